This design comes from an exercise in tuning for small area and a short achievable clock period on the open sky130 flow, not from production work.
Where RTL was checked, it was by simulation tests only, not by an equivalence proof against the original.
The runs stand in the order in which they began. Some may have run side by side, so a run need not build on the results above it, and the first need not be the original design.
Some runs may be left out. An edit can pass the tests and still lose a function that they never use.
For run 2, only the layout was checked, not whether the RTL still works.

==> design/flow/design.v <==
package ifu_pkg;
    localparam int LOC_W = 16;
    localparam logic [3:0] OP_JMP  = 4'b0010;
    localparam logic [3:0] OP_BR   = 4'b0100;
    localparam logic [3:0] OP_MVB  = 4'b0101;
    localparam logic [3:0] OP_MVF  = 4'b0110;
    localparam logic [3:0] OP_IMM0 = 4'b1001;
    localparam logic [3:0] OP_IMM1 = 4'b1101;
    localparam logic [3:0] OP_HALT = 4'b1110;
    localparam logic [3:0] OP_EXT  = 4'b1111;
    typedef enum logic [1:0] {
        FMT_M = 2'd0,
        FMT_C = 2'd1,
        FMT_I = 2'd2,
        FMT_X = 2'd3
    } fmt_t;
    typedef struct packed {
        fmt_t             format;
        logic [3:0]       opcode;
        logic [2:0]       reg1_i;
        logic [2:0]       reg2_i;
        logic [2:0]       reg_o;
        logic [2:0]       imm;
        logic             imm_flag;
        logic [LOC_W-1:0] jmp_loc;
    } dec_t;
    typedef enum logic [1:0] {
        ST_IDLE   = 2'd0,
        ST_RUN    = 2'd1,
        ST_HALTED = 2'd2
    } fsm_t;
endpackage
module ifu_decode
#(
    parameter int ADDR_W  = 16,
    parameter int NUM_LBL = 16
) (
    input  logic [7:0]              instr,
    input  logic [NUM_LBL*ADDR_W-1:0] lbl_flat,
    output ifu_pkg::dec_t                    dec
);
    logic       use_lbl;
    logic [3:0] lbl_idx;
    always_comb begin
        dec        = '0;
        use_lbl    = 1'b0;
        lbl_idx    = '0;
        dec.opcode = instr[7:4];
        case (instr[7:4])
            ifu_pkg::OP_JMP, ifu_pkg::OP_BR: begin
                dec.format = ifu_pkg::FMT_C;
                dec.reg_o  = instr[0] ? 3'd3 : 3'd2;
                use_lbl    = 1'b1;
                lbl_idx    = instr[3:0];
            end
            ifu_pkg::OP_IMM0, ifu_pkg::OP_IMM1: begin
                dec.format   = ifu_pkg::FMT_I;
                dec.reg1_i   = instr[3:1];
                dec.reg2_i   = instr[3:1] + 3'd1;
                dec.reg_o    = instr[3:1];
                dec.imm      = instr[3:1];
                dec.imm_flag = instr[0];
            end
            ifu_pkg::OP_HALT, ifu_pkg::OP_EXT: begin
                dec.format = ifu_pkg::FMT_X;
            end
            ifu_pkg::OP_MVB: begin
                dec.format = ifu_pkg::FMT_M;
                dec.reg1_i = {1'b1, instr[1:0]};
                dec.reg_o  = {1'b0, instr[3:2]};
                use_lbl    = 1'b1;
                lbl_idx    = {2'b11, instr[1:0]};
            end
            default: begin
                dec.format = ifu_pkg::FMT_M;
                dec.reg1_i = {1'b0, instr[3:2]};
                dec.reg2_i = {1'b0, instr[3:2]} + 3'd1;
                dec.reg_o  = {1'b1, instr[1:0]};
                use_lbl    = 1'b1;
                lbl_idx    = {2'b11, instr[1:0]};
            end
        endcase
        if (use_lbl) begin
            dec.jmp_loc = ifu_pkg::LOC_W'(lbl_flat[lbl_idx*ADDR_W +: ADDR_W]);
        end
    end
endmodule
module instr_fetch_unit
#(
    parameter int ADDR_W  = 16,
    parameter int DEPTH   = 256,
    parameter int NUM_LBL = 16
) (
    input  logic                     clk,
    input  logic                     rst_n,
    input  logic                     start,
    input  logic [ADDR_W-1:0]        start_pc,
    input  logic                     redirect_valid,
    input  logic [ADDR_W-1:0]        redirect_pc,
    input  logic                     imem_we,
    input  logic [$clog2(DEPTH)-1:0] imem_waddr,
    input  logic [7:0]               imem_wdata,
    input  logic                     lbl_we,
    input  logic [3:0]               lbl_waddr,
    input  logic [ADDR_W-1:0]        lbl_wdata,
    output logic                     out_valid,
    input  logic                     out_ready,
    output logic [ADDR_W-1:0]        out_pc,
    output ifu_pkg::dec_t                     out_dec,
    output logic                     halted,
    output logic                     err
);
    localparam int IW = $clog2(DEPTH);
    logic [7:0]                imem [DEPTH];
    logic [ADDR_W-1:0]         lbl  [NUM_LBL];
    logic [NUM_LBL*ADDR_W-1:0] lbl_flat;
    logic [ADDR_W-1:0]         pc;
    logic [7:0]                instr;
    ifu_pkg::dec_t                      fetch_dec;
    ifu_pkg::fsm_t                      state;
    always_ff @(posedge clk) begin
        if (imem_we) begin
            imem[imem_waddr] <= imem_wdata;
        end
    end
    always_ff @(posedge clk or negedge rst_n) begin
        if (!rst_n) begin
            for (int i = 0; i < NUM_LBL; i++) begin
                lbl[i] <= '0;
            end
        end else if (lbl_we) begin
            lbl[lbl_waddr] <= lbl_wdata;
        end
    end
    for (genvar g = 0; g < NUM_LBL; g++) begin : g_lbl_flat
        assign lbl_flat[g*ADDR_W +: ADDR_W] = lbl[g];
    end
    assign instr = imem[pc[IW-1:0]];
    ifu_decode #(
        .ADDR_W  (ADDR_W),
        .NUM_LBL (NUM_LBL)
    ) u_decode (
        .instr    (instr),
        .lbl_flat (lbl_flat),
        .dec      (fetch_dec)
    );
    assign err = 1'b0;
    always_ff @(posedge clk or negedge rst_n) begin
        if (!rst_n) begin
            state     <= ifu_pkg::ST_IDLE;
            pc        <= '0;
            out_valid <= 1'b0;
            out_pc    <= '0;
            out_dec   <= '0;
            halted    <= 1'b0;
        end else begin
            case (state)
                ifu_pkg::ST_IDLE: begin
                    if (start) begin
                        state <= ifu_pkg::ST_RUN;
                        pc    <= start_pc;
                    end
                end
                ifu_pkg::ST_RUN: begin
                    if (redirect_valid) begin
                        pc        <= redirect_pc;
                        out_valid <= 1'b0;
                    end else if (!out_valid || out_ready) begin
                        begin
                            out_valid <= 1'b1;
                            out_pc    <= pc;
                            out_dec   <= fetch_dec;
                            pc        <= pc + 1'b1;
                            if (fetch_dec.opcode == ifu_pkg::OP_HALT) begin
                                state  <= ifu_pkg::ST_HALTED;
                                halted <= 1'b1;
                            end
                        end
                    end
                end
                ifu_pkg::ST_HALTED: begin
                    if (out_valid && out_ready) begin
                        out_valid <= 1'b0;
                    end
                    if (start) begin
                        state  <= ifu_pkg::ST_RUN;
                        pc     <= start_pc;
                        halted <= 1'b0;
                    end
                end
                default: state <= ifu_pkg::ST_IDLE;
            endcase
        end
    end
endmodule
==> design/flow/run.sh <==
#!/bin/bash
# synth_recipe.tcl (not shown) runs the flow's synth.tcl, then flattens the netlist and writes it again
# the make line also repeats each setting of config.mk as NAME=value (left out here)
make -C /OpenROAD-flow-scripts/flow DESIGN_CONFIG=/design/flow/config.mk WORK_HOME=/design/flow/orfs CLKGATE_MAP_FILE= SYNTH_SCRIPT=/design/flow/synth_recipe.tcl finish
==> design/flow/config.mk <==
export PLATFORM = sky130hd
export DESIGN_NAME = instr_fetch_unit
export DESIGN_NICKNAME = instr_fetch_unit
export VERILOG_FILES = /design/flow/design.v
export SDC_FILE = /design/flow/constraint.sdc
export NUM_CORES = 4
export LEC_CHECK = 0
export CAP_MARGIN = 20
export CORE_MARGIN = 2
export CORE_UTILIZATION = 40
export SETUP_SLACK_MARGIN = 0.3
export SLEW_MARGIN = 20
==> design/flow/constraint.sdc <==
create_clock -name core_clock -period 5.5 [get_ports {clk}]
set_input_delay 1.1000 -clock core_clock [delete_from_list [all_inputs] [get_ports {clk}]]
set_output_delay 1.1000 -clock core_clock [all_outputs]
set_load 0.01 [all_outputs]
==> results.json, run 1 <==
{
  "grt_pass1_wl_mm": 390.0,
  "nNetsFinal": 5517,
  "syn_nets": 5174,
  "drt_iter0_markers": 7555,
  "cts-root-buf": "clkbuf_16",
  "viasPerCell": 5.928,
  "max_freq_ghz": 0.1933,
  "grt_antenna_before_repair": 13,
  "fin_util_pct": 46.24,
  "synth_area_per_cell_sq_um": 18.69,
  "ios": 129,
  "ant_nets": 0,
  "critPathMaxFanout": 27,
  "groute.usage.overall_pct": 22.40,
  "grt_pass1_vias": 51284,
  "place_congestion": 0.8852,
  "finalCritPeriodShare_pct": 94.05,
  "finalSetupTns_ns": 0,
  "synth_top_area_cell": "edfxtp_1",
  "yosys_warnings": 3,
  "netlist_top_cells_area": "edfxtp_1 65%, mux4_2 11%, dfrtp_1 8.6%",
  "wirelength_mm": 274.4,
  "die_w_microns": 491.9,
  "grt_max_degree": 154,
  "setup_viol_count_final": 0,
  "synthArstFlopShare_pct": 13.77,
  "worst_slack_ns": 0.3272,
  "ys_seq_area_share_pct": 73.17,
  "path_clk_slew_ns": 0.06,
  "max-cap-violations": 0,
  "core_sq_um": 237400,
  "clock-skew-final_ns": 0.08635,
  "period_minus_slack_ns": 5.173,
  "io_buffers": 127,
  "synthMostInstantiatedCell": "edfxtp_1",
  "synth_top_cell_area_share_pct": 64.58,
  "areaGrowthSynthToFinish_pct": 15.27,
  "holdCritPathClass": "in2async",
  "status": "no timing/DRC/antenna violations",
  "maxSlewViolCount": 0,
  "die_area_sq_um": 242000,
  "post-place-ws_ns": -0.04679,
  "max_slew_margin_pct": 22.04,
  "drive_gt1_share_pct": 26.80,
  "worst_slew_pin_slew_ns": 1.169,
  "htree_levels": 4,
  "drc": 0,
  "cp-end-kind": "register",
  "synth_edf_count": 2048,
  "cts-hold-fix-buffers": 0,
  "ys_ff_latch": 2375,
  "rows": 179,
  "nFillCells": 19899,
  "cts_buffer_depth": 3,
  "ys_types": 81,
  "yosys_most_used_dff": "edfxtp_1",
  "rsz0062_at_grt": "no",
  "worst_hold_slack_ns": 0.1562,
  "hold_violations": 0,
  "crit_type": "reg2reg",
  "insertion_delay_ns": 0.91,
  "cts_inserted_buffers": 235,
  "start_util_pct": 40.11,
  "dieHeight_microns": 491.9,
  "routedWlPerCell_microns": 31.13,
  "cts_sinks": 2375,
  "grt_overflow_total": 0,
  "startpoint_type": "register",
  "vias": 52258,
  "syn_inst": 5094,
  "cp.arrival_ns": 5.94,
  "synthTopCellsByCount": "2,048 x edfxtp_1, 479 x mux4_2, 398 x nor2_1",
  "place_hpwl_mm": 173.8,
  "cts_tree": "done",
  "first_pass_iters": 6,
  "required_ns": 6.27,
  "syn_area_sq_um": 95230
}
-- final timing paths --
path	start	endpoint	cells after the start	slack, ns
max	pc[0]	out_dec[7]	15	0.33
max reg2reg	pc[0]	out_dec[7]	15	0.33
min	rst_n	out_dec[16]	1	0.16
min in group core_clock	out_dec[22]	out_dec[22]	2	0.47
min reg2reg	out_dec[22]	out_dec[22]	2	0.47
max in group asynchronous	rst_n	lbl[1][12]	2	4.06
-- cell type report --
type                            instances  area (sq um)  area share (%)
Multi-Input combinational cell       2364         23870           21.74
Inverter                               23         88.84         0.08093
Timing Repair Buffer                  438          4257           3.878
Antenna cell                            4         10.01        0.009119
Tap cell                             3167          3963           3.610
Clock buffer                          287          6210           5.657
Sequential cell                      2375         69700           63.49
Clock inverter                        158          1675           1.526
-- stage by stage --
step           instance area (sq um)  cells
2_1_floorplan                  95230   5094
3_3_place_gp                  101700   8358
3_5_place_dp                  101700   8359
4_1_cts                       109600   8804
5_1_grt                       109800   8813
6_report                      109800   8816
-- cell families after synthesis --
family                     count (synthesis)  share of synthesized area, %
adders and majority gates                  5                       0.06570
AOI/OAI and AO/OA                        597                         4.387
xor gates and xnor gates                  12                        0.1104
and+or+nand+nor                          803                         3.634
DFF                                     2375                         73.17
buffers and inverters                    355                         2.009
muxes                                    946                         16.61
other                                      1                      0.003938
-- worst max-delay path: stages, from the launching register on --
cell,delay (ns)
dfrtp_4,0.55
buf_12,0.18
buf_12,0.24
buf_12,0.26
mux4_2,0.54
a221oi_1,0.91
a41oi_1,0.16
o221ai_1,0.42
nand2_1,0.18
o211ai_2,0.21
o2111ai_4,0.23
buf_12,0.21
mux2_1,0.31
a22o_1,0.24
o31ai_1,0.25
a22oi_1,0.11
-- flip-flops by register name, indices dropped and copies added (netlist names) --
name       cells
out_valid      1
halted         1
imem        2048
pc            16
state          2
out_dec       35
out_pc        16
lbl          256
-- routing by layer --
layer / up-vias / GRT usage [%] / routed length, microns
met2: 2746 / 33.69 / 124500
met4: 6 / 6.906 / 8251
met3: 446 / 5.028 / 27830
li1: 21251 / - / -
met1: 27809 / 32.56 / 113800
met5: - / 0 / 33
-- cell usage in the layout (no fill, tap or decap), types with 85 or more instances in the layout --
cell / instances
a22oi_1: 85
mux4_2: 479
clkbuf_16: 238
nand2_1: 201
mux2_2: 284
a21oi_1: 145
buf_4: 261
mux2i_1: 178
dfrtp_1: 322
nor2_1: 386
clkdlybuf4s50_1: 118
edfxtp_1: 2048
-- timing repair --
action / 4_1_cts / 5_1_grt
setup buffers: 0 / 7
resized for setup: 8 / 12
setup endpoints to repair: 18 / 18
gates cloned: 0 / 1
pin swaps: 0 / 3
Power of run 1 is not shown: the default activity estimate is doubtful for this run.
==> inputs of run 2 (changes only) <==
==> design/flow/design.v (replaced) <==
package ifu_pkg;
    localparam int LOC_W = 16;
    localparam logic [3:0] OP_JMP  = 4'b0010;
    localparam logic [3:0] OP_BR   = 4'b0100;
    localparam logic [3:0] OP_MVB  = 4'b0101;
    localparam logic [3:0] OP_MVF  = 4'b0110;
    localparam logic [3:0] OP_IMM0 = 4'b1001;
    localparam logic [3:0] OP_IMM1 = 4'b1101;
    localparam logic [3:0] OP_HALT = 4'b1110;
    localparam logic [3:0] OP_EXT  = 4'b1111;
    typedef enum logic [1:0] {
        FMT_M = 2'd0,
        FMT_C = 2'd1,
        FMT_I = 2'd2,
        FMT_X = 2'd3
    } fmt_t;
    typedef struct packed {
        fmt_t             format;
        logic [3:0]       opcode;
        logic [2:0]       reg1_i;
        logic [2:0]       reg2_i;
        logic [2:0]       reg_o;
        logic [2:0]       imm;
        logic             imm_flag;
        logic [LOC_W-1:0] jmp_loc;
    } dec_t;
endpackage
module ifu_decode (
    input  logic [7:0]    instr,
    input  logic [255:0]  lbl_flat,    
    input  logic [15:0]   lbl_v,       
    output ifu_pkg::dec_t dec
);
    logic [3:0]  op;
    logic        is_c, is_i, is_x, is_mvb, is_m;
    logic [15:0] lsel;
    logic [15:0] jmp;
    assign op     = instr[7:4];
    assign is_c   = (op == ifu_pkg::OP_JMP)  || (op == ifu_pkg::OP_BR);
    assign is_i   = (op == ifu_pkg::OP_IMM0) || (op == ifu_pkg::OP_IMM1);
    assign is_x   = (op == ifu_pkg::OP_HALT) || (op == ifu_pkg::OP_EXT);
    assign is_mvb = (op == ifu_pkg::OP_MVB);
    assign is_m   = !(is_c || is_i || is_x);
    always_comb begin
        for (int i = 0; i < 16; i++) begin
            if (i >= 12) begin
                lsel[i] = lbl_v[i] && (instr[1:0] == 2'(i)) &&
                          (is_m || (is_c && instr[3:2] == 2'b11));
            end else begin
                lsel[i] = lbl_v[i] && is_c && (instr[3:0] == 4'(i));
            end
        end
        jmp = '0;
        for (int i = 0; i < 16; i++) begin
            jmp = jmp | ({16{lsel[i]}} & lbl_flat[16*i +: 16]);
        end
    end
    always_comb begin
        dec          = '0;
        dec.opcode   = op;
        dec.jmp_loc  = jmp;
        if (is_c) begin
            dec.format = ifu_pkg::FMT_C;
            dec.reg_o  = instr[0] ? 3'd3 : 3'd2;
        end else if (is_i) begin
            dec.format   = ifu_pkg::FMT_I;
            dec.reg1_i   = instr[3:1];
            dec.reg2_i   = instr[3:1] + 3'd1;
            dec.reg_o    = instr[3:1];
            dec.imm      = instr[3:1];
            dec.imm_flag = instr[0];
        end else if (is_x) begin
            dec.format = ifu_pkg::FMT_X;
        end else if (is_mvb) begin
            dec.format = ifu_pkg::FMT_M;
            dec.reg1_i = {1'b1, instr[1:0]};
            dec.reg_o  = {1'b0, instr[3:2]};
        end else begin
            dec.format = ifu_pkg::FMT_M;
            dec.reg1_i = {1'b0, instr[3:2]};
            dec.reg2_i = {1'b0, instr[3:2]} + 3'd1;
            dec.reg_o  = {1'b1, instr[1:0]};
        end
    end
endmodule
module instr_fetch_unit (
    input  logic                 clk,
    input  logic                 rst_n,
    input  logic                 start,
    input  logic [15:0]          start_pc,
    input  logic                 redirect_valid,
    input  logic [15:0]          redirect_pc,
    input  logic                 imem_we,
    input  logic [7:0]           imem_waddr,
    input  logic [7:0]           imem_wdata,
    input  logic                 lbl_we,
    input  logic [3:0]           lbl_waddr,
    input  logic [15:0]          lbl_wdata,
    output logic                 out_valid,
    input  logic                 out_ready,
    output logic [15:0]          out_pc,
    output ifu_pkg::dec_t        out_dec,
    output logic                 halted,
    output logic                 err
);
    logic [2047:0] mem;
    for (genvar r = 0; r < 256; r++) begin : g_row
        always_ff @(posedge clk) begin
            if (imem_we && imem_waddr == 8'(r)) begin
                mem[8*r +: 8] <= imem_wdata;
            end
        end
    end
    logic [255:0] lbl;
    logic [15:0]  lbl_v;
    for (genvar e = 0; e < 16; e++) begin : g_lbl
        always_ff @(posedge clk) begin
            if (lbl_we && lbl_waddr == 4'(e)) begin
                lbl[16*e +: 16] <= lbl_wdata;
            end
        end
    end
    always_ff @(posedge clk or negedge rst_n) begin
        if (!rst_n) begin
            lbl_v <= '0;
        end else if (lbl_we) begin
            lbl_v[lbl_waddr] <= 1'b1;
        end
    end
    logic        run;
    logic        fire;
    logic        ld_start, ld_redir;
    logic        is_halt;
    logic        out_en;
    logic [15:0] pc, pc_next;
    logic [15:0] lo_q, lo_d;    
    logic [15:0] hi_q, hi_d;    
    assign ld_start = !run && start;
    assign ld_redir = run && redirect_valid;
    assign fire     = run && !redirect_valid && (!out_valid || out_ready);
    assign out_en   = !out_valid || out_ready;
    assign err      = 1'b0;
    function automatic logic [15:0] onehot4(input logic [3:0] v);
        onehot4 = 16'd1 << v;
    endfunction
    always_comb begin
        if (ld_start) begin
            pc_next = start_pc;
            lo_d    = onehot4(start_pc[3:0]);
            hi_d    = onehot4(start_pc[7:4]);
        end else if (ld_redir) begin
            pc_next = redirect_pc;
            lo_d    = onehot4(redirect_pc[3:0]);
            hi_d    = onehot4(redirect_pc[7:4]);
        end else if (fire) begin
            pc_next = pc + 16'd1;
            lo_d    = {lo_q[14:0], lo_q[15]};
            hi_d    = lo_q[15] ? {hi_q[14:0], hi_q[15]} : hi_q;
        end else begin
            pc_next = pc;
            lo_d    = lo_q;
            hi_d    = hi_q;
        end
    end
    logic [127:0] col_d, col_q;
    logic         wr_col;
    logic [7:0]   instr;
    assign wr_col = imem_we && lo_d[imem_waddr[3:0]];
    always_comb begin
        for (int h = 0; h < 16; h++) begin
            col_d[8*h +: 8] = '0;
            for (int l = 0; l < 16; l++) begin
                col_d[8*h +: 8] = col_d[8*h +: 8] | ({8{lo_d[l]}} & mem[8*(16*h+l) +: 8]);
            end
            if (wr_col && imem_waddr[7:4] == 4'(h)) begin
                col_d[8*h +: 8] = imem_wdata;
            end
        end
    end
    always_comb begin
        instr = '0;
        for (int h = 0; h < 16; h++) begin
            instr = instr | ({8{hi_q[h]}} & col_q[8*h +: 8]);
        end
    end
    ifu_pkg::dec_t fetch_dec;
    ifu_decode u_decode (
        .instr    (instr),
        .lbl_flat (lbl),
        .lbl_v    (lbl_v),
        .dec      (fetch_dec)
    );
    assign is_halt = (instr[7:4] == ifu_pkg::OP_HALT);
    always_ff @(posedge clk or negedge rst_n) begin
        if (!rst_n) begin
            run       <= 1'b0;
            halted    <= 1'b0;
            out_valid <= 1'b0;
        end else begin
            if (run) begin
                run    <= !(fire && is_halt);
                halted <= fire && is_halt;
            end else begin
                run    <= start;
                halted <= halted && !start;
            end
            out_valid <= fire || (out_valid && !out_ready && !ld_redir);
        end
    end
    always_ff @(posedge clk) begin
        pc    <= pc_next;
        lo_q  <= lo_d;
        hi_q  <= hi_d;
        col_q <= col_d;
        if (out_en) begin
            out_pc  <= pc;
            out_dec <= fetch_dec;
        end
    end
endmodule
--- a/design/flow/config.mk
+++ b/design/flow/config.mk
@@ -7,6 +7,6 @@
 export LEC_CHECK = 0
 export CAP_MARGIN = 20
 export CORE_MARGIN = 2
-export CORE_UTILIZATION = 40
-export SETUP_SLACK_MARGIN = 0.3
+export CORE_UTILIZATION = 60
+export SETUP_SLACK_MARGIN = 2.7
 export SLEW_MARGIN = 20
==> results.json, run 2 <==
{
  "synthArstFlopShare_pct": 0.7451,
  "die_w_microns": 399.8,
  "clock-skew-final_ns": 0.06262,
  "netlist_top_cells_area": "edfxtp_1 76%, a22oi_1 4.8%, dfxtp_1 3.1%",
  "cts_inserted_buffers": 241,
  "cts_sinks": 2550,
  "final_common_cell": "edfxtp_1",
  "wirelength_mm": 320.1,
  "io_buffers": 127,
  "critPathMaxFanout": 7,
  "rsz0062_at_grt": "yes",
  "largest_reg_flops": 2048,
  "synth_top_cell_area_share_pct": 76.26,
  "first_pass_iters": 9,
  "ios": 129,
  "max_freq_ghz": 0.3020,
  "place_congestion": 0.9510,
  "ys_types": 76,
  "synthTopCellsByCount": "2,387 x edfxtp_1, 606 x a22oi_1, 533 x nor2_1",
  "yosys_warnings": 2,
  "finalSetupTns_ns": 0,
  "startpoint_type": "register",
  "synth_top_area_cell": "edfxtp_1",
  "areaGrowthSynthToFinish_pct": 24.19,
  "cts_tree": "done",
  "synth_edf_count": 2387,
  "nNetsFinal": 6475,
  "ys_seq_area_share_pct": 79.83,
  "hold_violations": 0,
  "max_slew_margin_pct": 17.87,
  "place_hpwl_mm": 166.7,
  "cts_buffer_depth": 3,
  "layout_common_cells": "2,387 x edfxtp_1, 572 x a22oi_1, 432 x buf_4",
  "final_area_sq_um": 116700,
  "ant_nets": 0,
  "grt_max_degree": 188,
  "core_sq_um": 155800,
  "start_util_pct": 60.31,
  "drc": 0,
  "cp-end-kind": "register",
  "worst_slew_pin_slew_ns": 1.232,
  "maxSlewViolCount": 0,
  "drt_iter0_markers": 9296,
  "ys_ff_latch": 2550,
  "critPathMaxStageDelay_ns": 0.54,
  "crit_slowest_cell": "edfxtp_1",
  "syn_area_sq_um": 94000,
  "largestRegisters": "mem: 2048 flops, lbl: 256 flops, col_q: 128 flops",
  "path_buf_inv": 1,
  "insertion_delay_ns": 0.90,
  "max-cap-violations": 0,
  "holdCritPathClass": "reg2reg",
  "dpl_cell_area_sq_um": 99890,
  "regMostFlops": "mem",
  "synthMostInstantiatedCell": "edfxtp_1",
  "grt_antenna_before_repair": 7,
  "dieHeight_microns": 399.8,
  "vias": 61005,
  "grt_overflow_total": 0,
  "grt_pass1_vias": 56735,
  "regToRegSetupSlack_ns": 2.19,
  "viasPerCell": 7.049,
  "cts-root-buf": "clkbuf_16",
  "setup_viol_count_final": 0,
  "routedWlPerCell_microns": 36.98,
  "cp_cell_sequence": "a22o_1, a221oi_2, nand3_1, nor2_4, inv_4, ha_4, and2_4, a22oi_1, o22ai_1, or3_1, a22oi_2, nand2_1",
  "groute.usage.overall_pct": 39.50,
  "yosys_most_used_dff": "edfxtp_1",
  "die_area_sq_um": 159800,
  "cp.arrival_ns": 3.94,
  "syn_nets": 5765,
  "drive_gt1_share_pct": 27.43,
  "finalCritPeriodShare_pct": 60.21,
  "htree_levels": 4,
  "synth_area_per_cell_sq_um": 16.55,
  "cpLargestDelayFamily": "simple AND/OR/NAND/NOR gates",
  "status": "no timing/DRC/antenna violations",
  "path_clk_slew_ns": 0.07,
  "syn_inst": 5679,
  "crit_type": "reg2reg",
  "grt_pass1_wl_mm": 439.3,
  "required_ns": 6.13,
  "rows": 145,
  "period_minus_slack_ns": 3.312
}
[run 2: cell count changes after synthesis, moves of 172 or more]
cell      change
dfrtp_1     -308
nand3_1     +176
a22oi_1     +520
mux2i_1     -172
edfxtp_1    +339
mux4_2      -479
mux2_2      -273
[run 2: logic make-up after synthesis]
kind of cell,count (synthesis),share of synthesized area [%]
fa+ha+maj,11,0.1464
buf+inv,395,1.640
compound gates,1367,11.34
other cells,1,0.003990
mux,20,0.2290
flops,2550,79.83
simple gates,1316,6.634
xor+xnor,19,0.1770
[run 2: cell type report]
| cell class | instances | area (sq um) |
|---|---|---|
| clock inverters | 126 | 1185 |
| inverters | 14 | 68.82 |
| repair buffers | 834 | 9544 |
| clock buffers | 323 | 6461 |
| fillers | 9295 | 39110 |
| well taps | 2058 | 2575 |
| diodes | 2 | 5.005 |
| flip-flops and latches | 2550 | 75040 |
| multi-input cells | 2748 | 21850 |
[run 2: worst paths after layout]
check / startpoint / endpoint / cells after the start
worst max register to register: hi_q[8] / out_dec[6] / 12
max in group asynchronous: rst_n / run / 1
worst min-delay path: lbl_v[3] / lbl_v[3] / 1
min in group asynchronous: rst_n / halted / 1
worst max-delay path: hi_q[8] / out_dec[6] / 12
worst min register to register: lbl_v[3] / lbl_v[3] / 1
[run 2: through the flow]
stage	hold WS (ns)	setup WS [ns]	utilization, %	instances
2_1_floorplan	0.4203	2.212	-	5679
3_3_place_gp	0.4333	0.3038	64.09	7799
3_5_place_dp	0.4368	0.3207	64.09	7799
4_1_cts	0.4617	2.373	73.76	8561
5_1_grt	0.4791	2.189	74.90	8653
6_report	0.4657	2.188	74.91	8655
[run 2: per-layer routing]
layer / vias to the layer above / part of all wire [%] / global-route usage [%]
li1: 24649 / - / -
met1: 30943 / 37 / 56.57
met2: 4578 / 45 / 58.96
met3: 825 / 14 / 9.877
met4: 10 / 4.9 / 15.42
met5: - / 0.024 / 0
[run 2: worst register-to-register path, delay by kind of cell (launching register included)]
family / cells / cell delay, ns
DFF: 1 / 0.54
adders and majority gates: 1 / 0.20
AOI/OAI and AO/OA: 5 / 1.00
buffers and inverters: 1 / 0.09
and+or+nand+nor: 5 / 1.25
[run 2: what timing repair did]
action	4_1_cts	5_1_grt
setup buffers	254	78
resized for setup	932	246
pin swaps	223	92
setup endpoints to repair	1783	965
hold buffers	0	0
gates cloned	59	12
Power of run 2 is not shown: the default activity estimate is doubtful for this run.
==> inputs of run 3 (changes only) <==
--- a/design/flow/design.v
+++ b/design/flow/design.v
@@ -32,56 +32,48 @@
     output ifu_pkg::dec_t dec
 );
     logic [3:0]  op;
-    logic        is_c, is_i, is_x, is_mvb, is_m;
-    logic [15:0] lsel;
+    logic        is_c, is_i, is_x, is_mvb, is_m, is_mo;
     logic [15:0] jmp;
     assign op     = instr[7:4];
-    assign is_c   = (op == ifu_pkg::OP_JMP)  || (op == ifu_pkg::OP_BR);
-    assign is_i   = (op == ifu_pkg::OP_IMM0) || (op == ifu_pkg::OP_IMM1);
-    assign is_x   = (op == ifu_pkg::OP_HALT) || (op == ifu_pkg::OP_EXT);
+    assign is_c   = !op[3] && !op[0] && (op[2] != op[1]);
+    assign is_i   = op[3] && !op[1] && op[0];
+    assign is_x   = op[3] && op[2] && op[1];
     assign is_mvb = (op == ifu_pkg::OP_MVB);
     assign is_m   = !(is_c || is_i || is_x);
-    always_comb begin
-        for (int i = 0; i < 16; i++) begin
-            if (i >= 12) begin
-                lsel[i] = lbl_v[i] && (instr[1:0] == 2'(i)) &&
-                          (is_m || (is_c && instr[3:2] == 2'b11));
-            end else begin
-                lsel[i] = lbl_v[i] && is_c && (instr[3:0] == 4'(i));
-            end
-        end
-        jmp = '0;
-        for (int i = 0; i < 16; i++) begin
-            jmp = jmp | ({16{lsel[i]}} & lbl_flat[16*i +: 16]);
-        end
-    end
-    always_comb begin
-        dec          = '0;
-        dec.opcode   = op;
-        dec.jmp_loc  = jmp;
-        if (is_c) begin
-            dec.format = ifu_pkg::FMT_C;
-            dec.reg_o  = instr[0] ? 3'd3 : 3'd2;
-        end else if (is_i) begin
-            dec.format   = ifu_pkg::FMT_I;
-            dec.reg1_i   = instr[3:1];
-            dec.reg2_i   = instr[3:1] + 3'd1;
-            dec.reg_o    = instr[3:1];
-            dec.imm      = instr[3:1];
-            dec.imm_flag = instr[0];
-        end else if (is_x) begin
-            dec.format = ifu_pkg::FMT_X;
-        end else if (is_mvb) begin
-            dec.format = ifu_pkg::FMT_M;
-            dec.reg1_i = {1'b1, instr[1:0]};
-            dec.reg_o  = {1'b0, instr[3:2]};
-        end else begin
-            dec.format = ifu_pkg::FMT_M;
-            dec.reg1_i = {1'b0, instr[3:2]};
-            dec.reg2_i = {1'b0, instr[3:2]} + 3'd1;
-            dec.reg_o  = {1'b1, instr[1:0]};
-        end
-    end
+    assign is_mo  = is_m && !is_mvb;
+    logic        lbl_use;
+    logic [1:0]  gsel;
+    logic [15:0] g_val [4];
+    logic [3:0]  g_v;
+    logic [15:0] e_val;
+    logic        e_v;
+    assign lbl_use = is_c || is_m;
+    assign gsel    = is_c ? instr[3:2] : 2'b11;
+    always_comb begin
+        for (int g = 0; g < 4; g++) begin
+            g_val[g] = instr[1] ? (instr[0] ? lbl_flat[16*(4*g+3) +: 16] : lbl_flat[16*(4*g+2) +: 16])
+                                : (instr[0] ? lbl_flat[16*(4*g+1) +: 16] : lbl_flat[16*(4*g+0) +: 16]);
+            g_v[g]   = instr[1] ? (instr[0] ? lbl_v[4*g+3] : lbl_v[4*g+2])
+                                : (instr[0] ? lbl_v[4*g+1] : lbl_v[4*g+0]);
+        end
+        e_val = gsel[1] ? (gsel[0] ? g_val[3] : g_val[2]) : (gsel[0] ? g_val[1] : g_val[0]);
+        e_v   = gsel[1] ? (gsel[0] ? g_v[3]   : g_v[2])   : (gsel[0] ? g_v[1]   : g_v[0]);
+        jmp   = {16{lbl_use && e_v}} & e_val;
+    end
+    assign dec.format   = ifu_pkg::fmt_t'({is_i || is_x, is_c || is_x});
+    assign dec.opcode   = op;
+    assign dec.reg1_i   = ({3{is_i}}   & instr[3:1])
+                        | ({3{is_mvb}} & {1'b1, instr[1:0]})
+                        | ({3{is_mo}}  & {1'b0, instr[3:2]});
+    assign dec.reg2_i   = ({3{is_i}}   & (instr[3:1] + 3'd1))
+                        | ({3{is_mo}}  & ({1'b0, instr[3:2]} + 3'd1));
+    assign dec.reg_o    = ({3{is_c}}   & {2'b01, instr[0]})
+                        | ({3{is_i}}   & instr[3:1])
+                        | ({3{is_mvb}} & {1'b0, instr[3:2]})
+                        | ({3{is_mo}}  & {1'b1, instr[1:0]});
+    assign dec.imm      = {3{is_i}} & instr[3:1];
+    assign dec.imm_flag = is_i && instr[0];
+    assign dec.jmp_loc  = jmp;
 endmodule
 module instr_fetch_unit (
     input  logic                 clk,
@@ -146,26 +138,36 @@
     always_comb begin
         if (ld_start) begin
             pc_next = start_pc;
-            lo_d    = onehot4(start_pc[3:0]);
-            hi_d    = onehot4(start_pc[7:4]);
         end else if (ld_redir) begin
             pc_next = redirect_pc;
-            lo_d    = onehot4(redirect_pc[3:0]);
-            hi_d    = onehot4(redirect_pc[7:4]);
         end else if (fire) begin
             pc_next = pc + 16'd1;
-            lo_d    = {lo_q[14:0], lo_q[15]};
-            hi_d    = lo_q[15] ? {hi_q[14:0], hi_q[15]} : hi_q;
         end else begin
             pc_next = pc;
-            lo_d    = lo_q;
-            hi_d    = hi_q;
-        end
-    end
+        end
+    end
+    logic hold_pc;
+    assign hold_pc = !(ld_start || ld_redir || fire);
+    assign lo_d = ({16{ld_start}} & onehot4(start_pc[3:0]))
+                | ({16{ld_redir}} & onehot4(redirect_pc[3:0]))
+                | ({16{fire}}     & {lo_q[14:0], lo_q[15]})
+                | ({16{hold_pc}}  & lo_q);
+    assign hi_d = ({16{ld_start}}             & onehot4(start_pc[7:4]))
+                | ({16{ld_redir}}             & onehot4(redirect_pc[7:4]))
+                | ({16{fire && lo_q[15]}}     & {hi_q[14:0], hi_q[15]})
+                | ({16{hold_pc || (fire && !lo_q[15])}} & hi_q);
     logic [127:0] col_d, col_q;
     logic         wr_col;
     logic [7:0]   instr;
-    assign wr_col = imem_we && lo_d[imem_waddr[3:0]];
+    logic [3:0] wlo;
+    logic       m_start, m_redir, m_inc, m_hold;
+    assign wlo     = imem_waddr[3:0];
+    assign m_start = (start_pc[3:0] == wlo);
+    assign m_redir = (redirect_pc[3:0] == wlo);
+    assign m_inc   = lo_q[wlo - 4'd1];
+    assign m_hold  = lo_q[wlo];
+    assign wr_col  = imem_we && ((ld_start && m_start) || (ld_redir && m_redir) ||
+                                 (fire && m_inc) || (hold_pc && m_hold));
     always_comb begin
         for (int h = 0; h < 16; h++) begin
             col_d[8*h +: 8] = '0;
@@ -212,9 +214,7 @@
         lo_q  <= lo_d;
         hi_q  <= hi_d;
         col_q <= col_d;
-        if (out_en) begin
-            out_pc  <= pc;
-            out_dec <= fetch_dec;
-        end
+        out_pc  <= ({16{out_en}} & pc)        | ({16{!out_en}} & out_pc);
+        out_dec <= ({35{out_en}} & fetch_dec) | ({35{!out_en}} & out_dec);
     end
 endmodule
--- a/design/flow/config.mk
+++ b/design/flow/config.mk
@@ -7,6 +7,8 @@
 export LEC_CHECK = 0
 export CAP_MARGIN = 20
 export CORE_MARGIN = 2
-export CORE_UTILIZATION = 60
-export SETUP_SLACK_MARGIN = 2.7
+export CORE_UTILIZATION = 55
+export CTS_CLUSTER_DIAMETER = 80
+export CTS_CLUSTER_SIZE = 20
+export SETUP_SLACK_MARGIN = 2.6
 export SLEW_MARGIN = 20
==> results.json, run 3 <==
{
  "groute.usage.overall_pct": 33.04,
  "instances_no_fill": 8248,
  "io_buffers": 127,
  "netlist_top_cells_area": "edfxtp_1 75%, a22o_1 4.1%, a221oi_1 3.8%",
  "startpoint_type": "register",
  "multi_input_area_sq_um": 21430,
  "final_common_cell": "edfxtp_1",
  "ys_types": 72,
  "synth_area_per_cell_sq_um": 17.59,
  "viasPerCell": 6.855,
  "cp-end-kind": "register",
  "period_minus_slack_ns": 3.136,
  "largestRegisters": "mem: 2048 flops, lbl: 256 flops, col_q: 128 flops",
  "synthArstFlopShare_pct": 0.7451,
  "htree_levels": 4,
  "cts_sinks": 2550,
  "largest_reg_flops": 2048,
  "ys_seq_area_share_pct": 78.97,
  "path_clk_slew_ns": 0.09,
  "cts_inserted_buffers": 148,
  "critPathMaxFanout": 8,
  "layout.area.seq_sq_um": 74910,
  "worst_hold_slack_ns": 0.4589,
  "max_freq_ghz": 0.3189,
  "maxSlewViolCount": 0,
  "start_util_pct": 55.33,
  "dieHeight_microns": 419.2,
  "place_inst": 7775,
  "grt_pass1_vias": 52418,
  "core_sq_um": 171400,
  "syn_area_sq_um": 94820,
  "ys_ff_latch": 2550,
  "worst_slew_pin_slew_ns": 1.208,
  "drive_gt1_share_pct": 21.71,
  "hold_violations": 0,
  "areaGrowthSynthToFinish_pct": 17.21,
  "grt_max_degree": 140,
  "yosys_warnings": 3,
  "fin_util_pct": 64.85,
  "yosys_most_used_dff": "edfxtp_1",
  "ios": 129,
  "synth_top_area_cell": "edfxtp_1",
  "crit_type": "reg2reg",
  "grt_pass1_wl_mm": 406.8,
  "rows": 152,
  "grt_overflow_total": 0,
  "max_slew_margin_pct": 18.85,
  "routedWlPerCell_microns": 36.55,
  "place_congestion": 0.9188,
  "required_ns": 6.09,
  "cp.arrival_ns": 3.72,
  "synth_top_cell_area_share_pct": 75.09,
  "syn_inst": 5390,
  "rsz0062_at_grt": "yes",
  "drc": 0,
  "holdCritPathClass": "reg2reg",
  "layout_common_cells": "2,371 x edfxtp_1, 431 x a22o_1, 352 x buf_4",
  "synthMostInstantiatedCell": "edfxtp_1",
  "wirelength_mm": 301.4,
  "max-cap-violations": 0,
  "cts_buffer_depth": 3,
  "clock-skew-final_ns": 0.03368,
  "cts-root-buf": "clkbuf_16",
  "nNetsFinal": 5915,
  "regMostFlops": "mem",
  "die_area_sq_um": 175700,
  "finalSetupTns_ns": 0,
  "nFillCells": 11797,
  "vias": 56542,
  "status": "no timing/DRC/antenna violations",
  "first_pass_iters": 6,
  "cts_tree": "done",
  "insertion_delay_ns": 0.85,
  "ant_nets": 0,
  "setup_viol_count_final": 0,
  "finalCritPeriodShare_pct": 57.02,
  "synth_edf_count": 2371,
  "drt_iter0_markers": 8412,
  "synthTopCellsByCount": "2,371 x edfxtp_1, 441 x a22o_1, 422 x nor2_1",
  "syn_nets": 5478,
  "place_hpwl_mm": 167.4,
  "grt_antenna_before_repair": 4,
  "die_w_microns": 419.2
}
## run 3: cell types whose count changed after synthesis, moves of 144 or more
cell | previous run | this run
nand3_1 | 229 | 46
a22o_1 | 186 | 441
a221oi_1 | 194 | 411
a22oi_1 | 606 | 272
nand2_1 | 230 | 86
mux2i_1 | 8 | 195
## run 3: kinds of logic (layout without fill, tap and decap cells)
| logic type | Yosys count | count (layout) | synth area share [%] |
|---|---|---|---|
| flops | 2550 | 2550 | 78.97 |
| compound gates | 1391 | 1392 | 12.26 |
| simple gates | 786 | 797 | 3.877 |
| buf+inv | 399 | 934 | 1.917 |
| mux | 226 | 226 | 2.557 |
| xor+xnor | 24 | 24 | 0.2415 |
| fa+ha+maj | 13 | 13 | 0.1716 |
| other cells | 1 | 2 | 0.003955 |
## run 3: final cells by class
class	instances	share of cell area, %
sequential	2550	67.41
multi-input combinational	2453	19.28
timing repair buffer	653	6.710
clock buffer	237	3.738
tap	2310	2.601
clock inverter	23	0.1790
inverter	21	0.08106
antenna	1	0.002252
## run 3: critical path, cell delays in order (launching register included)
cell and delay (ns):
dfxtp_4 0.41, buf_6 0.19, a221oi_4 0.48, and4_4 0.39, buf_6 0.15, mux2_4 0.31
or3_4 0.34, a31oi_4 0.21, buf_12 0.15, buf_16 0.16, nor3_1 0.08
## run 3: metrics by stage
stage | setup WS, ns | area (sq um)
after global placement | 0.8944 | 101500
after global routing | 2.317 | 111100
after CTS | 2.451 | 109100
after detailed placement | 0.7639 | 101500
after floorplan | 2.195 | 96220
final | 2.364 | 111100
## run 3: per-layer routing
metal	GRT usage (%)	share of wire (%)	vias to the layer above	routed length (microns)
li1	-	-	23184	-
met1	47.67	39	29281	116900
met2	51.07	46	3546	139000
met3	6.548	11	531	34420
met4	10.46	3.7	0	11110
met5	0	0	-	0
## run 3: repair_timing
| item | in CTS | in global routing |
|---|---|---|
| setup endpoints to repair | 1571 | 731 |
| gates resized for setup | 374 | 241 |
| cloned | 36 | 26 |
| hold buffers | 0 | 0 |
| setup buffers | 89 | 59 |
| hold endpoints to repair | 0 | 0 |
| pin swaps | 66 | 44 |
## run 3: final timing paths
check | startpoint | endpoint | slack [ns] | cells past startpoint
setup reg to reg | hi_q[4] | register | 2.36 | 10
setup / recovery | hi_q[4] | register | 2.36 | 10
hold / removal | lbl_v[5] | lbl_v[5] | 0.46 | 1
max in group asynchronous | rst_n | run | 4.09 | 1
hold reg to reg | lbl_v[5] | lbl_v[5] | 0.46 | 1
min in group asynchronous | rst_n | lbl_v[5] | 0.78 | 1
Power of run 3 is not shown: the default activity estimate is doubtful for this run.
==> inputs of run 4 (changes only) <==
--- a/design/flow/design.v
+++ b/design/flow/design.v
@@ -33,6 +33,9 @@
 );
     logic [3:0]  op;
     logic        is_c, is_i, is_x, is_mvb, is_m, is_mo;
+    logic [3:0]  lo1h;       
+    logic [3:0]  grp;        
+    logic [15:0] lsel;
     logic [15:0] jmp;
     assign op     = instr[7:4];
     assign is_c   = !op[3] && !op[0] && (op[2] != op[1]);
@@ -41,24 +44,19 @@
     assign is_mvb = (op == ifu_pkg::OP_MVB);
     assign is_m   = !(is_c || is_i || is_x);
     assign is_mo  = is_m && !is_mvb;
-    logic        lbl_use;
-    logic [1:0]  gsel;
-    logic [15:0] g_val [4];
-    logic [3:0]  g_v;
-    logic [15:0] e_val;
-    logic        e_v;
-    assign lbl_use = is_c || is_m;
-    assign gsel    = is_c ? instr[3:2] : 2'b11;
-    always_comb begin
-        for (int g = 0; g < 4; g++) begin
-            g_val[g] = instr[1] ? (instr[0] ? lbl_flat[16*(4*g+3) +: 16] : lbl_flat[16*(4*g+2) +: 16])
-                                : (instr[0] ? lbl_flat[16*(4*g+1) +: 16] : lbl_flat[16*(4*g+0) +: 16]);
-            g_v[g]   = instr[1] ? (instr[0] ? lbl_v[4*g+3] : lbl_v[4*g+2])
-                                : (instr[0] ? lbl_v[4*g+1] : lbl_v[4*g+0]);
-        end
-        e_val = gsel[1] ? (gsel[0] ? g_val[3] : g_val[2]) : (gsel[0] ? g_val[1] : g_val[0]);
-        e_v   = gsel[1] ? (gsel[0] ? g_v[3]   : g_v[2])   : (gsel[0] ? g_v[1]   : g_v[0]);
-        jmp   = {16{lbl_use && e_v}} & e_val;
+    assign lo1h = 4'd1 << instr[1:0];
+    assign grp[0] = is_c && instr[3:2] == 2'd0;
+    assign grp[1] = is_c && instr[3:2] == 2'd1;
+    assign grp[2] = is_c && instr[3:2] == 2'd2;
+    assign grp[3] = is_m || (is_c && instr[3:2] == 2'd3);
+    always_comb begin
+        for (int i = 0; i < 16; i++) begin
+            lsel[i] = lbl_v[i] && grp[i/4] && lo1h[i%4];
+        end
+        jmp = '0;
+        for (int i = 0; i < 16; i++) begin
+            jmp = jmp | ({16{lsel[i]}} & lbl_flat[16*i +: 16]);
+        end
     end
     assign dec.format   = ifu_pkg::fmt_t'({is_i || is_x, is_c || is_x});
     assign dec.opcode   = op;
@@ -159,15 +157,7 @@
     logic [127:0] col_d, col_q;
     logic         wr_col;
     logic [7:0]   instr;
-    logic [3:0] wlo;
-    logic       m_start, m_redir, m_inc, m_hold;
-    assign wlo     = imem_waddr[3:0];
-    assign m_start = (start_pc[3:0] == wlo);
-    assign m_redir = (redirect_pc[3:0] == wlo);
-    assign m_inc   = lo_q[wlo - 4'd1];
-    assign m_hold  = lo_q[wlo];
-    assign wr_col  = imem_we && ((ld_start && m_start) || (ld_redir && m_redir) ||
-                                 (fire && m_inc) || (hold_pc && m_hold));
+    assign wr_col = imem_we && lo_d[imem_waddr[3:0]];
     always_comb begin
         for (int h = 0; h < 16; h++) begin
             col_d[8*h +: 8] = '0;
--- a/design/flow/config.mk
+++ b/design/flow/config.mk
@@ -8,7 +8,5 @@
 export CAP_MARGIN = 20
 export CORE_MARGIN = 2
 export CORE_UTILIZATION = 55
-export CTS_CLUSTER_DIAMETER = 80
-export CTS_CLUSTER_SIZE = 20
 export SETUP_SLACK_MARGIN = 2.6
 export SLEW_MARGIN = 20
==> results.json, run 4 <==
{
  "areaGrowthSynthToFinish_pct": 25.35,
  "yosys_warnings": 2,
  "finalCritPeriodShare_pct": 59.34,
  "cts-root-buf": "clkbuf_16",
  "ios": 129,
  "path_clk_slew_ns": 0.07,
  "syn_nets": 5704,
  "hold_violations": 0,
  "cts_tree": "done",
  "ys_ff_latch": 2550,
  "layout_common_cells": "2,371 x edfxtp_1, 611 x a22oi_1, 328 x buf_4",
  "start_util_pct": 55.41,
  "synthTopCellsByCount": "2,371 x edfxtp_1, 676 x a22oi_1, 550 x nor2_1",
  "syn_area_sq_um": 94010,
  "cpLargestDelayFamily": "compound AO/OA/AOI/OAI gates",
  "setup_viol_count_final": 0,
  "critPathMaxFanout": 7,
  "groute.usage.overall_pct": 35.77,
  "grt_max_degree": 133,
  "cts_sinks": 2550,
  "ys_types": 80,
  "grt_pass1_wl_mm": 436.0,
  "synth_top_cell_area_share_pct": 75.73,
  "dieHeight_microns": 417.4,
  "critPathMaxStageDelay_ns": 0.38,
  "die_w_microns": 417.4,
  "cp.arrival_ns": 3.91,
  "path_buf_inv": 2,
  "synthMostInstantiatedCell": "edfxtp_1",
  "drt_iter0_markers": 9474,
  "required_ns": 6.15,
  "synth_edf_count": 2371,
  "htree_levels": 5,
  "place_congestion": 0.9178,
  "holdCritPathClass": "reg2reg",
  "viasPerCell": 6.976,
  "rsz0062_at_grt": "yes",
  "rows": 151,
  "drive_gt1_share_pct": 29.49,
  "cp-end-kind": "register",
  "cts_buffer_depth": 4,
  "clock-skew-final_ns": 0.03998,
  "max_slew_margin_pct": 26.86,
  "cp_cell_sequence": "buf_6, a22oi_2, nand4_1, nor2_4, inv_2, ha_4, and2_4, a22o_1, a21oi_2, o22ai_1, a221o_1, a211oi_2, nand3_1",
  "synthArstFlopShare_pct": 0.7451,
  "maxSlewViolCount": 0,
  "period_minus_slack_ns": 3.264,
  "synth_area_per_cell_sq_um": 16.73,
  "max_freq_ghz": 0.3064,
  "largestRegisters": "mem: 2048 flops, lbl: 256 flops, col_q: 128 flops",
  "max-cap-violations": 0,
  "grt_antenna_before_repair": 18,
  "regMostFlops": "mem",
  "nFillCells": 10954,
  "ys_seq_area_share_pct": 79.65,
  "grt_pass1_vias": 55828,
  "routedWlPerCell_microns": 37.53,
  "drc": 0,
  "cts_inserted_buffers": 276,
  "synth_top_area_cell": "edfxtp_1",
  "ant_nets": 0,
  "place_hpwl_mm": 165.6,
  "yosys_most_used_dff": "edfxtp_1",
  "grt_overflow_total": 0,
  "status": "no timing/DRC/antenna violations",
  "finalSetupTns_ns": 0,
  "vias": 60471,
  "io_buffers": 127,
  "syn_inst": 5618,
  "final_common_cell": "edfxtp_1",
  "startpoint_type": "register",
  "insertion_delay_ns": 0.93,
  "largest_reg_flops": 2048,
  "worst_slew_pin_slew_ns": 1.097,
  "crit_slowest_cell": "dfxtp_4",
  "netlist_top_cells_area": "edfxtp_1 76%, a22oi_1 5.4%, dfxtp_1 3.4%",
  "crit_type": "reg2reg",
  "wirelength_mm": 325.3,
  "die_area_sq_um": 174300,
  "worst_hold_slack_ns": 0.4596,
  "first_pass_iters": 6,
  "core_sq_um": 169700,
  "nNetsFinal": 6339
}
run 4: path summary, 6_finish.rpt:
| check | from | to | slack (ns) | cells after the start |
|---|---|---|---|---|
| setup / recovery | hi_q[0] | register | 2.24 | 13 |
| hold reg to reg | lbl_v[15] | lbl_v[15] | 0.46 | 1 |
| min in group asynchronous | rst_n | out_valid | 0.73 | 1 |
| max in group asynchronous | rst_n | run | 4.14 | 1 |
| setup reg to reg | hi_q[0] | register | 2.24 | 13 |
| hold / removal | lbl_v[15] | lbl_v[15] | 0.46 | 1 |
run 4: stage by stage:
| step | utilization (%) | worst slack [ns] | area, sq um | instances |
|---|---|---|---|---|
| after global routing | 69.45 | 2.195 | 117800 | 8663 |
| after detailed placement | 58.54 | 0.4274 | 99320 | 7841 |
| after floorplan | - | 2.116 | 94290 | 5618 |
| after global placement | 58.53 | 0.4815 | 99300 | 7839 |
| after CTS | 67.22 | 2.321 | 114000 | 8540 |
| final | 69.46 | 2.236 | 117800 | 8669 |
run 4: repair_timing:
item | CTS | global route
pin swaps | 297 | 347
setup buffers | 180 | 87
resized for setup | 934 | 524
setup endpoints to repair | 1873 | 1397
hold buffers | 0 | 0
cloned | 57 | 28
run 4: logic make-up after synthesis:
family / synth area share (%)
xor+xnor: 0.2063
other cells: 0.003989
flops: 79.65
compound gates: 12.33
fa+ha+maj: 0.1464
buf+inv: 1.737
mux: 0.1943
simple gates: 5.735
run 4: per-layer routing:
metal | global-route usage [%] | vias up | share of wire (%)
met2 | 53.03 | 4353 | 45
met5 | 0 | - | 0.012
met1 | 51.23 | 31084 | 38
met4 | 13.55 | 6 | 4.4
li1 | - | 24267 | -
met3 | 9.462 | 761 | 13
run 4: final cells by class:
cell class,instances,area [sq um],area share [%]
clock inverters,105,805.8,0.6838
inverters,21,83.83,0.07114
clock buffers,357,7420,6.296
well taps,2218,2775,2.355
flip-flops and latches,2550,74910,63.57
repair buffers,712,8786,7.456
multi-input cells,2692,23020,19.54
diodes,14,35.03,0.02973
Power of run 4 is not shown: the default activity estimate is doubtful for this run.
==> inputs of run 5 (changes only) <==
==> design/flow/design.v: back to that of run 3 <==
--- a/design/flow/config.mk
+++ b/design/flow/config.mk
@@ -5,8 +5,11 @@
 export SDC_FILE = /design/flow/constraint.sdc
 export NUM_CORES = 4
 export LEC_CHECK = 0
+export ABC_AREA = 1
 export CAP_MARGIN = 20
 export CORE_MARGIN = 2
 export CORE_UTILIZATION = 55
-export SETUP_SLACK_MARGIN = 2.6
+export CTS_CLUSTER_DIAMETER = 80
+export CTS_CLUSTER_SIZE = 20
+export SETUP_SLACK_MARGIN = 2.9
 export SLEW_MARGIN = 20
==> results.json, run 5 <==
{
  "finalCritPeriodShare_pct": 50.32,
  "die_w_microns": 430.4,
  "synthMostInstantiatedCell": "nand2_1",
  "wl_met2_mm": 159.1,
  "max_freq_ghz": 0.3613,
  "highest-signal-layer": "met5",
  "yosys_warnings": 3,
  "synth_top_cell_area_share_pct": 71.19,
  "dieHeight_microns": 430.4,
  "critPathMaxStageDelay_ns": 0.44,
  "regMostFlops": "mem",
  "place_inst": 11039,
  "wl_met3_mm": 41.80,
  "drive_gt1_share_pct": 14.47,
  "synth_edf_count": 2371,
  "cp.arrival_ns": 3.45,
  "r2r_cells": 13,
  "drc": 0,
  "clock-skew-final_ns": 0.04078,
  "layout_common_cells": "3,770 x nand2_1, 2,371 x edfxtp_1, 522 x nor2_1",
  "nNetsFinal": 9212,
  "r2r-start": "hi_q[0]",
  "ios": 129,
  "path_clk_slew_ns": 0.08,
  "crit_type": "reg2reg",
  "viasPerCell": 5.944,
  "maxSlewViolCount": 0,
  "core_sq_um": 180700,
  "ys_ff_latch": 2550,
  "layout.area.seq_sq_um": 74930,
  "startpoint_type": "register",
  "synth_area_per_cell_sq_um": 11.44,
  "start_util_pct": 55.33,
  "cts-hold-fix-buffers": 0,
  "die_area_sq_um": 185300,
  "syn_area_sq_um": 100000,
  "synth_top_area_cell": "edfxtp_1",
  "path_common_cell": "nor2_4",
  "first_pass_iters": 6,
  "cp-end-kind": "register",
  "yosys_most_used_dff": "edfxtp_1",
  "areaGrowthSynthToFinish_pct": 17.49,
  "htree_levels": 4,
  "crit_slowest_cell": "dfxtp_4",
  "final_common_cell": "nand2_1",
  "grt_max_degree": 123,
  "grt_pass1_wl_mm": 476.8,
  "place_hpwl_mm": 179.5,
  "largestRegisters": "mem: 2048 flops, lbl: 256 flops, col_q: 128 flops",
  "grt_pass1_vias": 63523,
  "met1_length_mm": 132.2,
  "vias": 69003,
  "io_buffers": 127,
  "cts-root-buf": "clkbuf_16",
  "synthArstFlopShare_pct": 0.7451,
  "rsz0062_at_grt": "yes",
  "worst_hold_slack_ns": 0.2131,
  "ys_types": 40,
  "nFillCells": 13694,
  "cts_inserted_buffers": 147,
  "cts_tree": "done",
  "finalSetupTns_ns": 0,
  "synthTopCellsByCount": "3,874 x nand2_1, 2,371 x edfxtp_1, 881 x nor2_1",
  "hold_violations": 0,
  "syn_nets": 8829,
  "critPathMaxFanout": 60,
  "status": "no timing/DRC/antenna violations",
  "cp_cell_sequence": "nand2_1, nand2_1, nor2_4, nand2_2, nor2_4, buf_12, buf_16, nor2_1, o21ai_0, nand3_2, nand3_2, nand2_4, nor2_4",
  "max_slew_margin_pct": 23.05,
  "largest_reg_flops": 2048,
  "setup_viol_count_final": 0,
  "worst_slew_pin_slew_ns": 1.154,
  "ant_nets": 0,
  "period_minus_slack_ns": 2.767,
  "drt_iter0_markers": 10529,
  "ys_seq_area_share_pct": 74.87,
  "max-cap-violations": 0,
  "multi_input_area_sq_um": 26010,
  "groute.usage.overall_pct": 36.57,
  "netlist_top_cells_area": "edfxtp_1 71%, nand2_1 15%, nor2_1 3.3%",
  "place_congestion": 0.9021,
  "rows": 156,
  "grt_overflow_total": 0,
  "holdCritPathClass": "in2async",
  "instances_no_fill": 11609,
  "syn_inst": 8741,
  "regToRegSetupSlack_ns": 2.73,
  "cts_buffer_depth": 3,
  "cts_sinks": 2550,
  "routedWlPerCell_microns": 30.04,
  "wirelength_mm": 348.8,
  "required_ns": 6.18,
  "grt_antenna_before_repair": 20,
  "insertion_delay_ns": 0.85,
  "fin_util_pct": 65.01
}
[run 5: through the flow]
step / instance area, sq um / worst slack, ns
finish: 117500 / 2.733
global route: 117500 / 2.697
CTS: 116200 / 2.779
detailed placement: 106000 / 0.7314
global placement: 106000 / 0.7465
floorplan: 102300 / 2.796
[run 5: worst max path at each step]
| stage | from | depth (start not counted) | slack (ns) | end |
|---|---|---|---|---|
| 5_1_grt | hi_q[5] | 15 | 2.70 | register |
| 3_5_place_dp | imem_waddr[4] | 9 | 0.73 | mem[1279] |
| 3_3_place_gp | imem_waddr[4] | 9 | 0.75 | mem[1232] |
| 4_1_cts | hi_q[5] | 13 | 2.78 | register |
| 2_1_floorplan | imem_waddr[6] | 6 | 2.80 | mem[1480] |
| 6_report | hi_q[0] | 13 | 2.73 | register |
[run 5: cells by family (layout without fill, tap and decap cells)]
logic type | Yosys count | count (layout) | synth area share (%)
buffers and inverters | 564 | 1049 | 2.500
AND/OR/NAND/NOR | 5388 | 5394 | 21.20
AO/OA/AOI/OAI | 208 | 208 | 1.121
other | 1 | 8 | 0.003750
XOR/XNOR | 17 | 17 | 0.1489
flip-flops | 2550 | 2550 | 74.87
adder cells (fa/ha/maj) | 13 | 13 | 0.1626
[run 5: area by class of cell]
class                           count  area share [%]
Inverter                          188          0.6975
Antenna cell                        7         0.01491
Clock inverter                     12          0.1448
Multi-Input combinational cell   5633           22.14
Clock buffer                      245           3.561
Tap cell                         2370           2.524
Sequential cell                  2550           63.77
Timing Repair Buffer              604           7.152
[run 5: critical path: cells and delay by family (launching register included)]
kind	cells	cell delay, ns
and+or+nand+nor	10	1.46
buffers and inverters	2	0.40
DFF	1	0.44
AOI/OAI and AO/OA	1	0.26
[run 5: what timing repair did]
action | in CTS | in global routing
pin swaps | 106 | 94
endpoints found under the setup margin | 2268 | 1034
cloned | 67 | 20
setup buffers | 198 | 21
resized for setup | 648 | 238
[run 5: layer usage]
layer / GRT usage (%) / up-vias
met4: 13.45 / 4
li1: - / 30136
met3: 6.839 / 664
met2: 57.12 / 4108
met5: 0 / -
met1: 51.66 / 34091
Power of run 5 is not shown: the default activity estimate is doubtful for this run.
==> inputs of run 6 (changes only) <==
--- a/design/flow/design.v
+++ b/design/flow/design.v
@@ -124,7 +124,7 @@
     logic        ld_start, ld_redir;
     logic        is_halt;
     logic        out_en;
-    logic [15:0] pc, pc_next;
+    logic [7:0]  pc, pc_next;
     logic [15:0] lo_q, lo_d;    
     logic [15:0] hi_q, hi_d;    
     assign ld_start = !run && start;
@@ -137,15 +137,23 @@
     endfunction
     always_comb begin
         if (ld_start) begin
-            pc_next = start_pc;
+            pc_next = start_pc[15:8];
         end else if (ld_redir) begin
-            pc_next = redirect_pc;
-        end else if (fire) begin
-            pc_next = pc + 16'd1;
+            pc_next = redirect_pc[15:8];
+        end else if (fire && lo_q[15] && hi_q[15]) begin
+            pc_next = pc + 8'd1;
         end else begin
             pc_next = pc;
         end
     end
+    function automatic logic [3:0] enc4(input logic [15:0] oh);
+        enc4 = '0;
+        for (int i = 0; i < 16; i++) begin
+            enc4 = enc4 | ({4{oh[i]}} & 4'(i));
+        end
+    endfunction
+    logic [15:0] pc_full;
+    assign pc_full = {pc, enc4(hi_q), enc4(lo_q)};
     logic hold_pc;
     assign hold_pc = !(ld_start || ld_redir || fire);
     assign lo_d = ({16{ld_start}} & onehot4(start_pc[3:0]))
@@ -214,7 +222,7 @@
         lo_q  <= lo_d;
         hi_q  <= hi_d;
         col_q <= col_d;
-        out_pc  <= ({16{out_en}} & pc)        | ({16{!out_en}} & out_pc);
+        out_pc  <= ({16{out_en}} & pc_full)   | ({16{!out_en}} & out_pc);
         out_dec <= ({35{out_en}} & fetch_dec) | ({35{!out_en}} & out_dec);
     end
 endmodule
==> results.json, run 6 <==
{
  "cts-root-buf": "clkbuf_16",
  "drive_gt1_share_pct": 15.24,
  "grt_overflow_total": 0,
  "synthSimpleGateAreaFrac_pct": 21.24,
  "status": "no timing/DRC/antenna violations",
  "max-cap-violations": 0,
  "syn_nets": 8586,
  "first_pass_iters": 8,
  "critPathMaxStageDelay_ns": 0.41,
  "start_util_pct": 55.44,
  "die_w_microns": 428.6,
  "grt_pass1_vias": 61959,
  "crit_type": "reg2reg",
  "synth_xor_xnor_area_share_pct": 0.06185,
  "synth_fa_ha_area_share_pct": 0.1641,
  "synthTopCellsByCount": "3,702 x nand2_1, 2,363 x edfxtp_1, 880 x nor2_1",
  "setup_viol_count_final": 0,
  "rsz0062_at_grt": "yes",
  "grt_pass1_wl_mm": 464.6,
  "place_hpwl_mm": 188.9,
  "vias": 68576,
  "grt_antenna_before_repair": 13,
  "synth_edf_count": 2363,
  "final_common_cell": "nand2_1",
  "synth_top_area_cell": "edfxtp_1",
  "synth_top_cell_area_share_pct": 71.58,
  "synth_comb_area_leader": "simple AND/OR/NAND/NOR gates",
  "required_ns": 6.08,
  "nFillCells": 13465,
  "drc": 0,
  "viasPerCell": 6.008,
  "synth_compound_area_share_pct": 0.8431,
  "place_congestion": 0.9306,
  "period_minus_slack_ns": 2.713,
  "hold_violations": 0,
  "crit_slowest_cell": "dfxtp_4",
  "largest_reg_flops": 2048,
  "path_buf_inv": 1,
  "cp_cell_sequence": "nand2_4, nand4_1, nor2_4, nand2_4, nor2_4, nand4_1, buf_12, nand2_1, nand3_4, nand3_4, nor2_1",
  "fin_util_pct": 65.34,
  "core_sq_um": 178800,
  "cts_sinks": 2542,
  "max_freq_ghz": 0.3686,
  "cpLargestDelayFamily": "simple AND/OR/NAND/NOR gates",
  "nNetsFinal": 9028,
  "finalCritPeriodShare_pct": 49.32,
  "wirelength_mm": 352.3,
  "htree_levels": 4,
  "clock-skew-final_ns": 0.03565,
  "groute.usage.overall_pct": 35.71,
  "cp-end-kind": "register",
  "ys_seq_area_share_pct": 75.29,
  "largestRegisters": "mem: 2048 flops, lbl: 256 flops, col_q: 128 flops",
  "dieHeight_microns": 428.6,
  "yosys_most_used_dff": "edfxtp_1",
  "synth_mux_area_share_pct": 0,
  "ios": 129,
  "yosys_warnings": 3,
  "ys_types": 40,
  "finalSetupTns_ns": 0,
  "synth_area_per_cell_sq_um": 11.67,
  "netlist_top_cells_area": "edfxtp_1 72%, nand2_1 14%, nor2_1 3.3%",
  "critPathMaxFanout": 8,
  "routedWlPerCell_microns": 30.87,
  "holdCritPathClass": "in2async",
  "die_area_sq_um": 183700,
  "areaGrowthSynthToFinish_pct": 17.86,
  "synthMostInstantiatedCell": "nand2_1",
  "insertion_delay_ns": 0.85,
  "cp.arrival_ns": 3.30,
  "drt_iter0_markers": 10260,
  "rows": 155,
  "syn_inst": 8498,
  "ys_ff_latch": 2542,
  "io_buffers": 127,
  "syn_area_sq_um": 99130,
  "startpoint_type": "register",
  "cts_tree": "done",
  "layout_common_cells": "3,574 x nand2_1, 2,363 x edfxtp_1, 484 x nor2_1",
  "maxSlewViolCount": 0,
  "worst_slew_pin_slew_ns": 1.315,
  "cts_buffer_depth": 3,
  "grt_max_degree": 145,
  "synthArstFlopShare_pct": 0.7474,
  "ant_nets": 0,
  "path_clk_slew_ns": 0.09,
  "regMostFlops": "mem",
  "cts_inserted_buffers": 147,
  "max_slew_margin_pct": 12.32
}
==> run 6: logic make-up after synthesis <==
group / after synthesis
adders and majority gates: 13
other: 1
xor gates and xnor gates: 7
DFF: 2542
AOI/OAI and AO/OA: 150
and+or+nand+nor: 5282
buffers and inverters: 503
==> run 6: timing repair <==
action,in CTS,in global routing
setup buffers,144,72
pin swaps,67,185
cloned,29,56
endpoints found under the setup margin,2291,1277
resized for setup,658,389
hold buffers,0,0
==> run 6: path summary, 6_finish.rpt <==
check                            to  startpoint  slack (ns)  cells after the start
min reg2reg                register       pc[4]        0.45                      0
max in group asynchronous       run       rst_n        4.88                      1
min                        lbl_v[4]       rst_n        0.23                      1
max reg2reg                register    hi_q[13]        2.79                     11
min in group core_clock    register       pc[4]        0.45                      0
max                        register    hi_q[13]        2.79                     11
==> run 6: area by class of cell <==
cell class	instances	area, sq um	area share (%)
Multi-Input combinational cell	5454	25420	21.76
Timing Repair inverter	1	8.758	0.007496
Inverter	138	608.1	0.5205
Sequential cell	2542	74690	63.93
Clock buffer	242	4204	3.598
Antenna cell	14	35.03	0.02999
Timing Repair Buffer	656	8771	7.507
Tap cell	2355	2947	2.522
Clock inverter	13	148.9	0.1274
==> run 6: through the flow <==
stage               hold slack, ns  cells  worst slack, ns  cell area, sq um
floorplan                   0.4264   8498            2.686            100300
global placement            0.4301  10844           0.5208            104800
detailed placement          0.4370  10845           0.5785            104900
CTS                         0.4571  11273            2.842            113400
global route                0.2447  11407            2.753            116800
finish                      0.2275  11415            2.787            116800
==> run 6: worst register-to-register path: stages (launching register included) <==
cell and delay [ns]:
dfxtp_4 0.41, nand2_4 0.12, nand4_1 0.33, nor2_4 0.29, nand2_4 0.13, nor2_4 0.16, nand4_1 0.20, buf_12 0.20
nand2_1 0.10, nand3_4 0.15, nand3_4 0.25, nor2_1 0.10
==> run 6: metal layers <==
| layer | GRT usage (%) | up-vias | wire length (microns) |
|---|---|---|---|
| met5 | 0 | - | 44 |
| met4 | 13.34 | 6 | 15630 |
| met3 | 7.008 | 685 | 44930 |
| met2 | 54.17 | 4419 | 156900 |
| met1 | 51.63 | 33756 | 134800 |
| li1 | - | 29710 | - |
Power of run 6 is not shown: the default activity estimate is doubtful for this run.
==> inputs of run 7 (changes only) <==
--- a/design/flow/config.mk
+++ b/design/flow/config.mk
@@ -9,7 +9,7 @@
 export CAP_MARGIN = 20
 export CORE_MARGIN = 2
 export CORE_UTILIZATION = 55
-export CTS_CLUSTER_DIAMETER = 80
-export CTS_CLUSTER_SIZE = 20
+export CTS_CLUSTER_DIAMETER = 90
+export CTS_CLUSTER_SIZE = 25
 export SETUP_SLACK_MARGIN = 2.9
 export SLEW_MARGIN = 20
==> results.json, run 7 <==
{
  "status": "no timing/DRC/antenna violations",
  "grt_pass1_vias": 62196,
  "syn_area_sq_um": 99130,
  "synth_top_cell_area_share_pct": 71.58,
  "io_buffers": 127,
  "ys_seq_area_share_pct": 75.29,
  "place_hpwl_mm": 188.9,
  "synthArstFlopShare_pct": 0.7474,
  "largestRegisters": "mem: 2048 flops, lbl: 256 flops, col_q: 128 flops",
  "first_pass_iters": 6,
  "wirelength_mm": 355.7,
  "period_minus_slack_ns": 2.694,
  "yosys_most_used_dff": "edfxtp_1",
  "setup_viol_count_final": 0,
  "cp_cell_sequence": "buf_8, nand2_2, nand2_2, nor2_4, nand4_1, nor2_4, buf_12, nand4_1, buf_6, buf_12, nand2_4, nand3_4, nand3_4, nor2_2",
  "r2r_cells": 14,
  "start_util_pct": 55.44,
  "grt_max_degree": 145,
  "grt_pass1_wl_mm": 472.3,
  "holdCritPathClass": "in2async",
  "netlist_top_cells_area": "edfxtp_1 72%, nand2_1 14%, nor2_1 3.3%",
  "cts-root-buf": "clkbuf_16",
  "cts_buffer_depth": 3,
  "ys_types": 40,
  "critPathMaxStageDelay_ns": 0.42,
  "die_w_microns": 428.6,
  "critPathMaxFanout": 8,
  "grt_antenna_before_repair": 22,
  "hold_violations": 0,
  "rsz0062_at_grt": "yes",
  "required_ns": 6.06,
  "cts_inserted_buffers": 117,
  "place_congestion": 0.9306,
  "cts-hold-fix-buffers": 0,
  "yosys_warnings": 3,
  "synth_top_area_cell": "edfxtp_1",
  "grt_overflow_total": 0,
  "drive_gt1_share_pct": 14.20,
  "path_buf_inv": 4,
  "ant_nets": 0,
  "die_area_sq_um": 183700,
  "layout_common_cells": "3,615 x nand2_1, 2,363 x edfxtp_1, 535 x nor2_1",
  "htree_levels": 3,
  "synth_edf_count": 2363,
  "cts_tree": "done",
  "viasPerCell": 6.036,
  "rows": 155,
  "routedWlPerCell_microns": 31.21,
  "crit_slowest_cell": "dfxtp_4",
  "startpoint_type": "register",
  "cpLargestDelayFamily": "simple AND/OR/NAND/NOR gates",
  "maxSlewViolCount": 0,
  "worst_slew_pin_slew_ns": 1.181,
  "max_slew_margin_pct": 21.25,
  "path_clk_slew_ns": 0.10,
  "regMostFlops": "mem",
  "syn_nets": 8586,
  "max-cap-violations": 0,
  "dieHeight_microns": 428.6,
  "cp_num_cells": 14,
  "finalCritPeriodShare_pct": 48.98,
  "nNetsFinal": 9013,
  "synthTopCellsByCount": "3,702 x nand2_1, 2,363 x edfxtp_1, 880 x nor2_1",
  "insertion_delay_ns": 0.83,
  "max_freq_ghz": 0.3712,
  "groute.usage.overall_pct": 36.36,
  "ios": 129,
  "clock-skew-final_ns": 0.03063,
  "largest_reg_flops": 2048,
  "cts_sinks": 2542,
  "drt_iter0_markers": 10505,
  "ys_ff_latch": 2542,
  "crit_type": "reg2reg",
  "cp-end-kind": "register",
  "final_common_cell": "nand2_1",
  "core_sq_um": 178800,
  "vias": 68797,
  "cp.arrival_ns": 3.26,
  "synth_area_per_cell_sq_um": 11.67,
  "syn_inst": 8498,
  "synthMostInstantiatedCell": "nand2_1",
  "finalSetupTns_ns": 0,
  "areaGrowthSynthToFinish_pct": 17.11,
  "drc": 0
}
==> run 7: repair_timing <==
item | CTS | global route
pin swaps | 84 | 81
gates cloned | 42 | 46
resized for setup | 673 | 257
setup endpoints to repair | 2293 | 1010
setup buffers | 170 | 58
==> run 7: worst paths after layout <==
kind	startpoint	end	slack, ns
max	hi_q[12]	register	2.81
min	rst_n	out_valid	0.26
max reg2reg	hi_q[12]	register	2.81
min reg2reg	pc[4]	register	0.46
max in group asynchronous	rst_n	run	4.85
min in group core_clock	pc[4]	register	0.46
==> run 7: cell families (layout without fill, tap and decap cells) <==
family	count (synthesis)	after routing	synth area share, %
xor gates and xnor gates	7	7	0.06185
AOI/OAI and AO/OA	150	150	0.8431
buffers and inverters	503	1031	2.394
other	1	15	0.003783
and+or+nand+nor	5282	5284	21.24
DFF	2542	2542	75.29
adders and majority gates	13	13	0.1641
==> run 7: worst reg2reg max path, cell delays in order (launching register included) <==
cell and delay [ns]:
dfxtp_4 0.42, buf_8 0.16, nand2_2 0.06, nand2_2 0.06, nor2_4 0.21, nand4_1 0.19, nor2_4 0.17, buf_12 0.14
nand4_1 0.18, buf_6 0.20, buf_12 0.15, nand2_4 0.06, nand3_4 0.12, nand3_4 0.24, nor2_2 0.08
==> run 7: layer usage <==
layer | up-vias | wire length, microns | track usage (%)
met5 | - | 108 | 0
met1 | 33791 | 134200 | 52.33
met4 | 16 | 17680 | 14.57
li1 | 29668 | - | -
met2 | 4541 | 157700 | 54.73
met3 | 781 | 45970 | 7.454
==> run 7: stage by stage <==
stage / setup slack (ns) / instances / cell area (sq um) / util [%] / hold slack [ns]
2_1_floorplan: 2.686 / 8498 / 100300 / - / 0.4264
3_3_place_gp: 0.5208 / 10844 / 104800 / 58.63 / 0.4301
3_5_place_dp: 0.5785 / 10845 / 104900 / 58.64 / 0.4370
4_1_cts: 2.870 / 11279 / 113500 / 63.46 / 0.4621
5_1_grt: 2.820 / 11392 / 116100 / 64.92 / 0.2633
6_report: 2.806 / 11397 / 116100 / 64.93 / 0.2622
==> run 7: layout make-up <==
cell class / instances / area [sq um]
Clock inverter: 27 / 284.0
Timing Repair Buffer: 670 / 9178
Tap cell: 2355 / 2947
Sequential cell: 2542 / 74690
Multi-Input combinational cell: 5455 / 24970
Timing Repair inverter: 1 / 11.26
Clock buffer: 195 / 3344
Antenna cell: 14 / 35.03
Fill cell: 13541 / 62720
Inverter: 138 / 630.6
Power of run 7 is not shown: the default activity estimate is doubtful for this run.
==> inputs of run 8 (changes only) <==
--- a/design/flow/config.mk
+++ b/design/flow/config.mk
@@ -6,10 +6,10 @@
 export NUM_CORES = 4
 export LEC_CHECK = 0
 export ABC_AREA = 1
-export CAP_MARGIN = 20
+export CAP_MARGIN = 10
 export CORE_MARGIN = 2
 export CORE_UTILIZATION = 55
 export CTS_CLUSTER_DIAMETER = 90
 export CTS_CLUSTER_SIZE = 25
 export SETUP_SLACK_MARGIN = 2.9
-export SLEW_MARGIN = 20
+export SLEW_MARGIN = 10
==> results.json, run 8 <==
{
  "status": "no timing/DRC/antenna violations",
  "r2r-start": "run",
  "crit_type": "reg2reg",
  "max_slew_margin_pct": 16.85,
  "cp-end-kind": "register",
  "synth_mux_area_share_pct": 0,
  "io_buffers": 127,
  "syn_inst": 8498,
  "ys_seq_area_share_pct": 75.29,
  "max_freq_ghz": 0.3774,
  "first_pass_iters": 8,
  "synth_compound_area_share_pct": 0.8431,
  "drc": 0,
  "r2r_cells": 16,
  "rows": 155,
  "ys_types": 40,
  "ios": 129,
  "cts_tree": "done",
  "dpl_cell_area_sq_um": 104800,
  "wirelength_mm": 349.8,
  "nFillCells": 13713,
  "finalSetupTns_ns": 0,
  "start_util_pct": 55.44,
  "die_area_sq_um": 183700,
  "htree_levels": 3,
  "regToRegSetupSlack_ns": 2.85,
  "hold_violations": 0,
  "fin_util_pct": 64.64,
  "insertion_delay_ns": 0.83,
  "maxSlewViolCount": 0,
  "largest_reg_flops": 2048,
  "startpoint_type": "register",
  "cts_inserted_buffers": 117,
  "nNetsFinal": 9001,
  "cts_buffer_depth": 3,
  "drt_iter0_markers": 10396,
  "clock-skew-final_ns": 0.03149,
  "critPathMaxFanout": 36,
  "min-delay-start": "pc[4]",
  "reg2reg_to": "col_q[55]",
  "yosys_warnings": 3,
  "cts-hold-fix-buffers": 0,
  "finalCritPeriodShare_pct": 48.18,
  "syn_area_sq_um": 99130,
  "worst_slew_pin_slew_ns": 1.247,
  "required_ns": 6.23,
  "core_sq_um": 178800,
  "synth_comb_area_leader": "simple AND/OR/NAND/NOR gates",
  "die_w_microns": 428.6,
  "yosys_most_used_dff": "edfxtp_1",
  "synthTopCellsByCount": "3,702 x nand2_1, 2,363 x edfxtp_1, 880 x nor2_1",
  "vias": 68553,
  "grt_overflow_total": 0,
  "period_minus_slack_ns": 2.650,
  "place_hpwl_mm": 189.1,
  "regMostFlops": "mem",
  "place_inst": 10845,
  "cp.arrival_ns": 3.38,
  "path_clk_slew_ns": 0.10,
  "grt_max_degree": 145,
  "ant_nets": 0,
  "netlist_top_cells_area": "edfxtp_1 72%, nand2_1 14%, nor2_1 3.3%",
  "synth_top_area_cell": "edfxtp_1",
  "areaGrowthSynthToFinish_pct": 16.59,
  "instances_no_fill": 11384,
  "layout_common_cells": "3,606 x nand2_1, 2,363 x edfxtp_1, 526 x nor2_1",
  "holdCritPathClass": "reg2reg",
  "synth_top_cell_area_share_pct": 71.58,
  "dieHeight_microns": 428.6,
  "min_path_cells": 0,
  "ys_ff_latch": 2542,
  "synthMostInstantiatedCell": "nand2_1",
  "place_congestion": 0.9306,
  "largestRegisters": "mem: 2048 flops, lbl: 256 flops, col_q: 128 flops",
  "cts-root-buf": "clkbuf_16",
  "drive_gt1_share_pct": 14.26,
  "synthSimpleGateAreaFrac_pct": 21.24,
  "synth_fa_ha_area_share_pct": 0.1641,
  "groute.usage.overall_pct": 35.47,
  "syn_nets": 8586,
  "grt_pass1_vias": 61987,
  "rsz0062_at_grt": "yes",
  "routedWlPerCell_microns": 30.72,
  "synth_edf_count": 2363,
  "final_common_cell": "nand2_1",
  "synth_area_per_cell_sq_um": 11.67,
  "cts_sinks": 2542,
  "viasPerCell": 6.022,
  "grt_antenna_before_repair": 15,
  "grt_pass1_wl_mm": 462.9,
  "final_area_sq_um": 115600,
  "setup_viol_count_final": 0,
  "max-cap-violations": 0,
  "synthArstFlopShare_pct": 0.7474,
  "synth_xor_xnor_area_share_pct": 0.06185
}
==> run 8: cell count changes in the layout (fill, tap and decap cells not counted), sizes merged, moves of 2 or more <==
cell,previous run,this run
clkdlybuf4s15,38,34
clkdlybuf4s50,46,48
bufbuf,5,7
clkinv,13,9
clkinvlp,22,17
inv,129,136
buf,520,512
==> run 8: layout make-up <==
cell class	count	area [sq um]	share of cell area, %
repair inverters	1	8.758	0.007578
clock buffers	198	3410	2.950
clock inverters	24	227.7	0.1970
flip-flops and latches	2542	74690	64.62
repair buffers	658	8637	7.473
diodes	13	32.53	0.02815
multi-input cells	5455	25020	21.65
well taps	2355	2947	2.549
inverters	138	611.8	0.5294
==> run 8: layer usage <==
layer | wire (microns) | track usage [%] | vias to the layer above | share of wire, %
li1 | - | - | 29626 | -
met1 | 133900 | 51.46 | 33837 | 38
met2 | 156600 | 54.48 | 4383 | 45
met3 | 43100 | 6.227 | 703 | 12
met4 | 16080 | 12.56 | 4 | 4.6
met5 | 53 | 0 | - | 0.015
==> run 8: logic make-up (layout without fill, tap and decap cells) <==
| kind of cell | after synthesis | after routing |
|---|---|---|
| compound gates | 150 | 150 |
| xor+xnor | 7 | 7 |
| fa+ha+maj | 13 | 13 |
| buf+inv | 503 | 1019 |
| flops | 2542 | 2542 |
| other cells | 1 | 14 |
| simple gates | 5282 | 5284 |
==> run 8: worst max-delay path by stage <==
stage / slack, ns / depth (start not counted) / start / end
4_1_cts: 2.85 / 1 / register / out_pc[7]
3_5_place_dp: 0.58 / 5 / imem_waddr[4] / mem[1471]
2_1_floorplan: 2.69 / 15 / imem_waddr[0] / col_q[6]
5_1_grt: 2.81 / 18 / run / col_q[49]
3_3_place_gp: 0.52 / 5 / imem_waddr[4] / mem[1471]
6_report: 2.85 / 16 / run / col_q[55]
==> run 8: repair_timing <==
action / 4_1_cts / 5_1_grt
pin swaps: 77 / 132
setup buffers: 158 / 74
hold endpoints to repair: 0 / 0
endpoints found under the setup margin: 2300 / 1058
gates cloned: 28 / 44
resized for setup: 641 / 287
==> run 8: critical path, cell delays in order (launching register included) <==
cell and delay, ns:
dfrtp_2 0.49, inv_2 0.08, nand2_2 0.05, buf_12 0.14, nand2_8 0.06, buf_4 0.13, nor2_4 0.05, nand2_1 0.05
nand4_1 0.15, buf_8 0.23, clkbuf_16 0.30, nand2_1 0.11, nand2_1 0.05, nor2_1 0.28, nand4_1 0.18, nand2_1 0.09
nand2_1 0.05
==> run 8: stage by stage <==
step | hold slack [ns] | setup WS (ns)
after CTS | 0.4606 | 2.853
after floorplan | 0.4264 | 2.686
after global placement | 0.4301 | 0.5208
after global routing | 0.4763 | 2.810
after detailed placement | 0.4370 | 0.5774
final | 0.4604 | 2.850
Power of run 8 is not shown: the default activity estimate is doubtful for this run.
==> inputs of run 9 (changes only) <==
--- a/design/flow/config.mk
+++ b/design/flow/config.mk
@@ -6,10 +6,10 @@
 export NUM_CORES = 4
 export LEC_CHECK = 0
 export ABC_AREA = 1
-export CAP_MARGIN = 10
+export CAP_MARGIN = 5
 export CORE_MARGIN = 2
 export CORE_UTILIZATION = 55
 export CTS_CLUSTER_DIAMETER = 90
 export CTS_CLUSTER_SIZE = 25
 export SETUP_SLACK_MARGIN = 2.9
-export SLEW_MARGIN = 10
+export SLEW_MARGIN = 5
==> results.json, run 9 <==
{
  "gr-usage-met2_pct": 55.06,
  "areaGrowthSynthToFinish_pct": 17.74,
  "drive_gt1_share_pct": 15.36,
  "ant_nets": 0,
  "groute.usage.overall_pct": 36.33,
  "yosys_most_used_dff": "edfxtp_1",
  "busiest_layer": "met2",
  "synth_edf_count": 2363,
  "min_path_cells": 0,
  "dieHeight_microns": 428.6,
  "insertion_delay_ns": 0.84,
  "grt_use_met3_pct": 7.412,
  "ys_seq_area_share_pct": 75.29,
  "setup_viol_count_final": 0,
  "ys_types": 40,
  "holdCritPathClass": "reg2reg",
  "largest_reg_flops": 2048,
  "grt_pass1_wl_mm": 472.2,
  "start_util_pct": 55.44,
  "syn_inst": 8498,
  "synthMostInstantiatedCell": "nand2_1",
  "core_sq_um": 178800,
  "grt_overflow_total": 0,
  "yosys_warnings": 3,
  "met1_usage_pct": 52.05,
  "post-place-ws_ns": 0.5236,
  "path_clk_slew_ns": 0.11,
  "finalCritPeriodShare_pct": 48.89,
  "critPathMaxFanout": 8,
  "period_minus_slack_ns": 2.689,
  "die_area_sq_um": 183700,
  "hold_violations": 0,
  "cts-root-buf": "clkbuf_16",
  "cts_buffer_depth": 3,
  "die_w_microns": 428.6,
  "cp-end-kind": "register",
  "first_pass_iters": 8,
  "ys_ff_latch": 2542,
  "vias": 68977,
  "final_common_cell": "nand2_1",
  "synthTopCellsByCount": "3,702 x nand2_1, 2,363 x edfxtp_1, 880 x nor2_1",
  "cts_inserted_buffers": 117,
  "drt_iter0_markers": 10849,
  "wirelength_mm": 360.7,
  "status": "no timing/DRC/antenna violations",
  "synth_top_cell_area_share_pct": 71.58,
  "rows": 155,
  "grt_antenna_before_repair": 20,
  "nNetsFinal": 9029,
  "max_slew_margin_pct": 14.91,
  "io_buffers": 127,
  "drc": 0,
  "crit_type": "reg2reg",
  "worst_slack_ns": 2.811,
  "synthArstFlopShare_pct": 0.7474,
  "clock-skew-final_ns": 0.03606,
  "place_congestion": 0.9306,
  "grt_max_degree": 145,
  "r2r_cells": 14,
  "viasPerCell": 6.049,
  "regMostFlops": "mem",
  "place_hpwl_mm": 188.8,
  "htree_levels": 3,
  "syn_nets": 8586,
  "ios": 129,
  "worst_slew_pin_slew_ns": 1.276,
  "synth_area_per_cell_sq_um": 11.67,
  "routedWlPerCell_microns": 31.63,
  "synth_top_area_cell": "edfxtp_1",
  "cts_sinks": 2542,
  "max-cap-violations": 0,
  "layout_common_cells": "3,577 x nand2_1, 2,363 x edfxtp_1, 490 x nor2_1",
  "cp.arrival_ns": 3.37,
  "cts-hold-fix-buffers": 0,
  "cts_tree": "done",
  "startpoint_type": "register",
  "rsz0062_at_grt": "yes",
  "maxSlewViolCount": 0,
  "max_freq_ghz": 0.3719,
  "finalSetupTns_ns": 0,
  "largestRegisters": "mem: 2048 flops, lbl: 256 flops, col_q: 128 flops",
  "syn_area_sq_um": 99130,
  "netlist_top_cells_area": "edfxtp_1 72%, nand2_1 14%, nor2_1 3.3%",
  "required_ns": 6.18,
  "grt_pass1_vias": 62265
}
[run 9: cell counts after synthesis]
No cell type changed its count.
[run 9: stage by stage]
stage	util (%)	instance area (sq um)	hold slack, ns	cells
2_1_floorplan	-	100300	0.4264	8498
4_1_cts	63.28	113200	0.4605	11241
5_1_grt	65.27	116700	0.4769	11394
6_report	65.28	116700	0.4582	11403
3_5_place_dp	58.63	104800	0.4370	10844
3_3_place_gp	58.63	104800	0.4301	10844
[run 9: area by class of cell]
class / count / area (sq um)
well taps: 2355 / 2947
diodes: 16 / 40.04
inverters: 138 / 613.1
flip-flops and latches: 2542 / 74690
multi-input cells: 5456 / 25460
fillers: 13515 / 62090
repair inverters: 1 / 8.758
clock inverters: 30 / 280.3
repair buffers: 685 / 9412
clock buffers: 180 / 3269
[run 9: worst paths after layout]
check | start | to | slack [ns]
min in group asynchronous | rst_n | run | 0.85
worst min-delay path | pc[4] | register | 0.46
worst max register to register | hi_q[13] | register | 2.81
worst max-delay path | hi_q[13] | register | 2.81
worst min register to register | pc[4] | register | 0.46
max in group asynchronous | rst_n | run | 3.95
[run 9: worst max-delay path: stages (launching register included)]
cell,delay [ns]
dfxtp_4,0.42
nand2_4,0.10
nand4_1,0.33
nor2_4,0.28
nand2_4,0.12
nor2_4,0.13
nand3_4,0.12
nor2_4,0.12
buf_12,0.14
buf_12,0.13
nand2_2,0.07
nand3_4,0.09
buf_12,0.12
nand3_4,0.20
nor2_4,0.15
[run 9: kinds of logic after synthesis]
family | count (synthesis) | share of synthesized area [%]
other | 1 | 0.003783
adder cells (fa/ha/maj) | 13 | 0.1641
buffers and inverters | 503 | 2.394
AND/OR/NAND/NOR | 5282 | 21.24
AO/OA/AOI/OAI | 150 | 0.8431
XOR/XNOR | 7 | 0.06185
flip-flops | 2542 | 75.29
[run 9: what timing repair did]
item,in CTS,in global routing
cloned,43,53
setup buffers,144,93
resized for setup,702,398
pin swaps,82,189
setup endpoints to repair,2309,800
[run 9: per-layer routing]
| layer | up-vias | routed length [microns] |
|---|---|---|
| li1 | 29689 | - |
| met1 | 33872 | 135800 |
| met2 | 4627 | 158700 |
| met3 | 781 | 48410 |
| met4 | 8 | 17710 |
| met5 | - | 52 |
Power of run 9 is not shown: the default activity estimate is doubtful for this run.

[afterwards: timing with drivers on the ports]
The results above use ideal ports. As a check the final layouts listed here were re-extracted and re-timed, cells and wires unchanged. Step 1: set_driving_cell puts a clkbuf_16 on clk and a buf_2 on each other input, an assumption about the parent block. Step 2, shift: input delay + t, output delay - t, t = (earliest + latest rising clock arrival at the registers) / 2. This alone moves slack from input paths to output paths. Three values: no drivers, after step 1, after step 2; two values: the first two.
| run | t (ns) | setup slack, ns | worst setup path at the end | latest minus earliest clock arrival (ns) | pins driven straight from the clock port |
|---|---|---|---|---|---|
| run 1 | 0.962 | 0.327 / 0.327 / 0.327 | register to register | 0.108 / 0.107 | 1 |
| run 2 | 0.957 | 2.188 / 2.188 / 1.421 | input to register | 0.063 / 0.063 | 1 |
| run 3 | 0.923 | 2.364 / 2.364 / 1.659 | input to register | 0.036 / 0.037 | 1 |
| run 4 | 0.995 | 2.236 / 2.236 / 1.421 | input to register | 0.043 / 0.042 | 1 |
| run 5 | 0.920 | 2.733 / 2.733 / 1.995 | input to register | 0.043 / 0.044 | 1 |
| run 6 | 0.932 | 2.787 / 2.718 / 1.785 | input to register | 0.041 / 0.041 | 1 |
| run 7 | 0.911 | 2.806 / 2.685 / 1.774 | input to register | 0.032 / 0.032 | 1 |
| run 8 | 0.915 | 2.850 / 2.701 / 1.785 | input to register | 0.037 / 0.037 | 1 |
| run 9 | 0.913 | 2.811 / 2.699 / 1.786 | input to register | 0.044 / 0.045 | 1 |
After both steps every run listed still meets setup and hold. The setup slack of run 8, which loses most, moves by -0.149 ns with the drivers and by -1.065 ns with both steps.
